Context: an optimization exercise on an open-source flow, tuned for small area. The choices shown serve that exercise and are no tape-out recipe. In this exercise RTL edits were held to simulation tests only and were not proved equivalent to the original. Runs are listed by start time; runs that overlapped did not see each other's results, and the first one shown may already differ from the original design. Some runs may be left out. An edit can pass the tests and still lose a function that they never use.

==> flow/config.mk <==
export PLATFORM = sky130hd
export DESIGN_NAME = coherent_dcache
export DESIGN_NICKNAME = coherent_dcache
export VERILOG_FILES = /design/flow/design.v
export SDC_FILE = /design/flow/constraint.sdc
export NUM_CORES = 4
export LEC_CHECK = 0
export CAP_MARGIN = 20
export CORE_MARGIN = 2
export CORE_UTILIZATION = 40
export SLEW_MARGIN = 20
==> flow/constraint.sdc <==
create_clock -name core_clock -period 10.0 [get_ports {CLK}]
set_input_delay 2.0000 -clock core_clock [delete_from_list [all_inputs] [get_ports {CLK}]]
set_output_delay 2.0000 -clock core_clock [all_outputs]
set_load 0.01 [all_outputs]
==> flow/design.v <==
module coherent_dcache #(
   parameter int SETS  = 16,
   parameter int CPUID = 0
) (
   input  logic        CLK,
   input  logic        nRST,
   input  logic        dmemREN,
   input  logic        dmemWEN,
   input  logic [31:0] dmemaddr,
   input  logic [31:0] dmemstore,
   input  logic        halt,
   output logic [31:0] dmemload,
   output logic        dhit,
   output logic        flushed,
   output logic        dREN,
   output logic        dWEN,
   output logic [31:0] daddr,
   output logic [31:0] dstore,
   input  logic [31:0] dload,
   input  logic        dwait,
   output logic        cctrans,
   output logic        ccwrite,
   input  logic        ccwait,
   input  logic        ccinv,
   input  logic [31:0] ccsnoopaddr
);
   localparam int IW = $clog2(SETS);
   localparam logic [1:0] ST_I = 2'd0, ST_S = 2'd1, ST_M = 2'd2;
   typedef enum logic [3:0] {
      IDLE, WB0, WB1, FILL0, FILL1, SNP0, SNP1, FLUSH, FWB0, FWB1, DONE
   } state_t;
   state_t        state_q, state_d;
   logic [IW-1:0] flush_idx_q, flush_idx_d;
   logic [24:0]   frame_tag_q [SETS];
   logic [31:0]   frame_w0_q  [SETS];
   logic [31:0]   frame_w1_q  [SETS];
   logic [1:0]    frame_st_q  [SETS];
   logic [IW-1:0] wr_idx;
   logic          wr_st_en, wr_tag_en, wr_w0_en, wr_w1_en;
   logic [1:0]    wr_st;
   logic [31:0]   wr_w0, wr_w1;
   logic [24:0]   req_tag, snp_tag;
   logic [IW-1:0] req_idx, snp_idx, wb_idx;
   logic          req_off, req_hit, snp_hit, snp_m, snoop_ok;
   logic [31:0]   req_word;
   logic          unused_bits;
   assign req_tag  = dmemaddr[31:7];
   assign req_idx  = dmemaddr[6:3];
   assign req_off  = dmemaddr[2];
   assign snp_tag  = ccsnoopaddr[31:7];
   assign snp_idx  = ccsnoopaddr[6:3];
   assign req_hit  = (frame_st_q[req_idx] != ST_I) && (frame_tag_q[req_idx] == req_tag);
   assign snp_hit  = (frame_st_q[snp_idx] != ST_I) && (frame_tag_q[snp_idx] == snp_tag);
   assign snp_m    = snp_hit && (frame_st_q[snp_idx] == ST_M);
   assign req_word = req_off ? frame_w1_q[req_idx] : frame_w0_q[req_idx];
   assign wb_idx   = ((state_q == FWB0) || (state_q == FWB1)) ? flush_idx_q : req_idx;
   assign snoop_ok = ccwait && ((state_q == IDLE) || (state_q == FLUSH) || (state_q == DONE));
   assign flushed  = (state_q == DONE);
   assign unused_bits = ^{dmemaddr[1:0], ccsnoopaddr[2:0], 32'(CPUID)};
   always_comb begin
      state_d     = state_q;
      flush_idx_d = flush_idx_q;
      dhit        = 1'b0;
      dmemload    = 32'h0;
      dREN        = 1'b0;
      dWEN        = 1'b0;
      daddr       = 32'h0;
      dstore      = 32'h0;
      cctrans     = 1'b0;
      ccwrite     = 1'b0;
      wr_idx      = req_idx;
      wr_st_en    = 1'b0;
      wr_st       = ST_I;
      wr_tag_en   = 1'b0;
      wr_w0_en    = 1'b0;
      wr_w1_en    = 1'b0;
      wr_w0       = dload;
      wr_w1       = dload;
      if (snoop_ok) begin
         if (snp_m) begin
            cctrans = 1'b1;
            state_d = SNP0;
         end else if (snp_hit && ccinv) begin
            wr_idx   = snp_idx;
            wr_st_en = 1'b1;
            wr_st    = ST_I;
         end else begin
            state_d = state_q;
         end
      end else begin
         case (state_q)
            IDLE: begin
               if (halt) begin
                  state_d = FLUSH;
               end else if (dmemREN && req_hit) begin
                  dhit     = 1'b1;
                  dmemload = req_word;
               end else if (dmemWEN && req_hit && (frame_st_q[req_idx] == ST_M)) begin
                  dhit     = 1'b1;
                  wr_w0    = dmemstore;
                  wr_w1    = dmemstore;
                  wr_w0_en = ~req_off;
                  wr_w1_en = req_off;
               end else if (dmemREN || dmemWEN) begin
                  if (!req_hit && (frame_st_q[req_idx] == ST_M)) begin
                     state_d = WB0;
                  end else begin
                     wr_st_en = 1'b1;
                     wr_st    = ST_I;
                     state_d  = FILL0;
                  end
               end else begin
                  state_d = IDLE;
               end
            end
            WB0, FWB0: begin
               dWEN   = 1'b1;
               daddr  = {frame_tag_q[wb_idx], wb_idx, 1'b0, 2'b00};
               dstore = frame_w0_q[wb_idx];
               if (!dwait) begin
                  state_d = (state_q == WB0) ? WB1 : FWB1;
               end else begin
                  state_d = state_q;
               end
            end
            WB1, FWB1: begin
               dWEN   = 1'b1;
               daddr  = {frame_tag_q[wb_idx], wb_idx, 1'b1, 2'b00};
               dstore = frame_w1_q[wb_idx];
               if (!dwait) begin
                  wr_idx   = wb_idx;
                  wr_st_en = 1'b1;
                  wr_st    = ST_I;
                  state_d  = (state_q == WB1) ? FILL0 : FLUSH;
               end else begin
                  state_d = state_q;
               end
            end
            FILL0, FILL1: begin
               dREN    = 1'b1;
               cctrans = 1'b1;
               ccwrite = dmemWEN;
               daddr   = {req_tag, req_idx, (state_q == FILL1), 2'b00};
               if (!dwait) begin
                  if (state_q == FILL0) begin
                     wr_w0_en = 1'b1;
                     state_d  = FILL1;
                  end else begin
                     wr_w1_en  = 1'b1;
                     wr_tag_en = 1'b1;
                     wr_st_en  = 1'b1;
                     wr_st     = dmemWEN ? ST_M : ST_S;
                     state_d   = IDLE;
                  end
               end else begin
                  state_d = state_q;
               end
            end
            SNP0, SNP1: begin
               cctrans = 1'b1;
               daddr   = {snp_tag, snp_idx, (state_q == SNP1), 2'b00};
               dstore  = (state_q == SNP1) ? frame_w1_q[snp_idx] : frame_w0_q[snp_idx];
               if (!dwait) begin
                  if (state_q == SNP0) begin
                     state_d = SNP1;
                  end else begin
                     wr_idx   = snp_idx;
                     wr_st_en = 1'b1;
                     wr_st    = ccinv ? ST_I : ST_S;
                     state_d  = IDLE;
                  end
               end else begin
                  state_d = state_q;
               end
            end
            FLUSH: begin
               if (frame_st_q[flush_idx_q] == ST_M) begin
                  state_d = FWB0;
               end else if (flush_idx_q == IW'(SETS - 1)) begin
                  state_d = DONE;
               end else begin
                  flush_idx_d = flush_idx_q + {{(IW-1){1'b0}}, 1'b1};
               end
            end
            DONE:    state_d = DONE;
            default: state_d = IDLE;
         endcase
      end
   end
   always_ff @(posedge CLK or negedge nRST) begin
      if (!nRST) begin
         state_q     <= IDLE;
         flush_idx_q <= '0;
      end else begin
         state_q     <= state_d;
         flush_idx_q <= flush_idx_d;
      end
   end
   always_ff @(posedge CLK or negedge nRST) begin
      if (!nRST) begin
         for (int i = 0; i < SETS; i++) frame_st_q[i] <= ST_I;
      end else if (wr_st_en) begin
         frame_st_q[wr_idx] <= wr_st;
      end
   end
   always_ff @(posedge CLK) begin
      if (wr_tag_en) frame_tag_q[wr_idx] <= req_tag;
      if (wr_w0_en)  frame_w0_q[wr_idx]  <= wr_w0;
      if (wr_w1_en)  frame_w1_q[wr_idx]  <= wr_w1;
   end
endmodule
==> flow/run.sh <==
#!/bin/bash
# synth_recipe.tcl (not shown) runs the flow's synth.tcl, then flattens the netlist and writes it again
# the make line also repeats each setting of config.mk as NAME=value (left out here)
make -C /OpenROAD-flow-scripts/flow DESIGN_CONFIG=/design/flow/config.mk WORK_HOME=/design/flow/orfs CLKGATE_MAP_FILE= SYNTH_SCRIPT=/design/flow/synth_recipe.tcl finish
==> flow_summary.toml, run 1 <==
[status]
status = "complete, no violations"

[timing]
final-hold-violation-count = 0
finalCritPeriodShare_pct = 93.2
rsz0062_at_grt = "no"
finClkSkew_ns = 0.0559
final_max_slew_viol_count = 0
max_freq_mhz = 107
fin_crit_ns = 9.32
setup_tns_ns = 0
relSlewSlack_pct = 19.5
worst_slew_pin_slew_ns = 1.21
finalSetupViolations = 0

[critical_path]
end_kind = "output port"
reg2regPathDepth = 14
cp_slowest_cell = "clkdlybuf4s50_1"
crit_top_cell = "buf_4"
cp-start-kind = "input pin"
r2r_end = "frame_w1_q[2][26]"
required_ns = 8.00
max_stage_delay_ns = 0.65
critPathMaxFanout = 32
reg2reg_slack_ns = 3.92
worstSetupPathType = "input pin to output port"
crit_path_start = "dmemaddr[3]"
r2r-start = "frame_tag_q[15][23]"
path_cells = "buf_8 -> buf_4 -> mux4_2 -> a22oi_1 -> nand2_1 -> xnor2_1 -> nor4b_1 -> nand4_1 -> nor2_1 -> nand3_4 -> buf_4 -> a21oi_1 -> clkdlybuf4s50_1"
crit_arrival_ns = 7.32

[global_routing]
antenna_found_initial = 6
grt-busiest-layer = "met2"
grt_pass1_vias = 61300
use_met3_pct = 6.14
grt_pass1_wl_um = 429000
globalRouteOverflowTotal = 0
grt_max_degree = 141
met1_usage_pct = 37.1
use_met2_pct = 42.8
grt.total_usage_pct = 27.7

[drt]
wire_per_inst_um = 32.0
antenna_left = 0
drtIter0Drc = 9323
first_pass_iters = 9
via_count = 62400
drc = 0
via_per_inst = 6.64
wl_um = 301000

[cells_and_area]
layout_commonest_cell = "nand2_1"
fill_cells = 18400
multi_input_area_mm2 = 0.0380
final_cell_mix = "nand2_1 (1593), edfxtp_1 (1424), mux4_2 (802)"
area_delta_synth_final_pct = 14.2
nets = 6590
layout.area.seq_mm2 = 0.0438
final_util_pct = 45.8
fin_cells = 9392
drive_above_1_share_pct = 22.2

[synth]
yosysWarnings = 2
syn_area_per_cell_um2 = 13.0
synth_cells = 6446
ys_seq_elements = 1464
synth_edf_count = 1424
synth_flop_cell = "edfxtp_1"
ys_async_sr_fraction_pct = 2.73
ys_seq_area_share_pct = 52.2
synthDistinctLibCells = 79
netlist_area_mm2 = 0.0838

[clocking]
clkTransAtPathRegs_ns = 0.06
cts_tree = "built"
post-cts-setup-buffers = 0
cts_buffers = 166
ctsHoldBuffers = 0
cts_sinks = 1464
cts-resized-gates = 0
cts_htree_levels = 4
root_buffer = "clkbuf_16"
clk_path_buf_depth = 3
clk_latency_ns = 0.84

[placement]
dp.cells = 9087
place.gp.congestion = 0.894
port_buffers = 230
dp_hpwl_um = 165000

[hold_path]
min_to = "frame_st_q[10][0]"
hold_path.class = "flop to flop"
hold_depth = 1
hold_path.startpoint = "frame_st_q[10][0]"

[floorplan]
coreArea_mm2 = 0.209
die_w_um = 462
die_h_um = 462
fp.dieArea_mm2 = 0.213
row_count = 168
start_util_pct = 40.1
ios = 238

[flow_run]
drv_cap = 0
sequential cells by signal (all words and copies together) (netlist names):
name and cells:
flush_idx_q 4, frame_st_q 32, state_q 4, frame_tag_q 400, frame_w0_q 512, frame_w1_q 512
Yosys cell counts, types with 20 or more instances:
library cell	instances	area [µm²]
a222oi_1	21	210
and3_1	197	1230
or3_1	42	263
nand2_1	1594	5980
nor2_1	71	267
buf_2	20	100
inv_1	80	300
o21ai_0	68	340
dfrtp_1	40	1000
a22oi_1	41	308
nand3_1	401	2010
clkbuf_1	460	1730
mux2_2	108	1220
edfxtp_1	1424	42800
buf_1	101	379
nor3_1	98	490
a21oi_1	62	310
xor2_1	48	420
a311oi_1	323	2830
mux2i_1	113	1130
o22ai_1	58	363
mux4_2	802	18100
stage by stage:
step	setup WS (ns)	instance area (µm²)	hold slack, ns
after global placement	0.653	90200	0.572
after global routing	0.383	95700	0.611
after floorplan	1.55	83800	0.488
final	0.685	95700	0.585
after CTS	0.606	95700	0.580
after detailed placement	0.632	90200	0.562
area by class of cell:
type                       instances  area share, %
timing repair buffer             428           4.84
clock inverter                    95           1.11
sequential                      1464           45.7
multi-input combinational       4308           39.7
inverter                          82          0.329
antenna                            5         0.0131
clock buffer                     205           4.67
tap                             2805           3.67
critical path, delay by kind of cell:
kind,cells,cell delay (ns)
simple gates,5,1.94
mux,1,0.56
xor+xnor,1,0.36
buf+inv,4,1.80
compound gates,2,0.59
how the worst max path moves through the flow:
stage | end | slack (ns)
3_3_place_gp | dmemload[29] | 0.65
3_5_place_dp | dmemload[29] | 0.63
2_1_floorplan | frame_w0_q[8][0] | 1.55
6_report | dmemload[29] | 0.68
5_1_grt | dmemload[29] | 0.38
4_1_cts | dmemload[29] | 0.61
kinds of logic (layout without fill, tap and decap cells):
group	count (synthesis)	in the layout	synth area share, %
AOI/OAI and AO/OA	678	678	6.25
xor gates and xnor gates	65	65	0.679
adders and majority gates	4	4	0.0597
buffers and inverters	675	810	3.12
DFF	1464	1464	52.2
muxes	1030	1030	24.4
other	1	7	0.00447
and+or+nand+nor	2529	2529	13.3
per-layer routing:
layer	vias up	part of all wire, %
li1	25500	-
met3	900	12
met5	-	0.0070
met2	4613	45
met4	4	5.3
met1	31400	37
Power of run 1 is not shown: the default activity estimate is doubtful for this run.
==> run 2: changes to the inputs <==
==> flow/design.v (replaced) <==
module coherent_dcache #(
   parameter int SETS  = 16,
   parameter int CPUID = 0
) (
   input  logic        CLK,
   input  logic        nRST,
   input  logic        dmemREN,
   input  logic        dmemWEN,
   input  logic [31:0] dmemaddr,
   input  logic [31:0] dmemstore,
   input  logic        halt,
   output logic [31:0] dmemload,
   output logic        dhit,
   output logic        flushed,
   output logic        dREN,
   output logic        dWEN,
   output logic [31:0] daddr,
   output logic [31:0] dstore,
   input  logic [31:0] dload,
   input  logic        dwait,
   output logic        cctrans,
   output logic        ccwrite,
   input  logic        ccwait,
   input  logic        ccinv,
   input  logic [31:0] ccsnoopaddr
);
   localparam int IW = $clog2(SETS);
   localparam logic [2:0] K_IDLE = 3'd0, K_WB = 3'd1, K_FILL = 3'd2, K_SNP = 3'd3,
                          K_FLUSH = 3'd4, K_FWB = 3'd5, K_DONE = 3'd6;
   logic [2:0]    kind_q, kind_d;
   logic          ph_q, ph_d;
   logic [IW-1:0] flush_idx_q, flush_idx_d;
   logic [24:0]   tag_q  [SETS];
   logic [31:0]   data_q [2*SETS];
   logic          v_q    [SETS];
   logic          m_q    [SETS];
   logic          idle_like, snoop_ok, use_snp, use_flush, xfer;
   logic [IW-1:0] rd_idx;
   logic          rd_off;
   logic [24:0]   rd_tag, cmp_tag;
   logic [31:0]   rd_word;
   logic          rd_v, rd_m, hit;
   logic          unused_bits;
   logic          st_we, st_v, st_m, d_we;
   logic [31:0]   d_wdata;
   assign idle_like = (kind_q == K_IDLE) || (kind_q == K_FLUSH) || (kind_q == K_DONE);
   assign snoop_ok  = ccwait && idle_like;
   assign use_snp   = snoop_ok || (kind_q == K_SNP);
   assign use_flush = (kind_q == K_FLUSH) || (kind_q == K_FWB);
   assign xfer      = (kind_q == K_WB) || (kind_q == K_FWB) || (kind_q == K_FILL) ||
                      (kind_q == K_SNP);
   assign rd_idx  = use_snp ? ccsnoopaddr[6:3] : use_flush ? flush_idx_q : dmemaddr[6:3];
   assign rd_off  = xfer ? ph_q : dmemaddr[2];
   logic [SETS-1:0]   fsel;
   logic [2*SETS-1:0] wsel;
   always_comb begin
      rd_tag  = '0;
      rd_v    = 1'b0;
      rd_m    = 1'b0;
      rd_word = '0;
      for (int i = 0; i < SETS; i++) begin
         fsel[i]     = (rd_idx == IW'(i));
         wsel[2*i]   = fsel[i] && !rd_off;
         wsel[2*i+1] = fsel[i] && rd_off;
         rd_tag = rd_tag | ({25{fsel[i]}} & tag_q[i]);
         rd_v   = rd_v | (fsel[i] & v_q[i]);
         rd_m   = rd_m | (fsel[i] & m_q[i]);
      end
      for (int k = 0; k < 2*SETS; k++) rd_word = rd_word | ({32{wsel[k]}} & data_q[k]);
   end
   assign cmp_tag = snoop_ok ? ccsnoopaddr[31:7] : dmemaddr[31:7];
   assign hit     = rd_v && (rd_tag == cmp_tag);
   assign flushed  = (kind_q == K_DONE);
   assign dmemload = rd_word;
   assign unused_bits = ^{dmemaddr[1:0], ccsnoopaddr[2:0], 32'(CPUID)};
   always_comb begin
      kind_d      = kind_q;
      ph_d        = ph_q;
      flush_idx_d = flush_idx_q;
      dhit        = 1'b0;
      dREN        = 1'b0;
      dWEN        = 1'b0;
      daddr       = 32'h0;
      dstore      = 32'h0;
      cctrans     = 1'b0;
      ccwrite     = 1'b0;
      st_we       = 1'b0;
      st_v        = 1'b0;
      st_m        = 1'b0;
      d_we        = 1'b0;
      d_wdata     = dload;
      if (snoop_ok) begin
         if (hit && rd_m) begin
            cctrans = 1'b1;
            kind_d  = K_SNP;
            ph_d    = 1'b0;
         end else if (hit && ccinv) begin
            st_we = 1'b1;
         end
      end else begin
         case (kind_q)
            K_IDLE: begin
               if (halt) begin
                  kind_d = K_FLUSH;
               end else if (dmemREN && hit) begin
                  dhit = 1'b1;
               end else if (dmemWEN && hit && rd_m) begin
                  dhit    = 1'b1;
                  d_we    = 1'b1;
                  d_wdata = dmemstore;
               end else if (dmemREN || dmemWEN) begin
                  ph_d = 1'b0;
                  if (!hit && rd_m) begin
                     kind_d = K_WB;
                  end else begin
                     st_we  = 1'b1;
                     kind_d = K_FILL;
                  end
               end
            end
            K_WB, K_FWB: begin
               dWEN   = 1'b1;
               daddr  = {rd_tag, rd_idx, rd_off, 2'b00};
               dstore = rd_word;
               if (!dwait) begin
                  ph_d = ~ph_q;
                  if (ph_q) begin
                     st_we  = 1'b1;
                     kind_d = (kind_q == K_WB) ? K_FILL : K_FLUSH;
                  end
               end
            end
            K_FILL: begin
               dREN    = 1'b1;
               cctrans = 1'b1;
               ccwrite = dmemWEN;
               daddr   = {dmemaddr[31:7], rd_idx, rd_off, 2'b00};
               if (!dwait) begin
                  d_we = 1'b1;
                  ph_d = ~ph_q;
                  if (ph_q) begin
                     st_we  = 1'b1;
                     st_v   = 1'b1;
                     st_m   = dmemWEN;
                     kind_d = K_IDLE;
                  end
               end
            end
            K_SNP: begin
               cctrans = 1'b1;
               daddr   = {rd_tag, rd_idx, rd_off, 2'b00};
               dstore  = rd_word;
               if (!dwait) begin
                  ph_d = ~ph_q;
                  if (ph_q) begin
                     st_we  = 1'b1;
                     st_v   = ~ccinv;
                     kind_d = K_IDLE;
                  end
               end
            end
            K_FLUSH: begin
               if (rd_m) begin
                  kind_d = K_FWB;
                  ph_d   = 1'b0;
               end else if (flush_idx_q == IW'(SETS - 1)) begin
                  kind_d = K_DONE;
               end else begin
                  flush_idx_d = flush_idx_q + {{(IW-1){1'b0}}, 1'b1};
               end
            end
            K_DONE: ;
            default: kind_d = K_IDLE;
         endcase
      end
   end
   always_ff @(posedge CLK or negedge nRST) begin
      if (!nRST) begin
         kind_q      <= K_IDLE;
         ph_q        <= 1'b0;
         flush_idx_q <= '0;
      end else begin
         kind_q      <= kind_d;
         ph_q        <= ph_d;
         flush_idx_q <= flush_idx_d;
      end
   end
   always_ff @(posedge CLK or negedge nRST) begin
      if (!nRST) begin
         for (int i = 0; i < SETS; i++) begin
            v_q[i] <= 1'b0;
            m_q[i] <= 1'b0;
         end
      end else if (st_we) begin
         v_q[rd_idx] <= st_v;
         m_q[rd_idx] <= st_m;
      end
   end
   always_ff @(posedge CLK) begin
      if (d_we) begin
         data_q[{rd_idx, rd_off}] <= d_wdata;
         if (rd_off) tag_q[rd_idx] <= dmemaddr[31:7];
      end
   end
endmodule
==> flow_summary.toml, run 2 <==
[status]
status = "complete, no violations"

[synth]
ys_seq_area_share_pct = 77.1
yosys.area.top_type_share_pct = 75.3
synthDistinctLibCells = 92
yosysWarnings = 3
yosysTopAreaCell = "edfxtp_1"
synth_edf_count = 1424
ys_async_sr_fraction_pct = 2.73
synth_cells = 3467
ys_top_cells_by_area = "edfxtp_1 (75%), a22oi_1 (3.0%), nand2_1 (1.9%)"
netlist_area_mm2 = 0.0568
synth_flop_cell = "edfxtp_1"
ys_seq_elements = 1464
ys_top_cells_by_count = "edfxtp_1 (1424), nand2_1 (294), a22oi_1 (225), a21oi_1 (160), clkbuf_1 (128)"
synthMostInstantiatedCell = "edfxtp_1"
syn_area_per_cell_um2 = 16.4

[floorplan]
row_count = 138
ios = 238
die_w_um = 381
die_h_um = 381
fp.dieArea_mm2 = 0.145
start_util_pct = 40.2
coreArea_mm2 = 0.141

[critical_path]
reg2reg_slack_ns = 2.20
worstSetupPathType = "input pin to output port"
critPathMaxFanout = 6
required_ns = 8.00
crit_arrival_ns = 7.87
end_kind = "output port"
cp-start-kind = "input pin"

[clocking]
clk_path_buf_depth = 3
ctsHoldBuffers = 0
post-cts-setup-buffers = 0
cts_htree_levels = 4
cts_buffers = 152
clkTransAtPathRegs_ns = 0.06
cts-resized-gates = 0
cts_tree = "built"
cts_sinks = 1464
root_buffer = "clkbuf_16"
clk_latency_ns = 0.80

[cells_and_area]
drive_above_1_share_pct = 15.9
fill_cells = 12000
top_register = "data_q"
layout.area.seq_mm2 = 0.0438
area_delta_synth_final_pct = 19.9
multi_input_area_mm2 = 0.0125
layout_commonest_cell = "edfxtp_1"
final_area_mm2 = 0.0681
largest_reg_flops = 1024
nets = 4069
final_cell_mix = "edfxtp_1 (1424), nand2_1 (294), buf_4 (273)"
top_regs = "data_q: 1024 flops, tag_q: 400 flops"

[hold_path]
hold_path.class = "flop to flop"

[drt]
wire_per_inst_um = 33.7
first_pass_iters = 6
antenna_left = 0
drtIter0Drc = 5869
via_per_inst = 6.36
drc = 0
via_count = 37700
wl_um = 200000

[global_routing]
grt_pass1_wl_um = 276000
antenna_found_initial = 8
grt_pass1_vias = 35400
globalRouteOverflowTotal = 0
grt.total_usage_pct = 26.9
grt_max_degree = 54

[timing]
worst_slew_pin_slew_ns = 1.17
final-hold-violation-count = 0
setup_tns_ns = 0
rsz0062_at_grt = "no"
finClkSkew_ns = 0.0632
finalSetupViolations = 0
finalCritPeriodShare_pct = 98.7
max_freq_mhz = 101
fin_crit_ns = 9.87
final_max_slew_viol_count = 0
relSlewSlack_pct = 21.4

[placement]
dp_hpwl_um = 121000
place.gp.congestion = 0.915
placed_cell_area_mm2 = 0.0634
port_buffers = 230

[flow_run]
drv_cap = 0
run 2: cell count changes after synthesis, moves of 85 or more:
cell / delta
and3_1: -190
a221oi_1: +85
a22o_1: +88
nand3_1: -344
nand2_1: -1300
clkbuf_1: -332
mux4_2: -802
a22oi_1: +184
a21oi_1: +98
a311oi_1: -320
run 2: area by class of cell:
cell class	instances	area share [%]
sequential	1464	64.3
multi-input combinational	1782	18.4
timing repair buffer	520	6.89
clock buffer	195	5.89
tap	1890	3.47
clock inverter	69	0.965
inverter	12	0.0662
antenna	2	0.00735
run 2: final timing paths:
kind | start | to | depth (start not counted)
hold reg to reg | m_q[5] | m_q[5] | 1
setup reg to reg | kind_q[1] | data_q[28][14] | 17
min in group asynchronous | nRST | flush_idx_q[3] | 1
setup / recovery | ccwait | cctrans | 16
max in group asynchronous | nRST | v_q[6] | 1
hold / removal | m_q[5] | m_q[5] | 1
run 2: through the flow:
step                      instances  setup slack, ns  util [%]  hold slack, ns
after global placement         5668            0.262      44.9           0.465
final                          5934            0.130      48.2           0.493
after detailed placement       5668            0.232      44.9           0.475
after global routing           5932          0.00133      48.2           0.498
after floorplan                3468             1.49         -           0.448
after CTS                      5932            0.177      48.2           0.493
run 2: routing by layer:
layer | vias to the layer above | routed length [µm] | share of wire [%] | GRT usage [%]
met5 | - | 39 | 0.019 | 0
met4 | 6 | 7760 | 3.9 | 9.79
met3 | 414 | 24700 | 12 | 6.35
met2 | 2742 | 92000 | 46 | 42.2
met1 | 19400 | 75600 | 38 | 36.7
li1 | 15200 | - | - | -
run 2: critical path, cell delays in order:
cell             delay (ns)
clkdlybuf4s50_1        0.54
nand2b_1               0.13
buf_4                  0.18
o211ai_1               0.41
o22ai_1                0.32
nor4_2                 0.76
buf_4                  0.33
a32oi_1                0.10
o221ai_1               0.16
a211o_1                0.24
xor2_1                 0.42
nand4_1                0.15
or4_1                  0.73
nor4b_1                0.49
a21o_1                 0.31
clkdlybuf4s50_1        0.58
run 2: cells by family (layout without fill, tap and decap cells):
logic type / after synthesis / after routing / share of synthesized area, %
XOR/XNOR: 27 / 27 / 0.417
buffers and inverters: 222 / 796 / 1.63
flip-flops: 1464 / 1464 / 77.1
AO/OA/AOI/OAI: 909 / 909 / 12.2
multiplexers: 138 / 138 / 2.59
other: 1 / 4 / 0.00661
adder cells (fa/ha/maj): 1 / 1 / 0.0220
AND/OR/NAND/NOR: 705 / 705 / 6.02
Power of run 2 is not shown: the default activity estimate is doubtful for this run.
==> run 3: changes to the inputs <==
--- a/flow/config.mk
+++ b/flow/config.mk
@@ -5,7 +5,8 @@
 export SDC_FILE = /design/flow/constraint.sdc
 export NUM_CORES = 4
 export LEC_CHECK = 0
-export CAP_MARGIN = 20
+export CAP_MARGIN = 0
 export CORE_MARGIN = 2
-export CORE_UTILIZATION = 40
-export SLEW_MARGIN = 20
+export CORE_UTILIZATION = 65
+export CTS_BUF_LIST = sky130_fd_sc_hd__clkbuf_4
+export SLEW_MARGIN = 0
==> flow_summary.toml, run 3 <==
[status]
status = "complete, no violations"

[drt]
drc = 0
drtIter0Drc = 6693
via_count = 39600
via_per_inst = 7.20
wire_per_inst_um = 35.1
wl_um = 193000
antenna_left = 0
first_pass_iters = 9

[timing]
relSlewSlack_pct = 12.7
finalSetupViolations = 0
rsz0062_at_grt = "no"
final_max_slew_viol_count = 0
final-hold-violation-count = 0
fin_crit_ns = 9.72
worst_slew_pin_slew_ns = 1.31
finClkSkew_ns = 0.126
setup_tns_ns = 0
max_freq_mhz = 103
finalCritPeriodShare_pct = 97.2

[global_routing]
grt.total_usage_pct = 43.1
grt_pass1_vias = 38900
grt_pass1_wl_um = 270000
globalRouteOverflowTotal = 0
grt_max_degree = 80
antenna_found_initial = 4

[critical_path]
cp_slowest_cell = "or4b_2"
worstSetupPathType = "input pin to output port"
cp-start-kind = "input pin"
critPathTopFamily = "simple AND/OR/NAND/NOR gates"
crit_arrival_ns = 7.72
critical_path_buf_inv_count = 6
reg2reg_slack_ns = 2.68
crit_top_cell = "buf_4"
max_stage_delay_ns = 0.72
path_cells = "clkdlybuf4s50_1 -> and2b_1 -> mux2i_2 -> o22ai_1 -> and4_2 -> buf_4 -> buf_4 -> a22oi_1 -> o2111ai_1 -> or4b_2 -> xnor2_1 -> nor4_2 -> buf_4 -> nand2_1 -> or4_4 -> inv_1 -> clkdlybuf4s50_1"
end_kind = "output port"
critPathMaxFanout = 11
required_ns = 8.00

[floorplan]
die_w_um = 299
coreArea_mm2 = 0.0866
die_h_um = 299
start_util_pct = 65.5
fp.dieArea_mm2 = 0.0897
row_count = 108
ios = 238

[synth]
netlist_area_mm2 = 0.0568
synthMostInstantiatedCell = "edfxtp_1"
yosys.area.top_type_share_pct = 75.3
synth_cells = 3467
ys_seq_area_share_pct = 77.1
yosysTopAreaCell = "edfxtp_1"
ys_seq_elements = 1464
synthDistinctLibCells = 92
syn_area_per_cell_um2 = 16.4
synth_edf_count = 1424
synth_flop_cell = "edfxtp_1"
yosysWarnings = 3
ys_async_sr_fraction_pct = 2.73
ys_top_cells_by_count = "edfxtp_1 (1424), nand2_1 (294), a22oi_1 (225), a21oi_1 (160), clkbuf_1 (128)"
ys_top_cells_by_area = "edfxtp_1 (75%), a22oi_1 (3.0%), nand2_1 (1.9%)"

[cells_and_area]
fill_cells = 5110
nets = 4237
final_cell_mix = "edfxtp_1 (1424), clkbuf_4 (528), nand2_1 (294)"
largest_reg_flops = 1024
drive_above_1_share_pct = 21.8
top_regs = "data_q: 1024 flops, tag_q: 400 flops"
layout_commonest_cell = "edfxtp_1"
area_delta_synth_final_pct = 17.3
top_register = "data_q"
fin_cells = 5497

[clocking]
clkTransAtPathRegs_ns = 0.06
cts_tree = "built"
cts_htree_levels = 5
clk_path_buf_depth = 4
cts_sinks = 1464
cts-resized-gates = 0
post-cts-setup-buffers = 0
clk_latency_ns = 1.29
ctsHoldBuffers = 0
root_buffer = "clkbuf_4"
cts_buffers = 366

[placement]
port_buffers = 230
dp_hpwl_um = 114000
dp.cells = 4887
place.gp.congestion = 0.901

[flow_run]
drv_cap = 0

[hold_path]
hold_path.class = "flop to flop"
[run 3: cell families after synthesis]
family                     after synthesis  synth area share [%]
muxes                                  138                  2.59
AOI/OAI and AO/OA                      909                  12.2
other                                    1               0.00661
DFF                                   1464                  77.1
xor gates and xnor gates                27                 0.417
adders and majority gates                1                0.0220
and+or+nand+nor                        705                  6.02
buffers and inverters                  222                  1.63
[run 3: per-layer routing]
| layer | share of wire [%] | up-vias | track usage [%] |
|---|---|---|---|
| met4 | 7.5 | 4 | 28.3 |
| met1 | 32 | 19300 | 54.0 |
| met3 | 15 | 810 | 11.8 |
| met2 | 46 | 3719 | 67.0 |
| li1 | - | 15700 | - |
| met5 | 0.031 | - | 0 |
[run 3: final timing paths]
kind,endpoint,cells after the start,from
worst max register to register,data_q[8][25],17,kind_q[0]
max in group asynchronous,v_q[8],1,nRST
worst max-delay path,dhit,17,ccwait
worst min-delay path,v_q[9],1,v_q[9]
min in group asynchronous,m_q[1],1,nRST
worst min register to register,v_q[9],1,v_q[9]
[run 3: stage by stage]
step	cell area, µm²	hold WS, ns	setup slack [ns]	utilization (%)
after floorplan	56800	0.448	1.49	-
after global placement	62100	0.470	0.0633	71.7
after detailed placement	62100	0.485	0.108	71.7
after CTS	66500	0.499	0.0897	76.8
after global routing	66500	0.515	0.0610	76.8
final	66500	0.498	0.284	76.8
[run 3: final cells by class]
cell class	count	area, µm²	share of cell area [%]
multi-input combinational	1782	12500	18.8
tap	1155	1450	2.17
antenna	3	7.51	0.0113
clock buffer	528	3960	5.96
timing repair buffer	474	4330	6.51
sequential	1464	43800	65.8
clock inverter	79	449	0.675
inverter	12	45.0	0.0677
[run 3: worst reg2reg max path: cells and delay by family (launching register included)]
kind	cells	cell delay [ns]
flip-flops	1	0.71
buffers and inverters	5	2.14
AO/OA/AOI/OAI	4	1.02
AND/OR/NAND/NOR	8	3.02
Power of run 3 is not shown: the default activity estimate is doubtful for this run.
==> run 4: changes to the inputs <==
--- a/flow/design.v
+++ b/flow/design.v
@@ -41,6 +41,7 @@
    logic [31:0]   rd_word;
    logic          rd_v, rd_m, hit;
    logic          unused_bits;
+   logic          rd_den, tag_we;
    logic          st_we, st_v, st_m, d_we;
    logic [31:0]   d_wdata;
    assign idle_like = (kind_q == K_IDLE) || (kind_q == K_FLUSH) || (kind_q == K_DONE);
@@ -60,18 +61,20 @@
       rd_word = '0;
       for (int i = 0; i < SETS; i++) begin
          fsel[i]     = (rd_idx == IW'(i));
-         wsel[2*i]   = fsel[i] && !rd_off;
-         wsel[2*i+1] = fsel[i] && rd_off;
+         wsel[2*i]   = fsel[i] && rd_den && !rd_off;
+         wsel[2*i+1] = fsel[i] && rd_den && rd_off;
          rd_tag = rd_tag | ({25{fsel[i]}} & tag_q[i]);
          rd_v   = rd_v | (fsel[i] & v_q[i]);
-         rd_m   = rd_m | (fsel[i] & m_q[i]);
+         rd_m   = rd_m | (fsel[i] & v_q[i] & m_q[i]);
       end
       for (int k = 0; k < 2*SETS; k++) rd_word = rd_word | ({32{wsel[k]}} & data_q[k]);
    end
+   assign rd_den  = !snoop_ok && (kind_q != K_FILL);
    assign cmp_tag = snoop_ok ? ccsnoopaddr[31:7] : dmemaddr[31:7];
    assign hit     = rd_v && (rd_tag == cmp_tag);
    assign flushed  = (kind_q == K_DONE);
    assign dmemload = rd_word;
+   assign dstore   = rd_word;
    assign unused_bits = ^{dmemaddr[1:0], ccsnoopaddr[2:0], 32'(CPUID)};
    always_comb begin
       kind_d      = kind_q;
@@ -81,7 +84,6 @@
       dREN        = 1'b0;
       dWEN        = 1'b0;
       daddr       = 32'h0;
-      dstore      = 32'h0;
       cctrans     = 1'b0;
       ccwrite     = 1'b0;
       st_we       = 1'b0;
@@ -89,6 +91,7 @@
       st_m        = 1'b0;
       d_we        = 1'b0;
       d_wdata     = dload;
+      tag_we      = 1'b0;
       if (snoop_ok) begin
          if (hit && rd_m) begin
             cctrans = 1'b1;
@@ -114,6 +117,7 @@
                      kind_d = K_WB;
                   end else begin
                      st_we  = 1'b1;
+                     tag_we = 1'b1;
                      kind_d = K_FILL;
                   end
                end
@@ -121,11 +125,11 @@
             K_WB, K_FWB: begin
                dWEN   = 1'b1;
                daddr  = {rd_tag, rd_idx, rd_off, 2'b00};
-               dstore = rd_word;
                if (!dwait) begin
                   ph_d = ~ph_q;
                   if (ph_q) begin
                      st_we  = 1'b1;
+                     tag_we = (kind_q == K_WB);
                      kind_d = (kind_q == K_WB) ? K_FILL : K_FLUSH;
                   end
                end
@@ -134,7 +138,7 @@
                dREN    = 1'b1;
                cctrans = 1'b1;
                ccwrite = dmemWEN;
-               daddr   = {dmemaddr[31:7], rd_idx, rd_off, 2'b00};
+               daddr   = {rd_tag, rd_idx, rd_off, 2'b00};
                if (!dwait) begin
                   d_we = 1'b1;
                   ph_d = ~ph_q;
@@ -149,7 +153,6 @@
             K_SNP: begin
                cctrans = 1'b1;
                daddr   = {rd_tag, rd_idx, rd_off, 2'b00};
-               dstore  = rd_word;
                if (!dwait) begin
                   ph_d = ~ph_q;
                   if (ph_q) begin
@@ -187,19 +190,16 @@
    end
    always_ff @(posedge CLK or negedge nRST) begin
       if (!nRST) begin
-         for (int i = 0; i < SETS; i++) begin
-            v_q[i] <= 1'b0;
-            m_q[i] <= 1'b0;
-         end
+         for (int i = 0; i < SETS; i++) v_q[i] <= 1'b0;
       end else if (st_we) begin
          v_q[rd_idx] <= st_v;
-         m_q[rd_idx] <= st_m;
       end
    end
    always_ff @(posedge CLK) begin
-      if (d_we) begin
-         data_q[{rd_idx, rd_off}] <= d_wdata;
-         if (rd_off) tag_q[rd_idx] <= dmemaddr[31:7];
-      end
+      if (st_we) m_q[rd_idx] <= st_m;
+   end
+   always_ff @(posedge CLK) begin
+      if (d_we) data_q[{rd_idx, rd_off}] <= d_wdata;
+      if (tag_we) tag_q[rd_idx] <= dmemaddr[31:7];
    end
 endmodule
==> flow/flow/run.sh (new file) <==
#!/bin/bash
# The standard layout, with three changes to how it is made:
#  - synthesis maps logic with an area-only ABC script (no buffering or
#    upsizing for delay; the placer's and CTS's repair size what timing needs).
#    Registers are mapped by the unchanged standard script, before ABC.
#  - port buffers are buf_2 cells instead of the default delay-buffer cells.
#  - the clock tree uses clkbuf_8 sink clusters and no dummy loads.
set -euo pipefail
rm -rf scripts_area
cp -r "$FLOW_HOME/scripts" scripts_area
printf 'strash\ndch\nmap -a\ntopo\n' > scripts_area/abc_area.script
SCRIPTS_DIR="$PWD/scripts_area" bash standard.sh synth > synth.log 2>&1
export BUFFER_PORTS_ARGS="-buffer_cell sky130_fd_sc_hd__buf_2"
export CTS_ARGS="-sink_clustering_enable -repair_clock_nets -dont_use_dummy_load -buf_list sky130_fd_sc_hd__clkbuf_8 -sink_clustering_size 16 -sink_clustering_max_diameter 60"
bash standard.sh > layout.log 2>&1
==> flow/standard.sh (new file) <==
#!/bin/bash
# synth_recipe.tcl (not shown) runs the flow's synth.tcl, then flattens the netlist and writes it again
# the make line also repeats each setting of config.mk as NAME=value (left out here)
make -C /OpenROAD-flow-scripts/flow DESIGN_CONFIG=/design/flow/config.mk WORK_HOME=/design/flow/orfs CLKGATE_MAP_FILE= SYNTH_SCRIPT=/design/flow/synth_recipe.tcl "${@:-finish}"
==> flow/config.mk (replaced) <==
export PLATFORM = sky130hd
export DESIGN_NAME = coherent_dcache
export DESIGN_NICKNAME = coherent_dcache
export VERILOG_FILES = /design/flow/design.v
export SDC_FILE = /design/flow/constraint.sdc
export NUM_CORES = 4
export LEC_CHECK = 0
export ABC_AREA = 1
export CAP_MARGIN = 10
export CORE_MARGIN = 2
export CORE_UTILIZATION = 65
export SLEW_MARGIN = 10
removed: flow/run.sh
==> flow_summary.toml, run 4 <==
[critical_path]
cp_slowest_cell = "a221oi_1"
r2r_end = "data_q[11][2]"
critPathMaxFanout = 19
crit_arrival_ns = 7.44
r2r-start = "kind_q[1]"
reg2regPathDepth = 34
end_kind = "output port"
max_stage_delay_ns = 0.43
worstSetupPathType = "input pin to output port"
required_ns = 8.00
cp-start-kind = "input pin"
reg2reg_slack_ns = 2.05

[timing]
finalSetupViolations = 0
final_max_slew_viol_count = 0
worst_slew_pin_slew_ns = 1.31
fin_ws_ns = 0.557
whs_ns = 0.494
final-hold-violation-count = 0
relSlewSlack_pct = 11.9
finClkSkew_ns = 0.0893
fin_crit_ns = 9.44
rsz0062_at_grt = "no"
finalCritPeriodShare_pct = 94.4
max_freq_mhz = 106

[global_routing]
globalRouteOverflowTotal = 0
antenna_found_initial = 2
grt_max_degree = 33
grt_pass1_vias = 32400
grt_pass1_wl_um = 204000
grt.total_usage_pct = 32.7

[synth]
netlist_area_mm2 = 0.0543
ys_top_cells_by_count = "edfxtp_1 (1440), nand2_1 (576), a22oi_1 (229), a221oi_1 (197), nor2_1 (146)"
synthDistinctLibCells = 36
synth-adder-area-share_pct = 0.0231
ys_seq_elements = 1464
ys_async_sr_fraction_pct = 1.64
yosys.area_share.simple_pct = 8.52
synth_edf_count = 1440
yosys.area.top_type_share_pct = 79.7
synth_comb_area_leader = "simple AND/OR/NAND/NOR gates"
synth_cells = 3279
ys_top_cells_by_area = "edfxtp_1 (80%), nand2_1 (4.0%), a221oi_1 (3.2%)"
synthXorXnorAreaFrac_pct = 0.242
synthMuxAreaShare_pct = 1.13
yosysWarnings = 2
ys_seq_area_share_pct = 80.8
syn_area_per_cell_um2 = 16.5
synthMostInstantiatedCell = "edfxtp_1"
synth_flop_cell = "edfxtp_1"
yosysTopAreaCell = "edfxtp_1"
synth_compound_area_share_pct = 8.16

[clocking]
clkTransAtPathRegs_ns = 0.09
cts_sinks = 1464
clk_latency_ns = 0.77
cts_htree_levels = 3
cts_tree = "built"
root_buffer = "clkbuf_8"
cts_buffers = 104
clk_path_buf_depth = 3

[placement]
dp_hpwl_um = 81400
placed_cell_area_mm2 = 0.0582
dp.cells = 4697
port_buffers = 230
place.gp.congestion = 0.857
post-place-ws_ns = 0.393

[floorplan]
fp.dieArea_mm2 = 0.0858
row_count = 105
coreArea_mm2 = 0.0824
ios = 238
die_w_um = 293
start_util_pct = 65.9
die_h_um = 293

[drt]
wl_um = 139000
drc = 0
dr_wl_met2_um = 70500
via_per_inst = 6.73
top_layer = "met4"
wl_met3_um = 12400
wl_met1_um = 50800
wire_per_inst_um = 29.0
antenna_left = 0
via_count = 32300
first_pass_iters = 6
drtIter0Drc = 3642

[status]
status = "complete, no violations"

[cells_and_area]
top_regs = "data_q: 1024 flops, tag_q: 400 flops"
final_cell_mix = "edfxtp_1 (1440), nand2_1 (576), buf_2 (230)"
layout.area.seq_mm2 = 0.0438
fill_cells = 5141
drive_above_1_share_pct = 18.4
layout_commonest_cell = "edfxtp_1"
nets = 3870
multi_input_area_mm2 = 0.0103
final_area_mm2 = 0.0597
fin_cells = 4803
top_register = "data_q"
largest_reg_flops = 1024
area_delta_synth_final_pct = 10.1

[flow_run]
drv_cap = 0

[hold_path]
hold_path.class = "flop to flop"
hold_path.startpoint = "ph_q"
hold_depth = 1
min_to = "ph_q"
-- run 4: layout make-up --
class / count / area share [%]
timing repair buffer: 381 / 4.08
antenna: 2 / 0.00838
inverter: 91 / 0.572
multi-input combinational: 1691 / 17.3
sequential: 1464 / 73.4
tap: 1070 / 2.24
clock buffer: 104 / 2.40
-- run 4: critical path: cells and delay by family --
family / cells / cell delay (ns)
compound gates: 10 / 2.39
buf+inv: 12 / 1.59
simple gates: 11 / 1.45
-- run 4: routing by layer --
metal / global-route usage (%) / up-vias
met2: 55.8 / 1691
li1: - / 13900
met4: 12.1 / 0
met5: 0 / -
met1: 43.4 / 16400
met3: 4.75 / 299
-- run 4: what timing repair did --
action / 4_1_cts / 5_1_grt
setup endpoints to repair: 0 / 26
hold buffers: 0 / 0
setup buffers: 0 / 0
resized for setup: 0 / 5
-- run 4: worst max path at each step --
stage / start / to
final: ccwait / dstore[24]
after CTS: ccwait / dmemload[7]
after global routing: ccwait / dmemload[4]
after detailed placement: ccwait / dmemload[7]
after global placement: ccwait / dmemload[14]
after floorplan: ccwait / dstore[7]
-- run 4: per-stage QoR --
step	utilization, %	TNS [ns]
CTS	72.4	0
global route	72.5	0
finish	72.5	0
global placement	70.7	0
detailed placement	70.7	0
floorplan	-	-21.16
-- run 4: cells by family (layout without fill, tap and decap cells) --
group / after synthesis / after routing
buffers and inverters: 125 / 576
XOR/XNOR: 15 / 15
flip-flops: 1464 / 1464
adder cells (fa/ha/maj): 1 / 1
other: 1 / 4
AO/OA/AOI/OAI: 557 / 557
multiplexers: 57 / 57
AND/OR/NAND/NOR: 1059 / 1059
Power of run 4 is not shown: the default activity estimate is doubtful for this run.
==> run 5: changes to the inputs <==
--- a/flow/design.v
+++ b/flow/design.v
@@ -31,7 +31,6 @@
    logic          ph_q, ph_d;
    logic [IW-1:0] flush_idx_q, flush_idx_d;
    logic [24:0]   tag_q  [SETS];
-   logic [31:0]   data_q [2*SETS];
    logic          v_q    [SETS];
    logic          m_q    [SETS];
    logic          idle_like, snoop_ok, use_snp, use_flush, xfer;
@@ -52,22 +51,47 @@
                       (kind_q == K_SNP);
    assign rd_idx  = use_snp ? ccsnoopaddr[6:3] : use_flush ? flush_idx_q : dmemaddr[6:3];
    assign rd_off  = xfer ? ph_q : dmemaddr[2];
-   logic [SETS-1:0]   fsel;
-   logic [2*SETS-1:0] wsel;
+   logic [SETS-1:0]   fsel_n;
+   logic [2*SETS-1:0] wsel_n;
+   logic [31:0]       data_n_q [2*SETS];
+   logic              grp;
    always_comb begin
-      rd_tag  = '0;
-      rd_v    = 1'b0;
-      rd_m    = 1'b0;
-      rd_word = '0;
       for (int i = 0; i < SETS; i++) begin
-         fsel[i]     = (rd_idx == IW'(i));
-         wsel[2*i]   = fsel[i] && rd_den && !rd_off;
-         wsel[2*i+1] = fsel[i] && rd_den && rd_off;
-         rd_tag = rd_tag | ({25{fsel[i]}} & tag_q[i]);
-         rd_v   = rd_v | (fsel[i] & v_q[i]);
-         rd_m   = rd_m | (fsel[i] & v_q[i] & m_q[i]);
-      end
-      for (int k = 0; k < 2*SETS; k++) rd_word = rd_word | ({32{wsel[k]}} & data_q[k]);
+         fsel_n[i]     = (rd_idx != IW'(i));
+         wsel_n[2*i]   = !((rd_idx == IW'(i)) && rd_den && !rd_off);
+         wsel_n[2*i+1] = !((rd_idx == IW'(i)) && rd_den && rd_off);
+      end
+      for (int b = 0; b < 25; b++) begin
+         rd_tag[b] = 1'b1;
+         for (int g = 0; g < SETS; g += 8) begin
+            grp = 1'b0;
+            for (int p = g; p < g + 8; p += 2)
+               grp = grp | !((fsel_n[p] | tag_q[p][b]) & (fsel_n[p+1] | tag_q[p+1][b]));
+            rd_tag[b] = rd_tag[b] & !grp;
+         end
+      end
+      rd_v = 1'b1;
+      rd_m = 1'b1;
+      for (int g = 0; g < SETS; g += 8) begin
+         grp = 1'b0;
+         for (int p = g; p < g + 8; p += 2)
+            grp = grp | !((fsel_n[p] | v_q[p]) & (fsel_n[p+1] | v_q[p+1]));
+         rd_v = rd_v & !grp;
+         grp = 1'b0;
+         for (int p = g; p < g + 8; p += 2)
+            grp = grp | !((fsel_n[p] | (v_q[p] & m_q[p])) & (fsel_n[p+1] | (v_q[p+1] & m_q[p+1])));
+         rd_m = rd_m & !grp;
+      end
+      for (int b = 0; b < 32; b++) begin
+         rd_word[b] = 1'b1;
+         for (int g = 0; g < 2*SETS; g += 8) begin
+            grp = 1'b0;
+            for (int p = g; p < g + 8; p += 2)
+               grp = grp | !((wsel_n[p] | data_n_q[p][b]) & (wsel_n[p+1] | data_n_q[p+1][b]));
+            rd_word[b] = rd_word[b] & !grp;
+         end
+         rd_word[b] = !rd_word[b];
+      end
    end
    assign rd_den  = !snoop_ok && (kind_q != K_FILL);
    assign cmp_tag = snoop_ok ? ccsnoopaddr[31:7] : dmemaddr[31:7];
@@ -199,7 +223,7 @@
       if (st_we) m_q[rd_idx] <= st_m;
    end
    always_ff @(posedge CLK) begin
-      if (d_we) data_q[{rd_idx, rd_off}] <= d_wdata;
+      if (d_we) data_n_q[{rd_idx, rd_off}] <= ~d_wdata;
       if (tag_we) tag_q[rd_idx] <= dmemaddr[31:7];
    end
 endmodule
==> flow/flow/run.sh (replaced) <==
#!/bin/bash
# The standard layout, with three changes to how it is made:
#  - synthesis maps logic with an area-only ABC script (two rounds of choice
#    computation and amap; no buffering or upsizing for delay: the placer's and
#    the later repair steps size what timing needs). Registers are mapped by
#    the unchanged standard script, before ABC.
#  - port buffers are buf_1 cells instead of the default delay-buffer cells.
#  - the clock tree uses clkbuf_8 sink clusters and no dummy loads.
set -euo pipefail
rm -rf scripts_area
cp -r "$FLOW_HOME/scripts" scripts_area
printf 'strash\ndch\namap -F 3 -A 8\nstrash\ndch -f\namap -m -F 3 -A 8\ntopo\n' > scripts_area/abc_area.script
SCRIPTS_DIR="$PWD/scripts_area" bash standard.sh synth > synth.log 2>&1
export BUFFER_PORTS_ARGS="-buffer_cell sky130_fd_sc_hd__buf_1"
export CTS_ARGS="-sink_clustering_enable -repair_clock_nets -dont_use_dummy_load -buf_list sky130_fd_sc_hd__clkbuf_8 -sink_clustering_size 16 -sink_clustering_max_diameter 60"
bash standard.sh > layout.log 2>&1
--- a/flow/config.mk
+++ b/flow/config.mk
@@ -9,4 +9,6 @@
 export CAP_MARGIN = 10
 export CORE_MARGIN = 2
 export CORE_UTILIZATION = 65
+export PLACE_DENSITY = 0.9
+export SETUP_SLACK_MARGIN = 0.4
 export SLEW_MARGIN = 10
==> flow_summary.toml, run 5 <==
[cells_and_area]
fin_cells = 4380
final_cell_mix = "edfxtp_1 (1440), o22ai_1 (718), buf_1 (230)"
top_register = "data_n_q"
top_regs = "data_n_q: 1024 flops, tag_q: 400 flops"
layout_commonest_cell = "edfxtp_1"
nets = 3456
fill_cells = 4282
area_delta_synth_final_pct = 9.97
drive_above_1_share_pct = 11.0
largest_reg_flops = 1024

[timing]
finalCritPeriodShare_pct = 96.3
final_max_slew_viol_count = 0
worst_slew_pin_slew_ns = 1.32
setup_tns_ns = 0
final-hold-violation-count = 0
relSlewSlack_pct = 11.9
rsz0062_at_grt = "yes"
fin_crit_ns = 9.63
finClkSkew_ns = 0.131
fin_ws_ns = 0.368
max_freq_mhz = 104
finalSetupViolations = 0

[global_routing]
grt_max_degree = 34
globalRouteOverflowTotal = 0
grt_pass1_wl_um = 219000
antenna_found_initial = 4
grt.total_usage_pct = 37.3
grt_pass1_vias = 33800

[synth]
ys_async_sr_fraction_pct = 1.64
synth_edf_count = 1440
yosysWarnings = 2
yosysTopAreaCell = "edfxtp_1"
netlist_area_mm2 = 0.0524
syn_area_per_cell_um2 = 18.0
synth_cells = 2906
ys_top_cells_by_count = "edfxtp_1 (1440), o22ai_1 (750), nor4_1 (172), nor2_1 (126), a21oi_1 (61)"
ys_seq_elements = 1464
synthMostInstantiatedCell = "edfxtp_1"
synth_flop_cell = "edfxtp_1"
ys_top_cells_by_area = "edfxtp_1 (83%), o22ai_1 (9.0%), nor4_1 (2.1%)"
yosys.area.top_type_share_pct = 82.5
synthDistinctLibCells = 35
ys_seq_area_share_pct = 83.7

[critical_path]
worstSetupPathType = "input pin to output port"
required_ns = 8.00
critPathMaxFanout = 13
cp-start-kind = "input pin"
crit_arrival_ns = 7.63
end_kind = "output port"

[drt]
drc = 0
via_count = 34900
antenna_left = 0
via_per_inst = 7.97
wl_um = 160000
wire_per_inst_um = 36.4
drtIter0Drc = 7429
first_pass_iters = 9

[placement]
place.gp.congestion = 0.945
dp_hpwl_um = 83100
post-place-ws_ns = 0.224
port_buffers = 230
dp.cells = 4247

[floorplan]
row_count = 104
coreArea_mm2 = 0.0802
die_w_um = 288
die_h_um = 288
start_util_pct = 65.4
fp.dieArea_mm2 = 0.0829
ios = 238

[clocking]
cts_htree_levels = 3
clk_path_buf_depth = 3
root_buffer = "clkbuf_8"
clk_latency_ns = 0.83
cts_buffers = 102
cts_sinks = 1464
cts_tree = "built"
clkTransAtPathRegs_ns = 0.09

[status]
status = "complete, no violations"

[flow_run]
drv_cap = 0

[hold_path]
hold_path.class = "flop to flop"
==> run 5: cell count changes in the layout (fill, tap and decap cells not counted), moves of 33 or more <==
cell,previous run,this run
clkinv_1,90,22
buf_2,230,0
nor4_1,5,158
a22o_2,33,0
buf_1,0,230
nor3_2,61,19
a22oi_1,229,0
a221oi_1,194,0
o22ai_1,0,718
buf_4,139,100
a21oi_1,28,61
nand4_1,128,42
nand3_1,104,7
nand2_1,576,36
==> run 5: cells by family (layout without fill, tap and decap cells) <==
| logic type | after synthesis | in the layout | synth area share, % |
|---|---|---|---|
| other | 1 | 5 | 0.00716 |
| XOR/XNOR | 1 | 1 | 0.0167 |
| buffers and inverters | 60 | 467 | 0.673 |
| multiplexers | 1 | 1 | 0.0215 |
| flip-flops | 1464 | 1464 | 83.7 |
| adder cells (fa/ha/maj) | 1 | 1 | 0.0239 |
| AO/OA/AOI/OAI | 866 | 866 | 10.3 |
| AND/OR/NAND/NOR | 512 | 515 | 5.28 |
==> run 5: worst max-delay path, cell delays in order <==
cell        delay, ns
buf_1            0.20
nand3_2          0.13
o21ai_2          0.19
clkinvlp_4       0.30
buf_4            0.21
o22ai_4          0.22
buf_4            0.17
or2_4            0.21
or3_4            0.35
buf_4            0.31
o22ai_1          0.12
nor4_1           0.46
a21oi_1          0.18
or4_1            0.54
or4_1            0.56
or3_1            0.51
or3_1            0.43
o21a_1           0.16
nor3_2           0.22
buf_1            0.18
==> run 5: path summary, 6_finish.rpt <==
check	cells after the start	slack, ns	start	to
worst min register to register	1	0.54	flush_idx_q[3]	flush_idx_q[3]
min in group asynchronous	2	1.24	nRST	v_q[9]
worst min-delay path	1	0.54	flush_idx_q[3]	flush_idx_q[3]
max in group asynchronous	2	8.50	nRST	ph_q
worst max register to register	21	0.96	kind_q[1]	data_n_q[14][29]
worst max-delay path	20	0.37	ccwait	dhit
==> run 5: timing repair <==
action | CTS | global route
gates resized for setup | 9 | 27
setup endpoints to repair | 1 | 2
pin swaps | 0 | 9
setup buffers | 2 | 22
cloned | 0 | 3
hold buffers | 0 | 0
hold endpoints to repair | 0 | 0
==> run 5: area by class of cell <==
type / count / area (µm²) / area share (%)
clock buffers: 102 / 1400 / 2.44
repair buffers: 339 / 1780 / 3.09
inverters: 26 / 114 / 0.198
diodes: 3 / 7.51 / 0.0130
flip-flops and latches: 1464 / 43800 / 76.1
well taps: 1060 / 1330 / 2.30
multi-input cells: 1386 / 9160 / 15.9
==> run 5: per-layer routing <==
metal  part of all wire (%)  global-route usage (%)  vias to the layer above
met2                     46                    56.7                     4380
met3                     18                    12.0                      934
met5                      0                       0                        -
met1                     29                    47.4                    16300
li1                       -                       -                    13300
met4                    7.3                    22.4                        0
==> run 5: through the flow <==
step	hold WS (ns)	util, %	area, µm²
2_1_floorplan	0.480	-	52600
3_3_place_gp	0.512	69.5	55700
3_5_place_dp	0.525	69.5	55700
4_1_cts	0.542	71.4	57200
5_1_grt	0.562	71.9	57600
6_report	0.541	71.9	57600
Power of run 5 is not shown: the default activity estimate is doubtful for this run.
==> run 6: changes to the inputs <==
--- a/flow/design.v
+++ b/flow/design.v
@@ -34,7 +34,6 @@
    logic          v_q    [SETS];
    logic          m_q    [SETS];
    logic          idle_like, snoop_ok, use_snp, use_flush, xfer;
-   logic [IW-1:0] rd_idx;
    logic          rd_off;
    logic [24:0]   rd_tag, cmp_tag;
    logic [31:0]   rd_word;
@@ -49,7 +48,8 @@
    assign use_flush = (kind_q == K_FLUSH) || (kind_q == K_FWB);
    assign xfer      = (kind_q == K_WB) || (kind_q == K_FWB) || (kind_q == K_FILL) ||
                       (kind_q == K_SNP);
-   assign rd_idx  = use_snp ? ccsnoopaddr[6:3] : use_flush ? flush_idx_q : dmemaddr[6:3];
+   logic [IW-1:0] oth_idx;
+   assign oth_idx = (kind_q == K_SNP) ? ccsnoopaddr[6:3] : use_flush ? flush_idx_q : dmemaddr[6:3];
    assign rd_off  = xfer ? ph_q : dmemaddr[2];
    logic [SETS-1:0]   fsel_n;
    logic [2*SETS-1:0] wsel_n;
@@ -57,9 +57,9 @@
    logic              grp;
    always_comb begin
       for (int i = 0; i < SETS; i++) begin
-         fsel_n[i]     = (rd_idx != IW'(i));
-         wsel_n[2*i]   = !((rd_idx == IW'(i)) && rd_den && !rd_off);
-         wsel_n[2*i+1] = !((rd_idx == IW'(i)) && rd_den && rd_off);
+         fsel_n[i]     = snoop_ok ? (ccsnoopaddr[6:3] != IW'(i)) : (oth_idx != IW'(i));
+         wsel_n[2*i]   = !(!fsel_n[i] && rd_den && !rd_off);
+         wsel_n[2*i+1] = !(!fsel_n[i] && rd_den && rd_off);
       end
       for (int b = 0; b < 25; b++) begin
          rd_tag[b] = 1'b1;
@@ -79,9 +79,10 @@
          rd_v = rd_v & !grp;
          grp = 1'b0;
          for (int p = g; p < g + 8; p += 2)
-            grp = grp | !((fsel_n[p] | (v_q[p] & m_q[p])) & (fsel_n[p+1] | (v_q[p+1] & m_q[p+1])));
+            grp = grp | !((fsel_n[p] | m_q[p]) & (fsel_n[p+1] | m_q[p+1]));
          rd_m = rd_m & !grp;
       end
+      rd_m = rd_m & rd_v;
       for (int b = 0; b < 32; b++) begin
          rd_word[b] = 1'b1;
          for (int g = 0; g < 2*SETS; g += 8) begin
@@ -148,7 +149,7 @@
             end
             K_WB, K_FWB: begin
                dWEN   = 1'b1;
-               daddr  = {rd_tag, rd_idx, rd_off, 2'b00};
+               daddr  = {rd_tag, oth_idx, rd_off, 2'b00};
                if (!dwait) begin
                   ph_d = ~ph_q;
                   if (ph_q) begin
@@ -162,7 +163,7 @@
                dREN    = 1'b1;
                cctrans = 1'b1;
                ccwrite = dmemWEN;
-               daddr   = {rd_tag, rd_idx, rd_off, 2'b00};
+               daddr   = {rd_tag, oth_idx, rd_off, 2'b00};
                if (!dwait) begin
                   d_we = 1'b1;
                   ph_d = ~ph_q;
@@ -176,7 +177,7 @@
             end
             K_SNP: begin
                cctrans = 1'b1;
-               daddr   = {rd_tag, rd_idx, rd_off, 2'b00};
+               daddr   = {rd_tag, oth_idx, rd_off, 2'b00};
                if (!dwait) begin
                   ph_d = ~ph_q;
                   if (ph_q) begin
@@ -215,15 +216,18 @@
    always_ff @(posedge CLK or negedge nRST) begin
       if (!nRST) begin
          for (int i = 0; i < SETS; i++) v_q[i] <= 1'b0;
-      end else if (st_we) begin
-         v_q[rd_idx] <= st_v;
+      end else begin
+         for (int i = 0; i < SETS; i++) if (st_we && !fsel_n[i]) v_q[i] <= st_v;
       end
    end
    always_ff @(posedge CLK) begin
-      if (st_we) m_q[rd_idx] <= st_m;
+      for (int i = 0; i < SETS; i++) if (st_we && !fsel_n[i]) m_q[i] <= st_m;
    end
    always_ff @(posedge CLK) begin
-      if (d_we) data_n_q[{rd_idx, rd_off}] <= ~d_wdata;
-      if (tag_we) tag_q[rd_idx] <= dmemaddr[31:7];
+      for (int i = 0; i < SETS; i++) begin
+         if (d_we && !fsel_n[i] && !rd_off) data_n_q[2*i]   <= ~d_wdata;
+         if (d_we && !fsel_n[i] && rd_off)  data_n_q[2*i+1] <= ~d_wdata;
+         if (tag_we && !fsel_n[i])          tag_q[i]        <= dmemaddr[31:7];
+      end
    end
 endmodule
==> flow/flow/run.sh (replaced) <==
#!/bin/bash
# The standard layout, with three changes to how it is made:
#  - synthesis maps logic with an area-oriented ABC script (choice computation
#    and amap, then a remap with a 4 ns delay target; no buffering or upsizing:
#    the later repair steps size what timing needs). Registers are mapped by
#    the unchanged standard script, before ABC.
#  - port buffers are buf_1 cells instead of the default delay-buffer cells.
#  - the clock tree uses clkbuf_8 sink clusters and no dummy loads.
set -euo pipefail
rm -rf scripts_area
cp -r "$FLOW_HOME/scripts" scripts_area
printf 'strash\ndch\namap -F 3 -A 8\nstrash\ndch -f\nmap -D 4000\ntopo\n' > scripts_area/abc_area.script
SCRIPTS_DIR="$PWD/scripts_area" bash standard.sh synth > synth.log 2>&1
export BUFFER_PORTS_ARGS="-buffer_cell sky130_fd_sc_hd__buf_1"
export CTS_ARGS="-sink_clustering_enable -repair_clock_nets -dont_use_dummy_load -buf_list sky130_fd_sc_hd__clkbuf_8 -sink_clustering_size 16 -sink_clustering_max_diameter 60"
bash standard.sh > layout.log 2>&1
--- a/flow/config.mk
+++ b/flow/config.mk
@@ -10,5 +10,5 @@
 export CORE_MARGIN = 2
 export CORE_UTILIZATION = 65
 export PLACE_DENSITY = 0.9
-export SETUP_SLACK_MARGIN = 0.4
+export SETUP_SLACK_MARGIN = 0.2
 export SLEW_MARGIN = 10
==> flow_summary.toml, run 6 <==
[status]
status = "complete, no violations"

[cells_and_area]
fill_cells = 4160
final_util_pct = 71.8
fin_cells = 4502
largest_reg_flops = 1024
top_regs = "data_n_q: 1024 flops, tag_q: 400 flops"
final_cell_mix = "edfxtp_1 (1440), o22ai_1 (581), buf_1 (230)"
area_delta_synth_final_pct = 9.31
layout_commonest_cell = "edfxtp_1"
top_register = "data_n_q"
drive_above_1_share_pct = 12.0
nets = 3578

[global_routing]
grt_pass1_wl_um = 217000
grt.total_usage_pct = 36.6
grt_max_degree = 34
grt_pass1_vias = 33400
globalRouteOverflowTotal = 0
antenna_found_initial = 3

[drt]
wl_um = 154000
drtIter0Drc = 7375
first_pass_iters = 10
via_per_inst = 7.65
wire_per_inst_um = 34.3
drc = 0
antenna_left = 0
via_count = 34400

[floorplan]
row_count = 104
die_h_um = 289
coreArea_mm2 = 0.0805
fp.dieArea_mm2 = 0.0837
die_w_um = 289
ios = 238
start_util_pct = 65.7

[clocking]
ctsHoldBuffers = 0
clkTransAtPathRegs_ns = 0.10
clk_path_buf_depth = 3
cts-resized-gates = 0
cts_buffers = 104
post-cts-setup-buffers = 0
root_buffer = "clkbuf_8"
cts_tree = "built"
clk_latency_ns = 0.80
cts_sinks = 1464
cts_htree_levels = 3

[synth]
syn_area_per_cell_um2 = 17.7
ys_seq_elements = 1464
yosys.area.top_type_share_pct = 81.7
ys_async_sr_fraction_pct = 1.64
netlist_area_mm2 = 0.0529
ys_top_cells_by_area = "edfxtp_1 (82%), o22ai_1 (6.9%), nor3_1 (1.4%)"
synth_flop_cell = "edfxtp_1"
ys_seq_area_share_pct = 82.8
ys_top_cells_by_count = "edfxtp_1 (1440), o22ai_1 (581), nor3_1 (153), nor2_1 (148), nor4_1 (108)"
synthDistinctLibCells = 33
yosysWarnings = 5
synth_edf_count = 1440
yosysTopAreaCell = "edfxtp_1"
synth_cells = 2986
synthMostInstantiatedCell = "edfxtp_1"

[critical_path]
required_ns = 8.00
crit_path_start = "ccwait"
end_kind = "output port"
worstSetupPathType = "input pin to output port"
r2r_end = "data_n_q[21][14]"
cp-start-kind = "input pin"
crit_end = "dhit"
critPathMaxFanout = 17
crit_arrival_ns = 7.50
r2r-start = "kind_q[1]"
reg2regPathDepth = 27
reg2reg_slack_ns = 1.84

[timing]
fin_ws_ns = 0.502
finClkSkew_ns = 0.147
final-hold-violation-count = 0
relSlewSlack_pct = 12.9
worst_slew_pin_slew_ns = 1.30
rsz0062_at_grt = "no"
setup_tns_ns = 0
finalCritPeriodShare_pct = 95.0
finalSetupViolations = 0
final_max_slew_viol_count = 0
max_freq_mhz = 105
fin_crit_ns = 9.50

[placement]
dp_hpwl_um = 83900
place.gp.congestion = 0.909
post-place-ws_ns = 0.951
port_buffers = 230
dp.cells = 4395

[hold_path]
hold_depth = 2
hold_path.class = "flop to flop"

[flow_run]
drv_cap = 0
run 6: cell type report:
type / count / area (µm²) / share of cell area (%)
flip-flops and latches: 1464 / 43800 / 75.8
multi-input cells: 1403 / 8910 / 15.4
repair buffers: 382 / 2030 / 3.51
clock buffers: 104 / 1430 / 2.47
well taps: 1060 / 1330 / 2.29
inverters: 86 / 323 / 0.558
diodes: 3 / 7.51 / 0.0130
run 6: kinds of logic (layout without fill, tap and decap cells):
group,count (synthesis),after routing,share of synthesized area (%)
flip-flops,1464,1464,82.8
AND/OR/NAND/NOR,557,557,5.07
other,1,5,0.00708
AO/OA/AOI/OAI,792,792,10.1
buffers and inverters,120,572,1.09
XOR/XNOR,9,9,0.149
multiplexers,42,42,0.794
adder cells (fa/ha/maj),1,1,0.0236
run 6: layer usage:
layer  track usage (%)  wire (µm)
met5             0.909        131
met1              46.4      45100
met2              56.3      69800
met3              12.2      28400
met4              20.2      10800
run 6: critical path, stage by stage:
cell      delay, ns
buf_1          0.15
clkinv_1       0.13
nor2_1         0.13
nand2_2        0.14
o21ai_0        0.35
clkinv_1       0.17
nor2_1         0.17
clkinv_1       0.12
nor2_1         0.34
clkinv_1       0.88
o22ai_1        0.51
nor3_1         0.15
o221ai_1       0.13
nor2_1         0.15
a22oi_1        0.17
o211ai_1       0.19
nor4_1         0.27
nand4_1        0.26
nor2_1         0.51
nand4_1        0.21
nor2_1         0.17
buf_1          0.17
run 6: worst min path at each step:
stage	start	end
5_1_grt	v_q[1]	v_q[1]
2_1_floorplan	ph_q	ph_q
6_report	v_q[15]	v_q[15]
4_1_cts	v_q[1]	v_q[1]
3_5_place_dp	v_q[15]	v_q[15]
3_3_place_gp	v_q[0]	v_q[0]
run 6: stage by stage:
step,instance area [µm²],hold slack [ns]
after floorplan,52900,0.483
after global placement,56400,0.507
after detailed placement,56400,0.521
after CTS,57900,0.539
after global routing,57900,0.567
final,57900,0.537
Power of run 6 is not shown: the default activity estimate is doubtful for this run.
==> run 7: changes to the inputs <==
==> flow/design.v: back to that of run 5 <==
==> flow/flow/run.sh (replaced) <==
#!/bin/bash
# The standard layout, with three changes to how it is made:
#  - synthesis maps logic with an area-only ABC script (two rounds of choice
#    computation and amap; no buffering or upsizing for delay: the placer's and
#    the later repair steps size what timing needs). Registers are mapped by
#    the unchanged standard script, before ABC.
#  - port buffers are buf_1 cells instead of the default delay-buffer cells.
#  - the clock tree uses clkbuf_8 sink clusters and no dummy loads.
set -euo pipefail
rm -rf scripts_area
cp -r "$FLOW_HOME/scripts" scripts_area
printf 'strash\ndch\namap -F 3 -A 8\nstrash\ndch -f\namap -m -F 3 -A 8\ntopo\n' > scripts_area/abc_area.script
SCRIPTS_DIR="$PWD/scripts_area" bash standard.sh synth > synth.log 2>&1
export BUFFER_PORTS_ARGS="-buffer_cell sky130_fd_sc_hd__buf_1"
export CTS_ARGS="-sink_clustering_enable -repair_clock_nets -dont_use_dummy_load -buf_list sky130_fd_sc_hd__clkbuf_8 -sink_clustering_size 16 -sink_clustering_max_diameter 60"
bash standard.sh > layout.log 2>&1
==> flow_summary.toml, run 7 <==
[status]
status = "complete, no violations"

[synth]
ys_seq_area_share_pct = 83.7
ys_top_cells_by_area = "edfxtp_1 (83%), o22ai_1 (9.0%), nor4_1 (2.1%)"
yosys.area.top_type_share_pct = 82.5
ys_seq_elements = 1464
ys_async_sr_fraction_pct = 1.64
syn_area_per_cell_um2 = 18.0
synth_cells = 2906
synth_edf_count = 1440
netlist_area_mm2 = 0.0524
yosysWarnings = 2
synthDistinctLibCells = 35
ys_top_cells_by_count = "edfxtp_1 (1440), o22ai_1 (750), nor4_1 (172), nor2_1 (126), a21oi_1 (61)"
synthMostInstantiatedCell = "edfxtp_1"
synth_flop_cell = "edfxtp_1"
yosysTopAreaCell = "edfxtp_1"

[global_routing]
grt_max_degree = 34
antenna_found_initial = 5
grt_pass1_wl_um = 217000
globalRouteOverflowTotal = 0
grt.total_usage_pct = 36.8
grt_pass1_vias = 34000

[floorplan]
coreArea_mm2 = 0.0802
die_w_um = 288
row_count = 104
fp.dieArea_mm2 = 0.0829
die_h_um = 288
start_util_pct = 65.4
ios = 238

[hold_path]
hold_path.class = "flop to flop"
hold_depth = 1
hold_path.startpoint = "flush_idx_q[3]"
min_to = "flush_idx_q[3]"

[critical_path]
critPathMaxFanout = 14
required_ns = 8.00
path_cells = "buf_1 -> nand3_2 -> o21ai_2 -> inv_2 -> o22ai_2 -> or2_0 -> or3_2 -> buf_4 -> o22ai_1 -> nor4_2 -> a21oi_1 -> or3_1 -> or4_1 -> or4_1 -> nor4_1 -> buf_4 -> nand2_1 -> o21ai_0 -> buf_1"
reg2regPathDepth = 22
r2r_end = "data_n_q[19][9]"
cp_slowest_cell = "or4_1"
critical_path_buf_inv_count = 5
max_stage_delay_ns = 0.68
end_kind = "output port"
worstSetupPathType = "input pin to output port"
cp-start-kind = "input pin"
crit_cells = 19
critPathTopFamily = "simple AND/OR/NAND/NOR gates"
r2r-start = "kind_q[1]"
crit_arrival_ns = 7.65
reg2reg_slack_ns = 0.99

[cells_and_area]
top_register = "data_n_q"
drive_above_1_share_pct = 10.8
top_regs = "data_n_q: 1024 flops, tag_q: 400 flops"
area_delta_synth_final_pct = 9.56
layout_commonest_cell = "edfxtp_1"
fill_cells = 4252
final_util_pct = 71.6
largest_reg_flops = 1024
final_cell_mix = "edfxtp_1 (1440), o22ai_1 (718), buf_1 (230)"
nets = 3458

[timing]
finalSetupViolations = 0
final_max_slew_viol_count = 0
fin_crit_ns = 9.65
finalCritPeriodShare_pct = 96.5
relSlewSlack_pct = 9.84
final-hold-violation-count = 0
worst_slew_pin_slew_ns = 1.35
finClkSkew_ns = 0.183
max_freq_mhz = 104
rsz0062_at_grt = "no"

[clocking]
clk_latency_ns = 0.84
cts_buffers = 103
cts_tree = "built"
cts_htree_levels = 3
root_buffer = "clkbuf_8"
post-cts-setup-buffers = 0
cts_sinks = 1464
clk_path_buf_depth = 3
clkTransAtPathRegs_ns = 0.05
cts-resized-gates = 4
ctsHoldBuffers = 0

[flow_run]
drv_cap = 0

[drt]
antenna_left = 0
first_pass_iters = 10
drtIter0Drc = 6907
wire_per_inst_um = 35.3
drc = 0
via_per_inst = 7.88
via_count = 34600
wl_um = 155000

[placement]
dp_hpwl_um = 83700
place.gp.congestion = 1.00
port_buffers = 230
## run 7: metrics by stage
step | hold slack, ns | worst slack (ns) | cell area (µm²) | TNS [ns] | cells
floorplan | 0.480 | 0.00492 | 52600 | 0 | 2907
global placement | 0.503 | 0.264 | 55900 | 0 | 4275
detailed placement | 0.515 | -0.363 | 55900 | -67.85 | 4275
CTS | 0.526 | 0.0557 | 57300 | 0 | 4378
global route | 0.538 | 0.301 | 57400 | 0 | 4382
finish | 0.529 | 0.351 | 57400 | 0 | 4383
## run 7: cells by family (layout without fill, tap and decap cells)
family,Yosys count,count (layout),share of synthesized area (%)
flops,1464,1464,83.7
compound gates,866,866,10.3
simple gates,512,512,5.28
buf+inv,60,472,0.673
fa+ha+maj,1,1,0.0239
other cells,1,6,0.00716
xor+xnor,1,1,0.0167
mux,1,1,0.0215
## run 7: layout make-up
type | count | area [µm²] | share of cell area (%)
flip-flops and latches | 1464 | 43800 | 76.4
multi-input cells | 1383 | 8930 | 15.6
repair buffers | 343 | 1790 | 3.12
clock buffers | 103 | 1420 | 2.47
well taps | 1060 | 1330 | 2.31
inverters | 26 | 103 | 0.179
diodes | 4 | 10.0 | 0.0174
## run 7: layer usage
layer  vias up  global-route usage, %  share of wire [%]
li1      13300                      -                  -
met3       968                   10.6                 17
met5         -                      0              0.041
met4         6                   22.8                7.5
met2      4151                   57.9                 46
met1     16200                   45.6                 29
## run 7: worst max path at each step
stage / endpoint / from
6_report: cctrans / ccwait
5_1_grt: dhit / ccwait
4_1_cts: dhit / ccwait
3_5_place_dp: data_n_q[17][9] / ccwait
3_3_place_gp: data_n_q[21][9] / ccwait
2_1_floorplan: data_n_q[0][0] / ccwait
Power of run 7 is not shown: the default activity estimate is doubtful for this run.
==> run 8: changes to the inputs <==
--- a/flow/config.mk
+++ b/flow/config.mk
@@ -8,7 +8,7 @@
 export ABC_AREA = 1
 export CAP_MARGIN = 10
 export CORE_MARGIN = 2
-export CORE_UTILIZATION = 65
+export CORE_UTILIZATION = 75
 export PLACE_DENSITY = 0.9
-export SETUP_SLACK_MARGIN = 0.2
+export SETUP_SLACK_MARGIN = 0.3
 export SLEW_MARGIN = 10
==> flow_summary.toml, run 8 <==
[status]
status = "complete, no violations"

[clocking]
clk_path_buf_depth = 3
cts_buffers = 102
cts_sinks = 1464
cts_htree_levels = 3
clk_latency_ns = 0.79
root_buffer = "clkbuf_8"
clkTransAtPathRegs_ns = 0.10
cts_tree = "built"
ctsHoldBuffers = 0

[timing]
relSlewSlack_pct = 5.87
final_max_slew_viol_count = 0
max_freq_mhz = 104
worst_slew_pin_slew_ns = 1.41
setup_tns_ns = 0
finalCritPeriodShare_pct = 96.4
fin_ws_ns = 0.356
whs_ns = 0.558
rsz0062_at_grt = "no"
fin_crit_ns = 9.64
finalSetupViolations = 0
final-hold-violation-count = 0
finClkSkew_ns = 0.121

[critical_path]
worstSetupPathType = "input pin to output port"
r2r-start = "kind_q[1]"
cp_slowest_cell = "nor4_1"
reg2reg_slack_ns = 1.61
r2r_end = "data_n_q[28][12]"
critPathMaxFanout = 17
end_kind = "output port"
cp-start-kind = "input pin"
path_cells = "buf_1 -> nand3_2 -> o21ai_2 -> clkinv_2 -> o22ai_4 -> or2_1 -> or3_4 -> o22ai_1 -> nor4_1 -> a21oi_1 -> or4_1 -> or4_1 -> or3_1 -> or3_1 -> o21a_1 -> nor3_1 -> buf_1"
max_stage_delay_ns = 0.68
reg2regPathDepth = 18
required_ns = 8.00
crit_arrival_ns = 7.64

[floorplan]
coreArea_mm2 = 0.0689
ios = 238
fp.dieArea_mm2 = 0.0720
die_w_um = 268
die_h_um = 268
row_count = 96
start_util_pct = 76.0

[drt]
wl_um = 161000
wire_per_inst_um = 37.9
drc = 0
first_pass_iters = 13
drtIter0Drc = 7146
via_per_inst = 8.32
antenna_left = 0
via_count = 35300

[synth]
yosys.area.top_type_share_pct = 82.5
synth_cells = 2906
synth_flop_cell = "edfxtp_1"
synthMostInstantiatedCell = "edfxtp_1"
ys_seq_elements = 1464
ys_top_cells_by_area = "edfxtp_1 (83%), o22ai_1 (9.0%), nor4_1 (2.1%)"
synthDistinctLibCells = 35
ys_seq_area_share_pct = 83.7
yosysTopAreaCell = "edfxtp_1"
yosysWarnings = 2
syn_area_per_cell_um2 = 18.0
synth_edf_count = 1440
ys_async_sr_fraction_pct = 1.64
netlist_area_mm2 = 0.0524
ys_top_cells_by_count = "edfxtp_1 (1440), o22ai_1 (750), nor4_1 (172), nor2_1 (126), a21oi_1 (61)"

[cells_and_area]
layout_commonest_cell = "edfxtp_1"
drive_above_1_share_pct = 10.5
largest_reg_flops = 1024
top_register = "data_n_q"
final_util_pct = 83.1
area_delta_synth_final_pct = 9.30
nets = 3448
final_cell_mix = "edfxtp_1 (1440), o22ai_1 (719), buf_1 (230)"
top_regs = "data_n_q: 1024 flops, tag_q: 400 flops"

[global_routing]
grt_max_degree = 34
antenna_found_initial = 3
grt.total_usage_pct = 44.7
grt_pass1_vias = 34700
globalRouteOverflowTotal = 0
grt_pass1_wl_um = 225000

[flow_run]
drv_cap = 0

[placement]
post-place-ws_ns = 0.123
place.gp.congestion = 0.922
dp_hpwl_um = 83300
port_buffers = 230

[hold_path]
hold_depth = 1
min_to = "flush_idx_q[3]"
hold_path.startpoint = "flush_idx_q[3]"
hold_path.class = "flop to flop"
-- run 8: what timing repair did --
action,CTS,global route
setup buffers,3,3
gates cloned,3,0
gates resized for setup,17,5
pin swaps,5,2
endpoints found under the setup margin,1,1
-- run 8: layout make-up --
type / count / area, µm²
antenna: 3 / 7.51
clock buffer: 102 / 1400
fill: 2893 / 11700
inverter: 26 / 106
multi-input combinational: 1386 / 8940
sequential: 1464 / 43800
tap: 931 / 1160
timing repair buffer: 331 / 1820
-- run 8: metrics by stage --
step / cell area [µm²] / cells
3_5_place_dp: 55600 / 4128
5_1_grt: 57300 / 4242
3_3_place_gp: 55600 / 4127
4_1_cts: 57200 / 4236
2_1_floorplan: 52600 / 2907
6_report: 57300 / 4243
-- run 8: logic make-up after synthesis --
family | count (synthesis) | synth area share [%]
other | 1 | 0.00716
buffers and inverters | 60 | 0.673
DFF | 1464 | 83.7
AOI/OAI and AO/OA | 866 | 10.3
xor gates and xnor gates | 1 | 0.0167
and+or+nand+nor | 512 | 5.28
adders and majority gates | 1 | 0.0239
muxes | 1 | 0.0215
-- run 8: how the worst max path moves through the flow --
stage / from / endpoint / slack, ns / cells after the start
2_1_floorplan: ccwait / data_n_q[0][0] / 0.11 / 17
3_3_place_gp: ccwait / dhit / 0.28 / 20
3_5_place_dp: ccwait / dhit / 0.12 / 20
4_1_cts: ccwait / dhit / 0.50 / 19
5_1_grt: ccwait / dhit / 0.20 / 17
6_report: ccwait / dhit / 0.36 / 17
-- run 8: worst max-delay path: cells and delay by family --
kind,cells,cell delay [ns]
buf+inv,3,0.63
compound gates,5,1.11
simple gates,9,3.90
-- run 8: metal layers --
layer  vias up  track usage [%]  wire length, µm
met5         -                0               12
met4         2             29.0            13500
met3      1132             15.1            29500
met2      4611             68.1            72200
met1     16300             55.8            45700
li1      13200                -                -
Power of run 8 is not shown: the default activity estimate is doubtful for this run.

separate check: timing with driven ports:
No port has a modelled driver above. Below, the same layouts with a new extraction and two added sets of constraints. Step 1 (the two cells are an assumption about what drives the block):
set clk [get_ports {CLK}]
set_driving_cell -lib_cell sky130_fd_sc_hd__clkbuf_16 $clk
set_driving_cell -lib_cell sky130_fd_sc_hd__buf_2 [delete_from_list [all_inputs] $clk]
Step 2 also shifts input and output timing later by t, the mid clock arrival at the registers, as if the neighbouring blocks saw the same clock. a / b / c = ideal / step 1 / step 2; a / b = the first two.
run | shift t [ns] | setup WS [ns] | worst setup path after step 2 | worst register clock-pin slew, ns | cell pins on the clock port's net
run 1 | 0.905 | 0.685 / 0.629 / 0.629 | input to output | 0.07 / 0.07 | 1
run 2 | 0.850 | 0.130 / 0.053 / 0.053 | input to output | 0.06 / 0.06 | 1
run 3 | 1.301 | 0.284 / 0.261 / 0.261 | input to output | 0.08 / 0.08 | 1
run 4 | 0.786 | 0.557 / 0.533 / 0.533 | input to output | 0.10 / 0.10 | 1
run 5 | 0.833 | 0.368 / 0.344 / 0.015 | input to register | 0.11 / 0.11 | 1
run 6 | 0.791 | 0.502 / 0.470 / 0.470 | input to output | 0.11 / 0.11 | 1
run 7 | 0.819 | 0.351 / 0.318 / -0.082 | input to register | 0.11 / 0.11 | 1
run 8 | 0.797 | 0.356 / 0.329 / 0.329 | input to output | 0.11 / 0.11 | 1
Met with ideal ports but missed after step 2: setup timing in run 7. The setup slack of run 7, which loses most, moves by -0.033 ns with the drivers and by -0.433 ns with both steps.
